Context: an optimization exercise on an open-source flow, tuned for a short achievable clock period and few clock cycles. The choices shown serve that exercise and are no tape-out recipe.
Only simulation tests tie the RTL to the original design; equivalence was not proved.
Runs are listed by start time; runs that overlapped did not see each other's results, and the first one shown may already differ from the original design.
Not every run is shown, and edits may drop behaviour that the tests do not exercise.
Power and IR drop assume default switching activity.

`run.sh`:
```
#!/bin/bash
# synth_recipe.tcl (not shown) runs the flow's synth.tcl, then flattens the netlist and writes it again
# the make line also repeats each setting of config.mk as NAME=value (left out here)
make -C /OpenROAD-flow-scripts/flow DESIGN_CONFIG=/design/flow/config.mk WORK_HOME=/design/flow/orfs CLKGATE_MAP_FILE= SYNTH_SCRIPT=/design/flow/synth_recipe.tcl finish
```
`config.mk`:
```
export PLATFORM = sky130hd
export DESIGN_NAME = mc_core_top
export DESIGN_NICKNAME = mc_core_top
export VERILOG_FILES = /design/flow/design.v
export SDC_FILE = /design/flow/constraint.sdc
export NUM_CORES = 4
export LEC_CHECK = 0
export CAP_MARGIN = 20
export CELL_PAD_IN_SITES_GLOBAL_PLACEMENT = 2
export CORE_MARGIN = 2
export CORE_UTILIZATION = 30
export GPL_ROUTABILITY_DRIVEN = 1
export PLACE_DENSITY = 0.35
export SLEW_MARGIN = 20
```
`constraint.sdc`:
```
create_clock -name core_clock -period 8.5 [get_ports {clk}]
set_input_delay 1.7000 -clock core_clock [delete_from_list [all_inputs] [get_ports {clk}]]
set_output_delay 1.7000 -clock core_clock [all_outputs]
set_load 0.01 [all_outputs]
```
`design.v`:
```
`default_nettype none
package mc_pkg;
    localparam int XLEN = 32;
    typedef enum logic [1:0] {
        ALU_OP_ADD  = 2'b00,
        ALU_OP_SUB  = 2'b01,
        ALU_OP_FUNC = 2'b10
    } t_alu_op;
    typedef enum logic [2:0] {
        ALU_ADD = 3'b000,
        ALU_SUB = 3'b001,
        ALU_AND = 3'b010,
        ALU_OR  = 3'b011,
        ALU_SLT = 3'b101
    } t_alu_ctrl;
    typedef enum logic [1:0] {
        SRC_A_PC     = 2'b00,
        SRC_A_OLD_PC = 2'b01,
        SRC_A_RS1    = 2'b10
    } t_src_a;
    typedef enum logic [1:0] {
        SRC_B_RS2  = 2'b00,
        SRC_B_IMM  = 2'b01,
        SRC_B_FOUR = 2'b10
    } t_src_b;
    typedef enum logic [1:0] {
        RES_ALU_OUT = 2'b00,
        RES_DATA    = 2'b01,
        RES_ALU     = 2'b10
    } t_result_src;
    typedef struct packed {
        logic [6:0] funct7;
        logic [4:0] rs2;
        logic [4:0] rs1;
        logic [2:0] funct3;
        logic [4:0] rd;
        logic [6:0] opcode;
    } t_instr_r;
    typedef struct packed {
        logic [11:0] imm;
        logic [4:0]  rs1;
        logic [2:0]  funct3;
        logic [4:0]  rd;
        logic [6:0]  opcode;
    } t_instr_i;
    typedef struct packed {
        logic [6:0] imm_hi;
        logic [4:0] rs2;
        logic [4:0] rs1;
        logic [2:0] funct3;
        logic [4:0] imm_lo;
        logic [6:0] opcode;
    } t_instr_s;
    typedef struct packed {
        logic       imm_12;
        logic [5:0] imm_10_5;
        logic [4:0] rs2;
        logic [4:0] rs1;
        logic [2:0] funct3;
        logic [3:0] imm_4_1;
        logic       imm_11;
        logic [6:0] opcode;
    } t_instr_b;
    typedef struct packed {
        logic       imm_20;
        logic [9:0] imm_10_1;
        logic       imm_11;
        logic [7:0] imm_19_12;
        logic [4:0] rd;
        logic [6:0] opcode;
    } t_instr_j;
    typedef union packed {
        t_instr_r r;
        t_instr_i i;
        t_instr_s s;
        t_instr_b b;
        t_instr_j j;
    } t_instr;
    localparam logic [6:0] OP_LOAD   = 7'b0000011;
    localparam logic [6:0] OP_STORE  = 7'b0100011;
    localparam logic [6:0] OP_R      = 7'b0110011;
    localparam logic [6:0] OP_I      = 7'b0010011;
    localparam logic [6:0] OP_BRANCH = 7'b1100011;
    localparam logic [6:0] OP_JAL    = 7'b1101111;
endpackage
`default_nettype wire
`timescale 1ns/1ps
`default_nettype none
import mc_pkg::*;
module main_fsm
(
    input  logic        clk,
    input  logic        arstn,
    input  logic [6:0]  i_op,
    input  logic [2:0]  i_func_3,
    input  logic        i_func_7_5,
    output mc_pkg::t_alu_op     o_alu_op,
    output mc_pkg::t_result_src o_result_src,
    output mc_pkg::t_src_a      o_alu_src_1,
    output mc_pkg::t_src_b      o_alu_src_2,
    output logic        o_mem_addr_src,
    output logic        o_reg_write_en,
    output logic        o_pc_update,
    output logic        o_mem_write_en,
    output logic        o_instr_write_en,
    output logic        o_branch
);
    typedef enum logic [3:0] {
        FETCH, DECODE, MEMADDR, MEMREAD, MEMWB, MEMWRITE,
        EXECUTER, EXECUTEI, ALUWB, JAL, BRANCH
    } t_state;
    typedef enum logic [2:0] {
        CL_NONE, CL_LOAD, CL_STORE, CL_R, CL_I, CL_BRANCH, CL_JAL
    } t_class;
    t_state state;
    t_state next_state;
    t_class instr_class;
    logic   alu_f3_ok;
    assign alu_f3_ok = (i_func_3 == 3'b000) || (i_func_3 == 3'b010) ||
                       (i_func_3 == 3'b110) || (i_func_3 == 3'b111);
    always_comb begin
        instr_class = CL_NONE;
        case (i_op)
            OP_LOAD:   if (i_func_3 == 3'b010) instr_class = CL_LOAD;
            OP_STORE:  if (i_func_3 == 3'b010) instr_class = CL_STORE;
            OP_R: begin
                if (alu_f3_ok && (!i_func_7_5 || i_func_3 == 3'b000)) begin
                    instr_class = CL_R;
                end
            end
            OP_I:      if (alu_f3_ok) instr_class = CL_I;
            OP_BRANCH: if (i_func_3 == 3'b000) instr_class = CL_BRANCH;
            OP_JAL:    instr_class = CL_JAL;
            default:   instr_class = CL_NONE;
        endcase
    end
    always_ff @(posedge clk, negedge arstn) begin
        if (!arstn) begin
            state <= FETCH;
        end else begin
            state <= next_state;
        end
    end
    always_comb begin
        next_state = FETCH;
        case (state)
            FETCH: next_state = DECODE;
            DECODE: begin
                case (instr_class)
                    CL_LOAD, CL_STORE: next_state = MEMADDR;
                    CL_R:              next_state = EXECUTER;
                    CL_I:              next_state = EXECUTEI;
                    CL_BRANCH:         next_state = BRANCH;
                    CL_JAL:            next_state = JAL;
                    default:           next_state = FETCH;
                endcase
            end
            MEMADDR:  next_state = (instr_class == CL_LOAD) ? MEMREAD : MEMWRITE;
            MEMREAD:  next_state = MEMWB;
            EXECUTER: next_state = ALUWB;
            EXECUTEI: next_state = ALUWB;
            JAL:      next_state = ALUWB;
            default:  next_state = FETCH;
        endcase
    end
    always_comb begin
        o_alu_op         = ALU_OP_ADD;
        o_result_src     = RES_ALU_OUT;
        o_alu_src_1      = SRC_A_PC;
        o_alu_src_2      = SRC_B_RS2;
        o_mem_addr_src   = 1'b0;
        o_reg_write_en   = 1'b0;
        o_pc_update      = 1'b0;
        o_mem_write_en   = 1'b0;
        o_instr_write_en = 1'b0;
        o_branch         = 1'b0;
        case (state)
            FETCH: begin
                o_instr_write_en = 1'b1;
                o_alu_src_2      = SRC_B_FOUR;
                o_result_src     = RES_ALU;
                o_pc_update      = 1'b1;
            end
            DECODE: begin
                o_alu_src_1 = SRC_A_OLD_PC;
                o_alu_src_2 = SRC_B_IMM;
            end
            MEMADDR: begin
                o_alu_src_1 = SRC_A_RS1;
                o_alu_src_2 = SRC_B_IMM;
            end
            MEMREAD: o_mem_addr_src = 1'b1;
            MEMWB: begin
                o_result_src   = RES_DATA;
                o_reg_write_en = 1'b1;
            end
            MEMWRITE: begin
                o_mem_addr_src = 1'b1;
                o_mem_write_en = 1'b1;
            end
            EXECUTER: begin
                o_alu_src_1 = SRC_A_RS1;
                o_alu_op    = ALU_OP_FUNC;
            end
            EXECUTEI: begin
                o_alu_src_1 = SRC_A_RS1;
                o_alu_src_2 = SRC_B_IMM;
                o_alu_op    = ALU_OP_FUNC;
            end
            ALUWB: o_reg_write_en = 1'b1;
            JAL: begin
                o_alu_src_1 = SRC_A_OLD_PC;
                o_alu_src_2 = SRC_B_FOUR;
                o_pc_update = 1'b1;
            end
            BRANCH: begin
                o_alu_src_1 = SRC_A_RS1;
                o_alu_op    = ALU_OP_SUB;
                o_branch    = 1'b1;
            end
            default: o_branch = 1'b0;
        endcase
    end
endmodule
`default_nettype wire
`timescale 1ns/1ps
`default_nettype none
import mc_pkg::*;
module alu_decoder
(
    input  mc_pkg::t_alu_op   i_alu_op,
    input  logic [2:0] i_func_3,
    input  logic      i_func_7_5,
    input  logic      i_op_5,
    output mc_pkg::t_alu_ctrl o_alu_ctrl
);
    always_comb begin
        case (i_alu_op)
            ALU_OP_ADD: o_alu_ctrl = ALU_ADD;
            ALU_OP_SUB: o_alu_ctrl = ALU_SUB;
            default: begin
                case (i_func_3)
                    3'b000:  o_alu_ctrl = (i_op_5 && i_func_7_5) ? ALU_SUB : ALU_ADD;
                    3'b010:  o_alu_ctrl = ALU_SLT;
                    3'b110:  o_alu_ctrl = ALU_OR;
                    3'b111:  o_alu_ctrl = ALU_AND;
                    default: o_alu_ctrl = ALU_ADD;
                endcase
            end
        endcase
    end
endmodule
`default_nettype wire
`timescale 1ns/1ps
`default_nettype none
import mc_pkg::*;
module control_unit
(
    input  logic    clk,
    input  logic    arstn,
    input  logic [6:0]          i_op,
    input  logic [2:0]          i_funct3,
    input  logic                i_funct7_5,
    output mc_pkg::t_src_a      o_alu_src_a,
    output mc_pkg::t_src_b      o_alu_src_b,
    output mc_pkg::t_alu_ctrl   o_alu_ctrl,
    output mc_pkg::t_result_src o_result_src,
    output logic                o_mem_addr_src,
    output logic                o_reg_write_en,
    output logic                o_pc_update,
    output logic                o_instr_write_en,
    output logic                o_branch,
    output logic                o_mem_write_en
);
    mc_pkg::t_alu_op alu_op;
    main_fsm u_main_fsm (
        .clk              (clk),
        .arstn            (arstn),
        .i_op             (i_op),
        .i_func_3         (i_funct3),
        .i_func_7_5       (i_funct7_5),
        .o_alu_op         (alu_op),
        .o_result_src     (o_result_src),
        .o_alu_src_1      (o_alu_src_a),
        .o_alu_src_2      (o_alu_src_b),
        .o_mem_addr_src   (o_mem_addr_src),
        .o_reg_write_en   (o_reg_write_en),
        .o_pc_update      (o_pc_update),
        .o_mem_write_en   (o_mem_write_en),
        .o_instr_write_en (o_instr_write_en),
        .o_branch         (o_branch)
    );
    alu_decoder u_alu_decoder (
        .i_alu_op   (alu_op),
        .i_func_3   (i_funct3),
        .i_func_7_5 (i_funct7_5),
        .i_op_5     (i_op[5]),
        .o_alu_ctrl (o_alu_ctrl)
    );
endmodule
`default_nettype wire
`timescale 1ns/1ps
`default_nettype none
import mc_pkg::*;
module reg_file
(
    input  logic            clk,
    input  logic            arstn,
    input  logic [4:0]      i_rs1,
    input  logic [4:0]      i_rs2,
    input  logic            i_we,
    input  logic [4:0]      i_rd,
    input  logic [mc_pkg::XLEN-1:0] i_wdata,
    output logic [mc_pkg::XLEN-1:0] o_rdata1,
    output logic [mc_pkg::XLEN-1:0] o_rdata2
);
    logic [XLEN-1:0] regs [1:31];
    always_ff @(posedge clk, negedge arstn) begin
        if (!arstn) begin
            for (int i = 1; i < 32; i++) begin
                regs[i] <= '0;
            end
        end else if (i_we && (i_rd != 5'd0)) begin
            regs[i_rd] <= i_wdata;
        end
    end
    assign o_rdata1 = (i_rs1 == 5'd0) ? '0 : regs[i_rs1];
    assign o_rdata2 = (i_rs2 == 5'd0) ? '0 : regs[i_rs2];
endmodule
`default_nettype wire
`timescale 1ns/1ps
`default_nettype none
import mc_pkg::*;
module datapath
#(
    parameter logic [mc_pkg::XLEN-1:0] RESET_PC = '0
)
(
    input  logic            clk,
    input  logic            arstn,
    input  logic [mc_pkg::XLEN-1:0] i_mem_rdata,
    input  logic [mc_pkg::XLEN-1:0] i_rdata1,
    input  logic [mc_pkg::XLEN-1:0] i_rdata2,
    output logic [mc_pkg::XLEN-1:0] o_mem_addr,
    output logic [mc_pkg::XLEN-1:0] o_mem_wdata,
    output logic [4:0]      o_rs1,
    output logic [4:0]      o_rs2,
    output logic [4:0]      o_rd,
    output logic            o_rd_we,
    output logic [mc_pkg::XLEN-1:0] o_rd_wdata,
    output logic [6:0]          o_op,
    output logic [2:0]          o_funct3,
    output logic                o_funct7_5,
    input  mc_pkg::t_src_a      i_alu_src_a,
    input  mc_pkg::t_src_b      i_alu_src_b,
    input  mc_pkg::t_alu_ctrl   i_alu_ctrl,
    input  mc_pkg::t_result_src i_result_src,
    input  logic                i_mem_addr_src,
    input  logic                i_reg_write_en,
    input  logic                i_pc_update,
    input  logic                i_instr_write_en,
    input  logic                i_branch
);
    mc_pkg::t_instr          instr;
    logic [XLEN-1:0] pc;
    logic [XLEN-1:0] old_pc;
    logic [XLEN-1:0] data_reg;
    logic [XLEN-1:0] a_reg;
    logic [XLEN-1:0] b_reg;
    logic [XLEN-1:0] alu_out;
    logic [XLEN-1:0] imm_ext;
    logic [XLEN-1:0] src_a;
    logic [XLEN-1:0] src_b;
    logic [XLEN-1:0] alu_result;
    logic [XLEN-1:0] result;
    logic            zero;
    always_ff @(posedge clk, negedge arstn) begin
        if (!arstn) begin
            pc    <= RESET_PC;
            instr <= '0;
        end else begin
            if (i_pc_update || (i_branch && zero)) begin
                pc <= result;
            end
            if (i_instr_write_en) begin
                instr <= i_mem_rdata;
            end
        end
    end
    always_ff @(posedge clk) begin
        if (i_instr_write_en) begin
            old_pc <= pc;
        end
        data_reg <= i_mem_rdata;
        a_reg    <= i_rdata1;
        b_reg    <= i_rdata2;
        alu_out  <= alu_result;
    end
    assign o_op       = instr.r.opcode;
    assign o_funct3   = instr.r.funct3;
    assign o_funct7_5 = instr.r.funct7[5];
    assign o_rs1        = instr.r.rs1;
    assign o_rs2        = instr.r.rs2;
    assign o_rd         = instr.r.rd;
    always_comb begin
        case (instr.r.opcode)
            OP_STORE:  imm_ext = {{20{instr.s.imm_hi[6]}}, instr.s.imm_hi, instr.s.imm_lo};
            OP_BRANCH: imm_ext = {{20{instr.b.imm_12}}, instr.b.imm_11,
                                  instr.b.imm_10_5, instr.b.imm_4_1, 1'b0};
            OP_JAL:    imm_ext = {{12{instr.j.imm_20}}, instr.j.imm_19_12,
                                  instr.j.imm_11, instr.j.imm_10_1, 1'b0};
            default:   imm_ext = {{20{instr.i.imm[11]}}, instr.i.imm};
        endcase
    end
    always_comb begin
        case (i_alu_src_a)
            SRC_A_PC:     src_a = pc;
            SRC_A_OLD_PC: src_a = old_pc;
            SRC_A_RS1:    src_a = a_reg;
            default:      src_a = '0;
        endcase
        case (i_alu_src_b)
            SRC_B_RS2:  src_b = b_reg;
            SRC_B_IMM:  src_b = imm_ext;
            SRC_B_FOUR: src_b = 32'd4;
            default:    src_b = '0;
        endcase
    end
    always_comb begin
        case (i_alu_ctrl)
            ALU_SUB: alu_result = src_a - src_b;
            ALU_AND: alu_result = src_a & src_b;
            ALU_OR:  alu_result = src_a | src_b;
            ALU_SLT: alu_result = {31'd0, $signed(src_a) < $signed(src_b)};
            default: alu_result = src_a + src_b;
        endcase
    end
    assign zero = (alu_result == '0);
    always_comb begin
        case (i_result_src)
            RES_DATA: result = data_reg;
            RES_ALU:  result = alu_result;
            default:  result = alu_out;
        endcase
    end
    assign o_mem_addr  = i_mem_addr_src ? alu_out : pc;
    assign o_mem_wdata = b_reg;
    assign o_rd_we     = i_reg_write_en;
    assign o_rd_wdata  = result;
endmodule
`default_nettype wire
`timescale 1ns/1ps
`default_nettype none
import mc_pkg::*;
module mc_core_top
#(
    parameter logic [mc_pkg::XLEN-1:0] RESET_PC = 32'h0
)
(
    input  logic            clk,
    input  logic            arstn,
    input  logic [mc_pkg::XLEN-1:0] i_mem_rdata,
    output logic [mc_pkg::XLEN-1:0] o_mem_addr,
    output logic [mc_pkg::XLEN-1:0] o_mem_wdata,
    output logic            o_mem_we
);
    logic [4:0]      rs1;
    logic [4:0]      rs2;
    logic [4:0]      rd;
    logic            rd_we;
    logic [XLEN-1:0] rd_wdata;
    logic [XLEN-1:0] rdata1;
    logic [XLEN-1:0] rdata2;
    logic [6:0]  op;
    logic [2:0]  funct3;
    logic        funct7_5;
    mc_pkg::t_src_a      alu_src_a;
    mc_pkg::t_src_b      alu_src_b;
    mc_pkg::t_alu_ctrl   alu_ctrl;
    mc_pkg::t_result_src result_src;
    logic        mem_addr_src;
    logic        reg_write_en;
    logic        pc_update;
    logic        instr_write_en;
    logic        branch;
    logic        mem_write_en;
    control_unit u_control_unit (
        .clk   (clk),
        .arstn (arstn),
        .i_op             (op),
        .i_funct3         (funct3),
        .i_funct7_5       (funct7_5),
        .o_alu_src_a      (alu_src_a),
        .o_alu_src_b      (alu_src_b),
        .o_alu_ctrl       (alu_ctrl),
        .o_result_src     (result_src),
        .o_mem_addr_src   (mem_addr_src),
        .o_reg_write_en   (reg_write_en),
        .o_pc_update      (pc_update),
        .o_instr_write_en (instr_write_en),
        .o_branch         (branch),
        .o_mem_write_en   (mem_write_en)
    );
    datapath #(
        .RESET_PC (RESET_PC)
    ) u_datapath (
        .clk         (clk),
        .arstn       (arstn),
        .i_mem_rdata (i_mem_rdata),
        .i_rdata1    (rdata1),
        .i_rdata2    (rdata2),
        .o_mem_addr  (o_mem_addr),
        .o_mem_wdata (o_mem_wdata),
        .o_rs1       (rs1),
        .o_rs2       (rs2),
        .o_rd        (rd),
        .o_rd_we     (rd_we),
        .o_rd_wdata  (rd_wdata),
        .o_op             (op),
        .o_funct3         (funct3),
        .o_funct7_5       (funct7_5),
        .i_alu_src_a      (alu_src_a),
        .i_alu_src_b      (alu_src_b),
        .i_alu_ctrl       (alu_ctrl),
        .i_result_src     (result_src),
        .i_mem_addr_src   (mem_addr_src),
        .i_reg_write_en   (reg_write_en),
        .i_pc_update      (pc_update),
        .i_instr_write_en (instr_write_en),
        .i_branch         (branch)
    );
    reg_file u_reg_file (
        .clk      (clk),
        .arstn    (arstn),
        .i_rs1    (rs1),
        .i_rs2    (rs2),
        .i_we     (rd_we),
        .i_rd     (rd),
        .i_wdata  (rd_wdata),
        .o_rdata1 (rdata1),
        .o_rdata2 (rdata2)
    );
    assign o_mem_we = mem_write_en;
endmodule
`default_nettype wire
```
==> run notes, run 1 <==
H-tree depth=4; Seq cells post-synth=1220; Crit path buffers/inverters=3; antenna violations before repair=26; GRT busiest layer=met2; Psw=~0.013 W; mux cell area share after synthesis=1.48%; Initial Utilization=30.1%; Flop pwr share=between 20% and 30%; root buf cell=clkbuf_16; Sink Count=about 1200; synthesized area per cell=around 9 µm²; die height=approximately 450 µm; Compound-Gate Fraction of Synth Area=27.3%; Post-DP Area=approximately 65000 µm²; crit path time final=7.27 ns; met1 GRT Util=about half; maximum number of pins on one net before global-route repair=around 130; drt pass-1 iters=9; CP Data Arrival Time=about 8 ns; Pint=0.0134 W; worst stage delay on the critical path=between 0.7 and 0.8 ns; largest family of logic cells by synthesized area=compound AO/OA/AOI/OAI gates; Clk pin slew, worst setup/hold paths=0.06 ns; vias per cell=roughly 6.2; postcts setup bufs=0; leading area contributor after synthesis=dfrtp_1; Post-synth ARST share=between 80% and 90%; status=finished clean; Synth warnings=5; Cell Area, Synth=roughly 60000 µm²; Layout area overhead=16.3%; die area=slightly above 200000 µm²; Cell Chain, Critical Path=nor2b_1 > nand2_1 > nand2_4 > buf_4 > a21oi_1 > o21a_1 > ha_1 > clkinv_1 > a221oi_1 > nand2_1 > a21oi_1 > o2111ai_1 > a211oi_1 > nand4bb_1 > or4_1 > nor4_2 > nand4_1 > o21ai_4 > buf_4 > mux2i_1; clock network power share=between 20% and 30%; share of post-route cells with drive strength above 1=between 10% and 20%; post-route DRC violation count=0; routed wire length=between 300 and 400 mm; measured slew at the worst slew-check pin=around 1.4 ns; post-route insts no fill=roughly 9300; # setup viols final=0; Simple-Gate Fraction of Synth Area=between 10% and 20%; DP HPWL=228 mm; Tcrit/Tclk final=a little under nine tenths; core area=approximately 200000 µm²; Startpoint Class=flop; XOR/XNOR Fraction of Synth Area=0.219%; fmax=between 100 and 150 MHz; die span in x=452 µm; FP Rows=around 160; Max clock buf depth=3; RSZ-0062 raised after global routing=false; top cell type's share of synthesized area=44.1%; first-pass GRT wire length=a little over 500 mm; GRT overflow=0; top cells by area, synth=dfrtp_1 (44%), o21ai_0 (8.9%), nand2_1 (8.0%); clock latency (worst-skew pair)=between 0.8 and 0.9 ns; Finished Cell Area=69900 µm²; cell count after synthesis=6661; syn nets=about 6800; Placed Cells=around 9000; I/O Buffers=98; Slowest-stage cell, CP=a211oi_1; number of hold violations in the final report=0; most frequent cells in the layout=nand2_1 (1267), dfrtp_1 (1058), o21ai_0 (1056); met3 usage=7.21%; Post-synth EDFFs=32; # nets final=around 6700; Worst path top cell family by delay=compound AO/OA/AOI/OAI gates; max FFs per register=roughly 1000; Pwr per Cell Area=roughly 380 nW/µm²; Slew HR=under 10%; Tightest Hold Check Type=reg -> reg; Post-CTS Hold Buffers=0; DRT antenna net count=0; GP Congestion=about 0.9; highest fanout seen on the critical path=50; WP data required=between 9 and 10 ns; top_reg_cell synth=dfrtp_1; CTS resizes=0; CP Capture Type=flop; First DRT Iteration DRCs=a little under 8000; post-synth cell types=94; I/O pins=99; adder-cell share of the synthesized area=2.19%; fillers=approximately 21000; met2 usage=about 56%; Max-Cap Viols=0; kind of critical path=reg -> reg; Top reg by flops=u_reg_file.regs; sequential element share of the synthesized area=between 50% and 60%; Worst Skew=about 0.029 ns; vias in the first global route=55400; P_leak=between 20 and 30 nW; via count=roughly 58000; wire per inst=about 40 µm; Combinational Power Share=roughly 48%; Fin Setup TNS=0 ns; gr usage total=35.9%; TritonCTS Buffers=between 150 and 200; TritonCTS clock tree=done; commonest non-fill, non-tap cell in the layout=nand2_1; max-slew violations=0; switching part of the total=roughly half; VDD IR max=0.230 mV
## path summary, 6_finish.rpt
| path | startpoint | to | slack, ns | depth (start not counted) |
|---|---|---|---|---|
| hold reg to reg | u_datapath.pc[10] | u_datapath.old_pc[10] | 0.44 | 0 |
| hold / removal | u_datapath.pc[10] | u_datapath.old_pc[10] | 0.44 | 0 |
| max in group asynchronous | arstn | u_reg_file.regs[2][15] | 5.65 | 3 |
| setup reg to reg | u_control_unit.u_main_fsm.state[3] | u_datapath.pc[2] | 1.23 | 20 |
| min in group asynchronous | arstn | u_reg_file.regs[1][9] | 0.90 | 1 |
| setup / recovery | u_control_unit.u_main_fsm.state[3] | u_datapath.pc[2] | 1.23 | 20 |
## cells by family after synthesis
| logic type | count (synthesis) |
|---|---|
| adders and majority gates | 104 |
| buffers and inverters | 755 |
| DFF | 1220 |
| muxes | 84 |
| and+or+nand+nor | 1967 |
| AOI/OAI and AO/OA | 2516 |
| xor gates and xnor gates | 15 |
## cell type report
type,instances,area [µm²],area share [%]
multi-input cells,4686,28000,40.1
well taps,2656,3320,4.75
repair buffers,337,2920,4.17
diodes,12,30.0,0.0430
flip-flops and latches,1220,30100,43.0
inverters,141,531,0.759
clock inverters,44,409,0.585
clock buffers,239,4610,6.60
## synthesized netlist by cell type (all sizes together) (128+ instances only)
cell type,n
nand2,1278
o21ai,1074
dfrtp,1060
clkbuf,548
a22oi,384
a21oi,291
a221oi,242
a22o,238
nor2,235
inv,139
nand4,133
dfxtp,128
## per-layer routing
metal / routed length [µm] / vias to the layer above
met3: 28400 / 740
met5: 28 / -
met4: 15300 / 4
met1: 162000 / 29700
met2: 169000 / 2999
li1: - / 24100
## power by group through the flow
stage | Clock, W | Sequential (W) | Combinational [W]
final | 0.00665 | 0.00714 | 0.0125
after global placement | 0 | 0.00725 | 0.0124
after global routing | 0.00697 | 0.00719 | 0.0131
after floorplan | 0 | 0.00684 | 0.00635
after detailed placement | 0 | 0.00723 | 0.0122
after CTS | 0.00675 | 0.00713 | 0.0123
## through the flow
step	utilization, %	worst slack, ns	total power (W)	hold WS (ns)
floorplan	-	3.03	0.0132	0.425
global placement	32.5	1.32	0.0196	0.427
detailed placement	32.5	1.33	0.0195	0.430
CTS	35.0	1.28	0.0262	0.443
global route	35.0	0.835	0.0272	0.447
finish	35.1	1.23	0.0263	0.437
Testbench counts, summed over its fixed seeds: cycles 135,867.
==> run 2: changes to the inputs <==
==> design.v (replaced) <==
`default_nettype none
package mc_pkg;
    localparam int XLEN = 32;
    typedef enum logic [1:0] {
        ALU_OP_ADD  = 2'b00,
        ALU_OP_SUB  = 2'b01,
        ALU_OP_FUNC = 2'b10
    } t_alu_op;
    typedef enum logic [2:0] {
        ALU_ADD = 3'b000,
        ALU_SUB = 3'b001,
        ALU_AND = 3'b010,
        ALU_OR  = 3'b011,
        ALU_SLT = 3'b101
    } t_alu_ctrl;
    typedef enum logic [1:0] {
        SRC_A_PC     = 2'b00,
        SRC_A_OLD_PC = 2'b01,
        SRC_A_RS1    = 2'b10
    } t_src_a;
    typedef enum logic [1:0] {
        SRC_B_RS2  = 2'b00,
        SRC_B_IMM  = 2'b01,
        SRC_B_FOUR = 2'b10
    } t_src_b;
    typedef enum logic [1:0] {
        RES_ALU_OUT = 2'b00,
        RES_DATA    = 2'b01,
        RES_ALU     = 2'b10
    } t_result_src;
    typedef struct packed {
        logic [6:0] funct7;
        logic [4:0] rs2;
        logic [4:0] rs1;
        logic [2:0] funct3;
        logic [4:0] rd;
        logic [6:0] opcode;
    } t_instr_r;
    typedef struct packed {
        logic [11:0] imm;
        logic [4:0]  rs1;
        logic [2:0]  funct3;
        logic [4:0]  rd;
        logic [6:0]  opcode;
    } t_instr_i;
    typedef struct packed {
        logic [6:0] imm_hi;
        logic [4:0] rs2;
        logic [4:0] rs1;
        logic [2:0] funct3;
        logic [4:0] imm_lo;
        logic [6:0] opcode;
    } t_instr_s;
    typedef struct packed {
        logic       imm_12;
        logic [5:0] imm_10_5;
        logic [4:0] rs2;
        logic [4:0] rs1;
        logic [2:0] funct3;
        logic [3:0] imm_4_1;
        logic       imm_11;
        logic [6:0] opcode;
    } t_instr_b;
    typedef struct packed {
        logic       imm_20;
        logic [9:0] imm_10_1;
        logic       imm_11;
        logic [7:0] imm_19_12;
        logic [4:0] rd;
        logic [6:0] opcode;
    } t_instr_j;
    typedef union packed {
        t_instr_r r;
        t_instr_i i;
        t_instr_s s;
        t_instr_b b;
        t_instr_j j;
    } t_instr;
    localparam logic [6:0] OP_LOAD   = 7'b0000011;
    localparam logic [6:0] OP_STORE  = 7'b0100011;
    localparam logic [6:0] OP_R      = 7'b0110011;
    localparam logic [6:0] OP_I      = 7'b0010011;
    localparam logic [6:0] OP_BRANCH = 7'b1100011;
    localparam logic [6:0] OP_JAL    = 7'b1101111;
endpackage
`default_nettype wire
`timescale 1ns/1ps
`default_nettype none
module reg_file
(
    input  logic        clk,
    input  logic        arstn,
    input  logic [4:0]  i_rs1,
    input  logic [4:0]  i_rs2,
    input  logic        i_we,
    input  logic [4:0]  i_rd,
    input  logic [31:0] i_wdata,
    output logic [31:0] o_rdata1,
    output logic [31:0] o_rdata2
);
    logic [31:0] regs [1:31];
    always_ff @(posedge clk, negedge arstn) begin
        if (!arstn) begin
            for (int i = 1; i < 32; i++) begin
                regs[i] <= '0;
            end
        end else if (i_we && (i_rd != 5'd0)) begin
            regs[i_rd] <= i_wdata;
        end
    end
    assign o_rdata1 = (i_rs1 == 5'd0) ? '0 : regs[i_rs1];
    assign o_rdata2 = (i_rs2 == 5'd0) ? '0 : regs[i_rs2];
endmodule
`default_nettype wire
`timescale 1ns/1ps
`default_nettype none
import mc_pkg::*;
module mc_core_top
#(
    parameter logic [mc_pkg::XLEN-1:0] RESET_PC = 32'h0
)
(
    input  logic            clk,
    input  logic            arstn,
    input  logic [mc_pkg::XLEN-1:0] i_mem_rdata,
    output logic [mc_pkg::XLEN-1:0] o_mem_addr,
    output logic [mc_pkg::XLEN-1:0] o_mem_wdata,
    output logic            o_mem_we
);
    logic [31:0] maddr;       
    logic [31:0] fpc;         
    logic        mcyc;        
    logic        mwe;         
    logic        mld;         
    logic [4:0]  mrd;         
    logic [31:0] mwdata;
    logic        ir_valid;
    logic [31:0] ir;
    logic [31:0] ir_pc;
    logic        e_valid;
    logic [31:0] e_a;
    logic [31:0] e_b;
    logic [31:0] e_sd;        
    logic [31:0] e_target;    
    logic [4:0]  e_rd;
    logic        e_wen;       
    logic        e_load;
    logic        e_store;
    logic        e_beq;       
    logic        e_sub;
    logic        e_slt;
    logic        e_or;
    logic        e_and;
    logic        e_fwd_a;     
    logic        e_fwd_b;
    logic        e_fwd_sd;
    logic [4:0]  d_rs1;
    logic [4:0]  d_rs2;
    logic [31:0] rf_rdata1;
    logic [31:0] rf_rdata2;
    logic        rf_we;
    logic [4:0]  rf_rd;
    logic [31:0] rf_wdata;
    reg_file u_reg_file (
        .clk      (clk),
        .arstn    (arstn),
        .i_rs1    (d_rs1),
        .i_rs2    (d_rs2),
        .i_we     (rf_we),
        .i_rd     (rf_rd),
        .i_wdata  (rf_wdata),
        .o_rdata1 (rf_rdata1),
        .o_rdata2 (rf_rdata2)
    );
    logic [6:0]  d_op;
    logic [2:0]  d_f3;
    logic [4:0]  d_rd;
    logic        d_alu_f3_ok;
    logic        d_load, d_store, d_beq, d_jal, d_r, d_i;
    logic        d_beq_same;
    logic        d_wen;
    logic [31:0] d_imm_i, d_imm_s, d_imm_b, d_imm_j;
    logic [31:0] d_target;
    assign d_op  = ir[6:0];
    assign d_f3  = ir[14:12];
    assign d_rd  = ir[11:7];
    assign d_rs1 = ir[19:15];
    assign d_rs2 = ir[24:20];
    assign d_alu_f3_ok = (d_f3 == 3'b000) || (d_f3 == 3'b010) ||
                         (d_f3 == 3'b110) || (d_f3 == 3'b111);
    assign d_load  = (d_op == OP_LOAD)   && (d_f3 == 3'b010);
    assign d_store = (d_op == OP_STORE)  && (d_f3 == 3'b010);
    assign d_beq   = (d_op == OP_BRANCH) && (d_f3 == 3'b000);
    assign d_jal   = (d_op == OP_JAL);
    assign d_r     = (d_op == OP_R) && d_alu_f3_ok && (!ir[30] || d_f3 == 3'b000);
    assign d_i     = (d_op == OP_I) && d_alu_f3_ok;
    assign d_beq_same = d_beq && (d_rs1 == d_rs2);
    assign d_wen   = (d_load || d_r || d_i || d_jal) && (d_rd != 5'd0);
    assign d_imm_i = {{20{ir[31]}}, ir[31:20]};
    assign d_imm_s = {{20{ir[31]}}, ir[31:25], ir[11:7]};
    assign d_imm_b = {{20{ir[31]}}, ir[7], ir[30:25], ir[11:8], 1'b0};
    assign d_imm_j = {{12{ir[31]}}, ir[19:12], ir[20], ir[30:21], 1'b0};
    assign d_target = ir_pc + (d_jal ? d_imm_j : d_imm_b);
    logic [31:0] e_sum;
    logic [31:0] e_diff;
    logic        e_lt;
    logic [31:0] e_res;
    logic        e_eq;
    assign e_sum  = e_a + e_b;
    assign e_diff = e_a - e_b;
    assign e_lt   = (e_a[31] ^ e_b[31]) ? e_a[31] : e_diff[31];
    assign e_eq   = (e_a == e_b);
    always_comb begin
        if (e_sub)      e_res = e_diff;
        else if (e_slt) e_res = {31'd0, e_lt};
        else if (e_or)  e_res = e_a | e_b;
        else if (e_and) e_res = e_a & e_b;
        else            e_res = e_sum;
    end
    logic        hold;
    logic        e_fire;
    logic        e_redirect;
    logic        e_mem;
    logic        d_fire;
    logic        d_redirect;
    logic [31:0] nfa;
    logic        fwd_e1, fwd_e2;
    logic        ld_e1, ld_e2;
    logic [31:0] d_v1, d_v2;
    assign hold       = mcyc;
    assign e_fire     = e_valid && !hold;
    assign e_redirect = e_fire && e_beq && e_eq;
    assign e_mem      = e_fire && (e_load || e_store);
    assign d_fire     = ir_valid && !hold && !e_redirect;
    assign d_redirect = d_fire && (d_jal || d_beq_same);
    always_comb begin
        if (e_redirect)      nfa = e_target;
        else if (d_redirect) nfa = d_target;
        else if (hold)       nfa = fpc;
        else                 nfa = maddr + 32'd4;
    end
    assign fwd_e1 = e_fire && e_wen && (e_rd == d_rs1);
    assign fwd_e2 = e_fire && e_wen && (e_rd == d_rs2);
    assign ld_e1  = e_fire && e_load && (e_rd != 5'd0) && (e_rd == d_rs1);
    assign ld_e2  = e_fire && e_load && (e_rd != 5'd0) && (e_rd == d_rs2);
    assign d_v1   = fwd_e1 ? e_res : rf_rdata1;
    assign d_v2   = fwd_e2 ? e_res : rf_rdata2;
    assign rf_we    = hold ? mld : (e_fire && e_wen);
    assign rf_rd    = hold ? mrd : e_rd;
    assign rf_wdata = hold ? i_mem_rdata : e_res;
    always_ff @(posedge clk, negedge arstn) begin
        if (!arstn) begin
            maddr    <= RESET_PC;
            mcyc     <= 1'b0;
            mwe      <= 1'b0;
            mld      <= 1'b0;
            ir_valid <= 1'b0;
            e_valid  <= 1'b0;
        end else begin
            maddr <= e_mem ? e_sum : nfa;
            mcyc  <= e_mem;
            mwe   <= e_fire && e_store;
            mld   <= e_fire && e_load && (e_rd != 5'd0);
            if (!hold) begin
                ir_valid <= !(e_redirect || d_redirect);
                e_valid  <= d_fire && (d_load || d_store || (d_beq && !d_beq_same) || d_wen);
            end
        end
    end
    always_ff @(posedge clk) begin
        fpc <= nfa;
        if (e_mem) begin
            mrd    <= e_rd;
            mwdata <= e_sd;
        end
        if (!hold) begin
            ir    <= i_mem_rdata;
            ir_pc <= maddr;
        end
        if (hold) begin
            if (e_fwd_a)  e_a  <= i_mem_rdata;
            if (e_fwd_b)  e_b  <= i_mem_rdata;
            if (e_fwd_sd) e_sd <= i_mem_rdata;
            e_fwd_a  <= 1'b0;
            e_fwd_b  <= 1'b0;
            e_fwd_sd <= 1'b0;
        end else begin
            e_a      <= d_jal ? ir_pc : d_v1;
            if (d_r || d_beq)                e_b <= d_v2;
            else if (d_store)                e_b <= d_imm_s;
            else if (d_jal)                  e_b <= 32'd4;
            else                             e_b <= d_imm_i;
            e_sd     <= d_v2;
            e_target <= d_target;
            e_rd     <= d_rd;
            e_wen    <= d_wen && !d_load;
            e_load   <= d_load;
            e_store  <= d_store;
            e_beq    <= d_beq && !d_beq_same;
            e_sub    <= d_r && (d_f3 == 3'b000) && ir[30];
            e_slt    <= (d_r || d_i) && (d_f3 == 3'b010);
            e_or     <= (d_r || d_i) && (d_f3 == 3'b110);
            e_and    <= (d_r || d_i) && (d_f3 == 3'b111);
            e_fwd_a  <= ld_e1 && !d_jal;
            e_fwd_b  <= ld_e2 && (d_r || d_beq);
            e_fwd_sd <= ld_e2 && d_store;
        end
    end
    assign o_mem_addr  = maddr;
    assign o_mem_wdata = mwdata;
    assign o_mem_we    = mwe;
endmodule
`default_nettype wire
==> run 2 against run 1 <==
- total power down 29%
- clock skew increased by 0.015 ns
- non-clock buffer count shrank 13
- routed wire length increased by 15%
- synthesized cell count increased by 11%
- critical path depth decreased by 4
- clock-buffer cell count up 7
- die area grew 13%
- final cell count is 11% higher
- design area is 13% higher
- still clean
- register-to-register slack better by 1.4 ns
- critical path type unchanged
- flip-flop and latch count rose by 86
==> run notes, run 2 <==
Tcrit/Tclk final=68.7% (-17 points); highest fanout seen on the critical path=27 (-46%); First DRT Iteration DRCs=8491 (+8.3%); max-slew violations=0 (unchanged); post-route insts no fill=10400 (+11%); most frequent cells in the layout=nand2_1 (1319), dfrtp_1 (1028), o21ai_0 (983); Post-synth EDFFs=242 (+660%); DRT antenna net count=0 (unchanged); CP Data Arrival Time=6.55 ns (-1.44 ns); kind of critical path=reg -> reg; post-route DRC violation count=0 (unchanged); Post-synth ARST share=78.8% (-8.1 points); top cells by area, synth=dfrtp_1 (38%), edfxtp_1 (11%), a22oi_1 (9.0%); Top reg by flops=u_reg_file.regs; multi-input logic area=32400 µm² (+15%); I/O pins=99 (unchanged); Startpoint Class=flop; H-tree depth=4 (unchanged); Setup crit start=ir[5]; synthesized area per cell=9.20 µm² (+2.0%); Slew HR=17.7% (+12 points); fin worst setup slack=2.66 ns (+1.43 ns); die area=230000 µm² (+13%); gr usage total=36.8% (+0.85 points); Fin Setup TNS=0 ns (unchanged); core area=225000 µm² (+13%); top_reg_cell synth=dfrtp_1; Placed Cells=10100 (+11%); syn nets=7557 (+11%); Layout area overhead=15.7%; post-synth cell types=104 (+11%); Clk pin slew, worst setup/hold paths=0.07 ns (about the same); Sink Count=1306 (+7.0%); die span in x=480 µm (+6.3%); commonest non-fill, non-tap cell in the layout=nand2_1; GP Congestion=0.925 (+3.6%); RSZ-0062 raised after global routing=false; clock latency (worst-skew pair)=0.88 ns (+0.06 ns); Max clock buf depth=3 (unchanged); CTS resizes=0 (unchanged); P_leak=33.6 nW (+16%); VDD IR max=0.211 mV (-8.3%); Initial Utilization=30.2% (+0.076 points); root buf cell=clkbuf_16; crit path time final=5.84 ns (-1.43 ns); R2R Path Start=ir[5]; FP Rows=174 (+6.1%); # setup viols final=0 (unchanged); drt pass-1 iters=9 (unchanged); worst hold start=e_sd[14]; DP HPWL=275 mm (+20%); status=finished clean; vias in the first global route=61800 (+12%); routed wire length=432 mm (+15%); cell count after synthesis=7388 (+11%); Cell Area, Synth=68000 µm² (+13%); Max-Cap Viols=0 (unchanged); hold slack=0.416 ns (-0.0206 ns); Placement Setup Slack=2.71 ns (+1.38 ns); Pwr per Cell Area=236 nW/µm² (-37%); measured slew at the worst slew-check pin=1.22 ns (-0.175 ns); Synth warnings=3 (-2); sequential element share of the synthesized area=49.6% (-0.42 points); postcts setup bufs=0 (unchanged); wire per inst=41.6 µm (+3.7%); fmax=171 MHz (+25%); vias per cell=6.17 (about the same); TritonCTS Buffers=163 (+5.8%); share of post-route cells with drive strength above 1=10.1% (-0.011 points); top cell type's share of synthesized area=37.9% (-6.3 points); Worst Skew=0.0441 ns (+0.0146 ns); Tightest Hold Check Type=reg -> reg; maximum number of pins on one net before global-route repair=133 (-0.75%); GRT overflow=0 (unchanged); CP Capture Type=flop; fillers=23300 (+13%); number of hold violations in the final report=0 (unchanged); max FFs per register=992 (unchanged); most numerous cell in the Yosys netlist=nand2_1; Post-CTS Hold Buffers=0 (unchanged); TritonCTS clock tree=done; Synth top cells by count=nand2_1 (1350), dfrtp_1 (1029), o21ai_0 (995); # nets final=7416 (+11%); I/O Buffers=98 (unchanged); antenna violations before repair=37 (+42%); first-pass GRT wire length=578 mm (+15%); leading area contributor after synthesis=dfrtp_1; Seq cells post-synth=1306 (+7.0%); die height=480 µm (+6.3%); FF/Latch Area=33700 µm² (+12%); via count=64100 (+11%); WP data required=9.21 ns (about the same)
run 2: cell count changes after synthesis, sizes merged, moves of 61 or more:
cell / change
xnor2: +64
a22oi: +435
a22o: -210
edfxtp: +210
a221oi: -214
nand2: +72
dfxtp: -93
buf: +61
nor2: +63
run 2: worst paths after layout:
kind                            cells past startpoint                       to  slack (ns)
worst max-delay path                               16                maddr[27]        2.66
worst min-delay path                                0               mwdata[14]        0.42
worst max register to register                     16                maddr[27]        2.66
worst min register to register                      0               mwdata[14]        0.42
max in group asynchronous                           3  u_reg_file.regs[21][19]        5.77
min in group asynchronous                           1                      mwe        0.76
run 2: power breakdown:
| part | switching, W | internal [W] | total, W |
|---|---|---|---|
| Combinational | 0.00311 | 0.00117 | 0.00428 |
| Clock | 0.00311 | 0.00422 | 0.00732 |
| Sequential | 0.000280 | 0.00671 | 0.00699 |
| Total | 0.00649 | 0.0121 | 0.0186 |
run 2: cells by family after synthesis:
family | Yosys count | share of synthesized area, %
DFF | 1306 | 49.6
muxes | 106 | 1.66
xor gates and xnor gates | 106 | 1.37
AOI/OAI and AO/OA | 2733 | 26.0
adders and majority gates | 135 | 2.53
buffers and inverters | 758 | 4.41
and+or+nand+nor | 2244 | 14.5
run 2: area by class of cell:
class	instances	share of cell area, %
Clock buffer	246	5.99
Antenna cell	11	0.0350
Inverter	128	0.622
Clock inverter	58	0.970
Tap cell	2992	4.76
Multi-Input combinational cell	5324	41.1
Timing Repair Buffer	324	3.67
Sequential cell	1306	42.8
run 2: routing by layer:
metal	wire length, µm	track usage (%)	vias up	share of wire (%)
met1	181000	48.3	33000	42
li1	-	-	26900	-
met5	55	0	-	0.013
met3	30400	6.46	899	7.0
met4	25900	19.1	8	6.0
met2	194000	57.8	3300	45
run 2: per-stage QoR:
step                total power [W]  area, µm²  utilization (%)
global placement             0.0113      73100             32.5
CTS                          0.0186      78600             34.9
floorplan                   0.00922      68000                -
detailed placement           0.0113      73100             32.5
finish                       0.0186      78700             35.0
global route                 0.0192      78700             35.0
run 2: worst max-delay path, cell delays in order (launching register included):
cell and delay [ns]:
edfxtp_1 0.46, nand3b_1 0.20, or2_2 0.65, nand2_1 0.14, nand2_1 0.11, ha_1 0.36, inv_1 0.11, fa_1 0.45
nor2b_1 0.22, o211ai_1 0.21, a2111oi_0 0.99, o21ai_1 0.28, a311oi_1 0.61, o21a_1 0.28, nor3_1 0.09, a211oi_1 0.37
o31ai_1 0.13
Testbench counts for the RTL of run 2, summed over its fixed seeds: cycles 49,263.
==> run 3: changes to the inputs <==
--- a/design.v
+++ b/design.v
@@ -94,5 +94,8 @@
     input  logic [4:0]  i_rs2,
-    input  logic        i_we,
-    input  logic [4:0]  i_rd,
-    input  logic [31:0] i_wdata,
+    input  logic        i_we1,
+    input  logic [4:0]  i_rd1,
+    input  logic [31:0] i_wdata1,
+    input  logic        i_we2,
+    input  logic [4:0]  i_rd2,
+    input  logic [31:0] i_wdata2,
     output logic [31:0] o_rdata1,
@@ -106,4 +109,10 @@
             end
-        end else if (i_we && (i_rd != 5'd0)) begin
-            regs[i_rd] <= i_wdata;
+        end else begin
+            for (int i = 1; i < 32; i++) begin
+                if (i_we1 && (i_rd1 == 5'(i))) begin
+                    regs[i] <= i_wdata1;
+                end else if (i_we2 && (i_rd2 == 5'(i))) begin
+                    regs[i] <= i_wdata2;
+                end
+            end
         end
@@ -130,3 +139,3 @@
     logic [31:0] maddr;       
-    logic [31:0] fpc;         
+    logic [31:0] fa;          
     logic        mcyc;        
@@ -139,2 +148,15 @@
     logic [31:0] ir_pc;
+    logic [31:0] ir_pc4;
+    logic        ir_pred;     
+    logic [31:0] ir_ptarget;  
+    localparam int NJ = 4;
+    logic [NJ-1:0] jt_valid;
+    logic [29:0]   jt_tag    [NJ];
+    logic [31:0]   jt_target [NJ];
+    logic [1:0]    jt_ptr;
+    localparam int NB = 16;
+    logic [NB-1:0] ib_valid;
+    logic [29:0]   ib_tag  [NB];
+    logic [31:0]   ib_data [NB];
+    logic [3:0]    ib_ptr;
     logic        e_valid;
@@ -156,2 +178,4 @@
     logic        e_fwd_sd;
+    logic        e_chk;       
+    logic [31:0] e_ptarget;
     logic [4:0]  d_rs1;
@@ -160,5 +184,3 @@
     logic [31:0] rf_rdata2;
-    logic        rf_we;
-    logic [4:0]  rf_rd;
-    logic [31:0] rf_wdata;
+    logic        rf_we1;
     reg_file u_reg_file (
@@ -168,5 +190,8 @@
         .i_rs2    (d_rs2),
-        .i_we     (rf_we),
-        .i_rd     (rf_rd),
-        .i_wdata  (rf_wdata),
+        .i_we1    (rf_we1),
+        .i_rd1    (e_rd),
+        .i_wdata1 (e_res),
+        .i_we2    (mld),
+        .i_rd2    (mrd),
+        .i_wdata2 (i_mem_rdata),
         .o_rdata1 (rf_rdata1),
@@ -219,3 +244,3 @@
     end
-    logic        hold;
+    logic        e_stall;
     logic        e_fire;
@@ -224,13 +249,46 @@
     logic        d_fire;
+    logic        d_uncond;
     logic        d_redirect;
+    logic        d_fix;
+    logic        f_ok;
+    logic [31:0] f_word;
     logic [31:0] nfa;
+    logic        jt_hit;
+    logic [31:0] jt_hit_target;
+    logic        ib_hit;
+    logic [31:0] ib_hit_data;
     logic        fwd_e1, fwd_e2;
+    logic        fwd_m1, fwd_m2;
     logic        ld_e1, ld_e2;
     logic [31:0] d_v1, d_v2;
-    assign hold       = mcyc;
-    assign e_fire     = e_valid && !hold;
-    assign e_redirect = e_fire && e_beq && e_eq;
+    assign e_stall    = mcyc && (e_fwd_a || e_fwd_b || e_fwd_sd);
+    assign e_fire     = e_valid && !e_stall;
+    assign e_redirect = e_fire && ((e_beq && e_eq) || (e_chk && (e_ptarget != e_target)));
     assign e_mem      = e_fire && (e_load || e_store);
-    assign d_fire     = ir_valid && !hold && !e_redirect;
-    assign d_redirect = d_fire && (d_jal || d_beq_same);
+    assign d_fire     = ir_valid && !e_stall && !e_redirect;
+    assign d_uncond   = d_jal || d_beq_same;
+    assign d_redirect = d_fire && d_uncond && !ir_pred;
+    assign d_fix      = d_fire && !d_uncond && ir_pred;
+    always_comb begin
+        jt_hit = 1'b0;
+        jt_hit_target = '0;
+        for (int k = 0; k < NJ; k++) begin
+            if (jt_valid[k] && (jt_tag[k] == fa[31:2])) begin
+                jt_hit = 1'b1;
+                jt_hit_target = jt_hit_target | jt_target[k];
+            end
+        end
+    end
+    always_comb begin
+        ib_hit = 1'b0;
+        ib_hit_data = '0;
+        for (int k = 0; k < NB; k++) begin
+            if (ib_valid[k] && (ib_tag[k] == fa[31:2])) begin
+                ib_hit = 1'b1;
+                ib_hit_data = ib_hit_data | ib_data[k];
+            end
+        end
+    end
+    assign f_ok   = !e_stall && (!mcyc || ib_hit);
+    assign f_word = mcyc ? ib_hit_data : i_mem_rdata;
     always_comb begin
@@ -238,4 +296,6 @@
         else if (d_redirect) nfa = d_target;
-        else if (hold)       nfa = fpc;
-        else                 nfa = maddr + 32'd4;
+        else if (d_fix)      nfa = ir_pc4;
+        else if (!f_ok)      nfa = fa;
+        else if (jt_hit)     nfa = jt_hit_target;
+        else                 nfa = fa + 32'd4;
     end
@@ -243,9 +303,9 @@
     assign fwd_e2 = e_fire && e_wen && (e_rd == d_rs2);
+    assign fwd_m1 = mld && (mrd == d_rs1);
+    assign fwd_m2 = mld && (mrd == d_rs2);
     assign ld_e1  = e_fire && e_load && (e_rd != 5'd0) && (e_rd == d_rs1);
     assign ld_e2  = e_fire && e_load && (e_rd != 5'd0) && (e_rd == d_rs2);
-    assign d_v1   = fwd_e1 ? e_res : rf_rdata1;
-    assign d_v2   = fwd_e2 ? e_res : rf_rdata2;
-    assign rf_we    = hold ? mld : (e_fire && e_wen);
-    assign rf_rd    = hold ? mrd : e_rd;
-    assign rf_wdata = hold ? i_mem_rdata : e_res;
+    assign d_v1   = fwd_e1 ? e_res : fwd_m1 ? i_mem_rdata : rf_rdata1;
+    assign d_v2   = fwd_e2 ? e_res : fwd_m2 ? i_mem_rdata : rf_rdata2;
+    assign rf_we1 = e_fire && e_wen;
     always_ff @(posedge clk, negedge arstn) begin
@@ -253,2 +313,3 @@
             maddr    <= RESET_PC;
+            fa       <= RESET_PC;
             mcyc     <= 1'b0;
@@ -258,4 +319,9 @@
             e_valid  <= 1'b0;
+            jt_valid <= '0;
+            jt_ptr   <= '0;
+            ib_valid <= '0;
+            ib_ptr   <= '0;
         end else begin
             maddr <= e_mem ? e_sum : nfa;
+            fa    <= nfa;
             mcyc  <= e_mem;
@@ -263,5 +329,19 @@
             mld   <= e_fire && e_load && (e_rd != 5'd0);
-            if (!hold) begin
-                ir_valid <= !(e_redirect || d_redirect);
-                e_valid  <= d_fire && (d_load || d_store || (d_beq && !d_beq_same) || d_wen);
+            if (!e_stall) begin
+                ir_valid <= f_ok && !(e_redirect || d_redirect || d_fix);
+                e_valid  <= d_fire && (d_load || d_store || (d_beq && !d_beq_same) || d_wen ||
+                                       (d_uncond && ir_pred));
+            end
+            if (d_redirect) begin
+                jt_valid[jt_ptr] <= 1'b1;
+                jt_ptr <= jt_ptr + 1'b1;
+            end
+            if (!mcyc && !ib_hit) begin
+                ib_valid[ib_ptr] <= 1'b1;
+                ib_ptr <= ib_ptr + 1'b1;
+            end
+            if (mwe) begin
+                for (int k = 0; k < NB; k++) begin
+                    if (ib_tag[k] == maddr[31:2]) ib_valid[k] <= 1'b0;
+                end
             end
@@ -270,3 +350,2 @@
     always_ff @(posedge clk) begin
-        fpc <= nfa;
         if (e_mem) begin
@@ -275,7 +354,18 @@
         end
-        if (!hold) begin
-            ir    <= i_mem_rdata;
-            ir_pc <= maddr;
+        if (!e_stall) begin
+            ir         <= f_word;
+            ir_pc      <= fa;
+            ir_pc4     <= fa + 32'd4;
+            ir_pred    <= jt_hit;
+            ir_ptarget <= jt_hit_target;
+        end
+        if (d_redirect) begin
+            jt_tag[jt_ptr]    <= ir_pc[31:2];
+            jt_target[jt_ptr] <= d_target;
+        end
+        if (!mcyc && !ib_hit) begin
+            ib_tag[ib_ptr]  <= fa[31:2];
+            ib_data[ib_ptr] <= i_mem_rdata;
         end
-        if (hold) begin
+        if (e_stall) begin
             if (e_fwd_a)  e_a  <= i_mem_rdata;
@@ -287,3 +377,3 @@
         end else begin
-            e_a      <= d_jal ? ir_pc : d_v1;
+            e_a       <= d_jal ? ir_pc : d_v1;
             if (d_r || d_beq)                e_b <= d_v2;
@@ -292,16 +382,18 @@
             else                             e_b <= d_imm_i;
-            e_sd     <= d_v2;
-            e_target <= d_target;
-            e_rd     <= d_rd;
-            e_wen    <= d_wen && !d_load;
-            e_load   <= d_load;
-            e_store  <= d_store;
-            e_beq    <= d_beq && !d_beq_same;
-            e_sub    <= d_r && (d_f3 == 3'b000) && ir[30];
-            e_slt    <= (d_r || d_i) && (d_f3 == 3'b010);
-            e_or     <= (d_r || d_i) && (d_f3 == 3'b110);
-            e_and    <= (d_r || d_i) && (d_f3 == 3'b111);
-            e_fwd_a  <= ld_e1 && !d_jal;
-            e_fwd_b  <= ld_e2 && (d_r || d_beq);
-            e_fwd_sd <= ld_e2 && d_store;
+            e_sd      <= d_v2;
+            e_target  <= d_target;
+            e_rd      <= d_rd;
+            e_wen     <= d_wen && !d_load;
+            e_load    <= d_load;
+            e_store   <= d_store;
+            e_beq     <= d_beq && !d_beq_same;
+            e_sub     <= d_r && (d_f3 == 3'b000) && ir[30];
+            e_slt     <= (d_r || d_i) && (d_f3 == 3'b010);
+            e_or      <= (d_r || d_i) && (d_f3 == 3'b110);
+            e_and     <= (d_r || d_i) && (d_f3 == 3'b111);
+            e_fwd_a   <= ld_e1 && !d_jal;
+            e_fwd_b   <= ld_e2 && (d_r || d_beq);
+            e_fwd_sd  <= ld_e2 && d_store;
+            e_chk     <= d_uncond && ir_pred;
+            e_ptarget <= ir_ptarget;
         end
--- a/config.mk
+++ b/config.mk
@@ -7,2 +7,3 @@
 export LEC_CHECK = 0
+export ABC_CLOCK_PERIOD_IN_PS = 3000
 export CAP_MARGIN = 20
@@ -10,5 +11,7 @@
 export CORE_MARGIN = 2
-export CORE_UTILIZATION = 30
+export CORE_UTILIZATION = 40
 export GPL_ROUTABILITY_DRIVEN = 1
-export PLACE_DENSITY = 0.35
+export GPL_TIMING_DRIVEN = 1
+export PLACE_DENSITY = 0.55
+export SETUP_SLACK_MARGIN = 5
 export SLEW_MARGIN = 20
==> run 3 against run 2 <==
- area after synthesis is 100% higher
- global-route usage is 10 points higher
- synthesized cell count is 70% higher
- sequential share of layout area is 2.7 points lower
- critical endpoint is now ib_tag[7][5]
- largest cell class unchanged
- highest routed layer unchanged
==> run notes, run 3 <==
status=finished clean; GRT overflow=0 (unchanged); measured slew at the worst slew-check pin=1.31 ns (+0.0874 ns); via count=130000 (+100%); drt pass-1 iters=10 (+1); DRT antenna net count=0 (unchanged); CP Data Arrival Time=5.00 ns (-1.55 ns); syn nets=12800 (+69%); WP data required=9.18 ns (-0.03 ns); Slowest-stage cell, CP=a2111o_2; max FFs per register=992 (unchanged); clock network power share=28.3% (-11 points); Placement Setup Slack=2.55 ns (-0.158 ns); Layout area overhead=34.3%; Placed Cells=16700 (+66%); fin worst setup slack=4.18 ns (+1.52 ns); number of hold violations in the final report=0 (unchanged); Post-synth EDFFs=1578 (+550%); FP Rows=216 (+24%); Reg2Reg Depth=15 (-1); Post-CTS Hold Buffers=0 (unchanged); Slew HR=11.9% (-5.8 points); DP HPWL=453 mm (+65%); Tcrit/Tclk final=50.8% (-18 points); Clk pin slew, worst setup/hold paths=0.06 ns (about the same); Initial Utilization=40.1% (+9.9 points); Largest regs=u_reg_file.regs (992), ib_data (512), ib_tag (480); antenna violations before repair=70 (+89%); top_reg_cell synth=edfxtp_1; TritonCTS clock tree=done; core area=346000 µm² (+54%); VDD IR max=0.185 mV (-12%); TritonCTS Buffers=316 (+94%); Startpoint Class=flop; RSZ-0062 raised after global routing=true; top cells by area, synth=edfxtp_1 (34%), dfrtp_1 (20%), xnor2_1 (6.8%); Combinational Power Share=38.0% (+15 points); die area=352000 µm² (+53%); Reg-to-Reg End=ib_tag[7][5]; maximum number of pins on one net before global-route repair=145 (+9.0%); Synth warnings=35 (+32); Synth top cells by count=edfxtp_1 (1578), nand2_1 (1123), dfrtp_1 (1087); leading area contributor after synthesis=edfxtp_1; fillers=29400 (+26%); max-slew violations=0 (unchanged); Cell Area, Synth=139000 µm² (+100%); # nets final=13800 (+87%); clock latency (worst-skew pair)=1.01 ns (+0.13 ns); vias per cell=7.00 (+13%); R2R Path Start=fa[26]; crit path time final=4.32 ns (-1.52 ns); cell seen most often among critical-path stages=buf_12; Tightest Hold Check Type=reg -> reg; FF-to-FF setup slack=4.18 ns (+1.52 ns); most frequent cells in the layout=edfxtp_1 (1578), dfrtp_1 (1026), xnor2_1 (1003); die span in x=593 µm (+24%); fmax=231 MHz (+35%); I/O Buffers=98 (unchanged); Worst Setup EP=ib_tag[7][5]; cell count after synthesis=12600 (+70%); most numerous cell in the Yosys netlist=edfxtp_1; kind of critical path=reg -> reg; die height=593 µm (+24%); Psw=0.0185 W (+190%); Worst Skew=0.0816 ns (+0.0376 ns); post-synth cell types=98 (-5.8%); highest fanout seen on the critical path=8 (-70%); synthesized area per cell=11.0 µm² (+20%); share of post-route cells with drive strength above 1=30.4% (+20 points); Top reg by flops=u_reg_file.regs; post-route DRC violation count=0 (unchanged); Sink Count=2668 (+100%); first-pass GRT wire length=1110 mm (+93%); Max clock buf depth=4 (+1); wire per inst=46.8 µm (+13%); Post-synth ARST share=40.7% (-38 points); Max-Cap Viols=0 (unchanged); commonest non-fill, non-tap cell in the layout=edfxtp_1; First DRT Iteration DRCs=21300 (+150%); GP Congestion=0.930 (+0.59%); vias in the first global route=120000 (+94%); gr usage total=47.0% (+10 points); CP Capture Type=flop; Seq cells post-synth=2668 (+100%); Setup crit start=fa[26]; worst stage delay on the critical path=0.60 ns (-0.39 ns); post-route insts no fill=18600 (+79%); Pint=0.0314 W (+160%); switching part of the total=37.1% (+2.2 points); root buf cell=clkbuf_16; routed wire length=869 mm (+100%); Flop pwr share=33.7% (-3.9 points); P_leak=68.9 nW (+100%); top cell type's share of synthesized area=34.1% (-3.7 points); Cell Chain, Critical Path=buf_12 > buf_12 > xor2_2 > nand3b_1 > nor4_4 > a2111o_2 > or4_4 > buf_12 > nor2_4 > nand2_4 > buf_6 > nor3b_4 > buf_12 > buf_12 > buf_16; H-tree depth=5 (+1); I/O pins=99 (unchanged); Pwr per Cell Area=268 nW/µm² (+13%); # setup viols final=0 (unchanged); Fin Setup TNS=0 ns (unchanged); sequential element share of the synthesized area=53.8% (+4.2 points)
-- run 3: power by group through the flow --
stage	sequential (W)	clock [W]	combinational (W)
CTS	0.0168	0.0141	0.0161
detailed placement	0.0171	0	0.0104
global placement	0.0171	0	0.0105
floorplan	0.0165	0	0.00595
global route	0.0169	0.0146	0.0190
finish	0.0168	0.0141	0.0190
-- run 3: final cells by class --
| class | count | area, µm² | area share (%) |
|---|---|---|---|
| tap | 4578 | 5730 | 3.07 |
| clock inverter | 132 | 1400 | 0.749 |
| antenna | 52 | 130 | 0.0698 |
| inverter | 143 | 559 | 0.300 |
| clock buffer | 442 | 8970 | 4.81 |
| timing repair buffer | 1822 | 25000 | 13.4 |
| multi-input combinational | 8721 | 69800 | 37.4 |
| sequential | 2668 | 74800 | 40.1 |
-- run 3: routing by layer --
metal  track usage (%)  vias to the layer above  routed length [µm]
li1                  -                    49500                   -
met1              57.4                    65700              306000
met2              68.9                    11200              364000
met3              16.0                     3578              115000
met4              35.1                       61               84300
met5             0.785                        -                 786
-- run 3: kinds of logic after synthesis --
logic type / count (synthesis) / synth area share (%)
mux: 876 / 6.54
buf+inv: 1243 / 3.76
flops: 2668 / 53.8
compound gates: 3335 / 15.8
xor+xnor: 1245 / 7.87
simple gates: 3089 / 10.9
fa+ha+maj: 140 / 1.28
-- run 3: worst max-delay path, delay by kind of cell, from the launching register on --
family	cells	cell delay (ns)
buffers and inverters	7	1.17
flip-flops	1	0.58
AND/OR/NAND/NOR	6	1.43
XOR/XNOR	1	0.16
AO/OA/AOI/OAI	1	0.60
-- run 3: worst min path at each step --
stage              startpoint       endpoint  cells past startpoint
2_1_floorplan   ir_ptarget[0]   e_ptarget[0]                      0
3_3_place_gp   ir_ptarget[14]  e_ptarget[14]                      0
3_5_place_dp    ir_ptarget[0]   e_ptarget[0]                      0
4_1_cts              e_sd[27]     mwdata[27]                      0
5_1_grt              e_sd[27]     mwdata[27]                      0
6_report              e_sd[1]      mwdata[1]                      0
-- run 3: metrics by stage --
| stage | cell area (µm²) | total power, W | utilization (%) | hold WS (ns) |
|---|---|---|---|---|
| 2_1_floorplan | 139000 | 0.0224 | - | 0.400 |
| 3_3_place_gp | 147000 | 0.0276 | 42.4 | 0.401 |
| 3_5_place_dp | 147000 | 0.0276 | 42.5 | 0.405 |
| 4_1_cts | 177000 | 0.0470 | 51.2 | 0.387 |
| 5_1_grt | 186000 | 0.0505 | 53.8 | 0.396 |
| 6_report | 186000 | 0.0499 | 53.9 | 0.408 |
-- run 3: timing repair --
item / CTS / global route
setup buffers: 738 / 269
gates cloned: 196 / 57
setup endpoints to repair: 2726 / 2122
pin swaps: 345 / 289
resized for setup: 2029 / 1485
Testbench counts for the RTL of run 3, summed over its fixed seeds: cycles 43,200.
==> run 4: changes to the inputs <==
==> design.v (replaced) <==
`default_nettype none
package mc_pkg;
    localparam int XLEN = 32;
    typedef enum logic [1:0] {
        ALU_OP_ADD  = 2'b00,
        ALU_OP_SUB  = 2'b01,
        ALU_OP_FUNC = 2'b10
    } t_alu_op;
    typedef enum logic [2:0] {
        ALU_ADD = 3'b000,
        ALU_SUB = 3'b001,
        ALU_AND = 3'b010,
        ALU_OR  = 3'b011,
        ALU_SLT = 3'b101
    } t_alu_ctrl;
    typedef enum logic [1:0] {
        SRC_A_PC     = 2'b00,
        SRC_A_OLD_PC = 2'b01,
        SRC_A_RS1    = 2'b10
    } t_src_a;
    typedef enum logic [1:0] {
        SRC_B_RS2  = 2'b00,
        SRC_B_IMM  = 2'b01,
        SRC_B_FOUR = 2'b10
    } t_src_b;
    typedef enum logic [1:0] {
        RES_ALU_OUT = 2'b00,
        RES_DATA    = 2'b01,
        RES_ALU     = 2'b10
    } t_result_src;
    typedef struct packed {
        logic [6:0] funct7;
        logic [4:0] rs2;
        logic [4:0] rs1;
        logic [2:0] funct3;
        logic [4:0] rd;
        logic [6:0] opcode;
    } t_instr_r;
    typedef struct packed {
        logic [11:0] imm;
        logic [4:0]  rs1;
        logic [2:0]  funct3;
        logic [4:0]  rd;
        logic [6:0]  opcode;
    } t_instr_i;
    typedef struct packed {
        logic [6:0] imm_hi;
        logic [4:0] rs2;
        logic [4:0] rs1;
        logic [2:0] funct3;
        logic [4:0] imm_lo;
        logic [6:0] opcode;
    } t_instr_s;
    typedef struct packed {
        logic       imm_12;
        logic [5:0] imm_10_5;
        logic [4:0] rs2;
        logic [4:0] rs1;
        logic [2:0] funct3;
        logic [3:0] imm_4_1;
        logic       imm_11;
        logic [6:0] opcode;
    } t_instr_b;
    typedef struct packed {
        logic       imm_20;
        logic [9:0] imm_10_1;
        logic       imm_11;
        logic [7:0] imm_19_12;
        logic [4:0] rd;
        logic [6:0] opcode;
    } t_instr_j;
    typedef union packed {
        t_instr_r r;
        t_instr_i i;
        t_instr_s s;
        t_instr_b b;
        t_instr_j j;
    } t_instr;
    localparam logic [6:0] OP_LOAD   = 7'b0000011;
    localparam logic [6:0] OP_STORE  = 7'b0100011;
    localparam logic [6:0] OP_R      = 7'b0110011;
    localparam logic [6:0] OP_I      = 7'b0010011;
    localparam logic [6:0] OP_BRANCH = 7'b1100011;
    localparam logic [6:0] OP_JAL    = 7'b1101111;
endpackage
`default_nettype wire
`timescale 1ns/1ps
`default_nettype none
module alu_addsub
(
    input  logic [31:0] i_a,
    input  logic [31:0] i_b,
    input  logic        i_sub,
    output logic [31:0] o_arith,     
    output logic        o_lt         
);
    logic [31:0] x;
    logic [31:0] c_add, c_sub;
    logic [31:0] c;
    logic [31:0] y;
    logic        diff31;
    assign x = i_a ^ i_b;
    ks_prefix u_c_add (.i_g(i_a & i_b), .i_p(x), .o_c(c_add));
    ks_prefix u_c_sub (.i_g((i_a & ~i_b) | {31'd0, ~x[0]}), .i_p(~x), .o_c(c_sub));
    assign c       = i_sub ? {c_sub[30:0], 1'b1} : {c_add[30:0], 1'b0};
    assign y       = x ^ {32{i_sub}};
    assign o_arith = y ^ c;
    assign diff31 = ~x[31] ^ c_sub[30];
    assign o_lt   = x[31] ? i_a[31] : diff31;
endmodule
`default_nettype wire
`timescale 1ns/1ps
`default_nettype none
module reg_file
(
    input  logic        clk,
    input  logic        arstn,
    input  logic [4:0]  i_rs1,
    input  logic [4:0]  i_rs2,
    input  logic [31:1] i_we,      
    input  logic [31:0] i_wdata,
    output logic [31:0] o_rdata1,
    output logic [31:0] o_rdata2
);
    logic [31:0] regs [1:31];
    always_ff @(posedge clk, negedge arstn) begin
        if (!arstn) begin
            for (int i = 1; i < 32; i++) begin
                regs[i] <= '0;
            end
        end else begin
            for (int i = 1; i < 32; i++) begin
                if (i_we[i]) regs[i] <= i_wdata;
            end
        end
    end
    assign o_rdata1 = (i_rs1 == 5'd0) ? '0 : regs[i_rs1];
    assign o_rdata2 = (i_rs2 == 5'd0) ? '0 : regs[i_rs2];
endmodule
`default_nettype wire
`timescale 1ns/1ps
`default_nettype none
module ks_adder
#(
    parameter int W = 32,
    parameter int L = 5      
)
(
    input  logic [W-1:0] i_a,
    input  logic [W-1:0] i_b,
    input  logic         i_cin,
    output logic [W-1:0] o_sum
);
    logic [W-1:0] g [0:L];
    logic [W-1:0] p [0:L];
    logic [W-1:0] x;
    logic [W-1:0] c;
    assign x = i_a ^ i_b;
    assign g[0] = (i_a & i_b) | {{(W-1){1'b0}}, x[0] & i_cin};
    assign p[0] = x;
    for (genvar l = 0; l < L; l++) begin : g_level
        for (genvar i = 0; i < W; i++) begin : g_bit
            if (i >= (1 << l)) begin : g_comb
                assign g[l+1][i] = g[l][i] | (p[l][i] & g[l][i - (1 << l)]);
                assign p[l+1][i] = p[l][i] & p[l][i - (1 << l)];
            end else begin : g_pass
                assign g[l+1][i] = g[l][i];
                assign p[l+1][i] = p[l][i];
            end
        end
    end
    assign c     = {g[L][W-2:0], i_cin};
    assign o_sum = x ^ c;
endmodule
`default_nettype wire
`default_nettype none
module ks_prefix
#(
    parameter int W = 32,
    parameter int L = 5      
)
(
    input  logic [W-1:0] i_g,
    input  logic [W-1:0] i_p,
    output logic [W-1:0] o_c
);
    logic [W-1:0] g [0:L];
    logic [W-1:0] p [0:L];
    assign g[0] = i_g;
    assign p[0] = i_p;
    for (genvar l = 0; l < L; l++) begin : g_level
        for (genvar i = 0; i < W; i++) begin : g_bit
            if (i >= (1 << l)) begin : g_comb
                assign g[l+1][i] = g[l][i] | (p[l][i] & g[l][i - (1 << l)]);
                assign p[l+1][i] = p[l][i] & p[l][i - (1 << l)];
            end else begin : g_pass
                assign g[l+1][i] = g[l][i];
                assign p[l+1][i] = p[l][i];
            end
        end
    end
    assign o_c = g[L];
endmodule
`default_nettype wire
`timescale 1ns/1ps
`default_nettype none
import mc_pkg::*;
module mc_core_top
#(
    parameter logic [mc_pkg::XLEN-1:0] RESET_PC = 32'h0
)
(
    input  logic            clk,
    input  logic            arstn,
    input  logic [mc_pkg::XLEN-1:0] i_mem_rdata,
    output logic [mc_pkg::XLEN-1:0] o_mem_addr,
    output logic [mc_pkg::XLEN-1:0] o_mem_wdata,
    output logic            o_mem_we
);
    logic [31:0] maddr;       
    logic [31:0] fa;          
    logic        mcyc;        
    logic        mwe;         
    logic        mld;         
    logic [31:0] mwdata;
    logic        w_wen;       
    logic [4:0]  w_rd;        
    logic [31:0] w_data;
    logic        ir_valid;
    logic [31:0] ir;
    logic [31:0] ir_pc;
    logic [31:0] ir_pc4;
    logic        ir_pred;     
    logic [31:0] ir_ptarget;  
    localparam int NJ = 4;
    logic [NJ-1:0] jt_valid;
    logic [29:0]   jt_tag    [NJ];
    logic [29:0]   jt_tagm1  [NJ];  
    logic [31:0]   jt_target [NJ];
    logic [1:0]    jt_ptr;
    logic [NJ-1:0] jt_hv;     
    localparam int NB = 16;
    logic [NB-1:0] ib_valid;
    logic [29:0]   ib_tag  [NB];
    logic [29:0]   ib_tagm1 [NB];   
    logic [31:0]   ib_data [NB];
    logic [NB-1:0] ib_ptr;    
    logic          ib_ins;    
    logic [NB-1:0] ib_hv;     
    logic        e_valid;
    logic [31:0] e_a;
    logic [31:0] e_b;
    logic [31:0] e_sd;        
    logic [31:0] e_target;    
    logic [4:0]  e_rd;
    logic        e_wen;       
    logic        e_load;
    logic        e_store;
    logic        e_beq;       
    logic        e_add;
    logic        e_sub;
    logic        e_slt;
    logic        e_or;
    logic        e_and;
    logic        e_chk;       
    logic [4:0]  d_rs1;
    logic [4:0]  d_rs2;
    logic [31:0] rf_rdata1;
    logic [31:0] rf_rdata2;
    logic        rf_we;
    logic [31:1] rf_we_oh;    
    logic [31:0] rf_wdata;
    assign rf_we    = w_wen || mld;
    assign rf_wdata = mld ? i_mem_rdata : w_data;
    reg_file u_reg_file (
        .clk      (clk),
        .arstn    (arstn),
        .i_rs1    (d_rs1),
        .i_rs2    (d_rs2),
        .i_we     (rf_we_oh),
        .i_wdata  (rf_wdata),
        .o_rdata1 (rf_rdata1),
        .o_rdata2 (rf_rdata2)
    );
    logic [6:0]  d_op;
    logic [2:0]  d_f3;
    logic [4:0]  d_rd;
    logic        d_alu_f3_ok;
    logic        d_load, d_store, d_beq, d_jal, d_r, d_i;
    logic        d_beq_same;
    logic        d_uncond;
    logic        d_wen;
    logic        d_use1, d_use2;
    logic [31:0] d_imm_i, d_imm_s, d_imm_b, d_imm_j;
    logic [31:0] d_target;
    logic [31:0] d_target_j, d_target_b;
    assign d_op  = ir[6:0];
    assign d_f3  = ir[14:12];
    assign d_rd  = ir[11:7];
    assign d_rs1 = ir[19:15];
    assign d_rs2 = ir[24:20];
    assign d_alu_f3_ok = (d_f3 == 3'b000) || (d_f3 == 3'b010) ||
                         (d_f3 == 3'b110) || (d_f3 == 3'b111);
    assign d_load  = (d_op == OP_LOAD)   && (d_f3 == 3'b010);
    assign d_store = (d_op == OP_STORE)  && (d_f3 == 3'b010);
    assign d_beq   = (d_op == OP_BRANCH) && (d_f3 == 3'b000);
    assign d_jal   = (d_op == OP_JAL);
    assign d_r     = (d_op == OP_R) && d_alu_f3_ok && (!ir[30] || d_f3 == 3'b000);
    assign d_i     = (d_op == OP_I) && d_alu_f3_ok;
    assign d_beq_same = d_beq && (d_rs1 == d_rs2);
    assign d_uncond   = d_jal || d_beq_same;
    assign d_wen   = (d_load || d_r || d_i || d_jal) && (d_rd != 5'd0);
    assign d_use1  = d_load || d_store || d_beq || d_r || d_i;
    assign d_use2  = d_store || d_beq || d_r;
    assign d_imm_i = {{20{ir[31]}}, ir[31:20]};
    assign d_imm_s = {{20{ir[31]}}, ir[31:25], ir[11:7]};
    assign d_imm_b = {{20{ir[31]}}, ir[7], ir[30:25], ir[11:8], 1'b0};
    assign d_imm_j = {{12{ir[31]}}, ir[19:12], ir[20], ir[30:21], 1'b0};
    ks_adder u_add_tj (.i_a(ir_pc), .i_b(d_imm_j), .i_cin(1'b0), .o_sum(d_target_j));
    ks_adder u_add_tb (.i_a(ir_pc), .i_b(d_imm_b), .i_cin(1'b0), .o_sum(d_target_b));
    assign d_target   = d_jal ? d_target_j : d_target_b;
    logic [31:0] e_sum;
    logic [31:0] e_diff;
    logic        e_lt;
    logic [31:0] e_res;
    logic        e_eq;
    alu_addsub u_alu (.i_a(e_a), .i_b(e_b), .i_sub(e_sub), .o_arith(e_diff), .o_lt(e_lt));
    assign e_sum  = e_diff;
    assign e_eq   = (e_a == e_b);
    assign e_res  = ({32{e_add || e_sub}} & e_diff) |
                    ({32{e_slt}} & {31'd0, e_lt}) | ({32{e_or}} & (e_a | e_b)) |
                    ({32{e_and}} & (e_a & e_b));
    logic        e_redirect;
    logic        e_mem;
    logic        d_stall;
    logic        d_fire;
    logic        d_redirect;
    logic        redirect;
    logic [31:0] redirect_target;
    logic        f_ok;
    logic [31:0] f_word;
    logic [31:0] nfa;
    logic        jt_hit;
    logic [31:0] jt_hit_target;
    logic        ib_hit;
    logic [31:0] ib_hit_data;
    logic        fwd_e1, fwd_e2;
    logic        fwd_w1, fwd_w2;
    logic [31:0] d_v1, d_v2;
    assign e_redirect = e_valid && ((e_beq && e_eq) || e_chk);
    assign e_mem      = e_valid && (e_load || e_store);
    assign d_stall    = ir_valid && e_valid && e_load && (e_rd != 5'd0) &&
                        ((d_use1 && (e_rd == d_rs1)) || (d_use2 && (e_rd == d_rs2)));
    assign d_fire     = ir_valid && !d_stall && !e_redirect;
    assign d_redirect = ir_valid && !d_stall && (d_uncond ^ ir_pred);
    assign redirect   = e_redirect || d_redirect;
    always_comb begin
        jt_hit_target = '0;
        for (int k = 0; k < NJ; k++) begin
            if (jt_hv[k]) jt_hit_target = jt_hit_target | jt_target[k];
        end
        ib_hit_data = '0;
        for (int k = 0; k < NB; k++) begin
            if (ib_hv[k]) ib_hit_data = ib_hit_data | ib_data[k];
        end
    end
    assign jt_hit = |jt_hv;
    assign ib_hit = |ib_hv;
    assign f_ok   = !d_stall && (!mcyc || ib_hit);
    assign f_word = mcyc ? ib_hit_data : i_mem_rdata;
    logic [31:0]   fa_seq;
    logic [NJ-1:0] jt_hv_seq, jt_hv_jt, jt_hv_next;
    logic [NB-1:0] ib_hv_seq, ib_hv_jt, ib_hv_next;
    logic [NB-1:0] ib_inv;
    logic [NB-1:0] ib_put;
    logic          jt_put;
    logic          hit_next;
    ks_adder u_add_seq (.i_a(fa), .i_b(32'd4), .i_cin(1'b0), .o_sum(fa_seq));
    assign jt_put = ir_valid && !d_stall && d_uncond && !ir_pred;
    always_comb begin
        for (int j = 0; j < NJ; j++) begin
            jt_hv_seq[j] = jt_valid[j] && (jt_tagm1[j] == fa[31:2]);
            jt_hv_jt[j]  = 1'b0;
            for (int k = 0; k < NJ; k++) begin
                if (jt_hv[k] && jt_valid[j] && (jt_tag[j] == jt_target[k][31:2])) jt_hv_jt[j] = 1'b1;
            end
        end
        for (int j = 0; j < NB; j++) begin
            ib_hv_seq[j] = ib_valid[j] && (ib_tagm1[j] == fa[31:2]);
            ib_hv_jt[j]  = 1'b0;
            for (int k = 0; k < NJ; k++) begin
                if (jt_hv[k] && ib_valid[j] && (ib_tag[j] == jt_target[k][31:2])) ib_hv_jt[j] = 1'b1;
            end
            ib_inv[j] = mwe && (ib_tag[j] == maddr[31:2]);
            ib_put[j] = ib_ins && ib_ptr[j];
        end
    end
    always_comb begin
        if (e_redirect)    redirect_target = e_target;
        else if (ir_pred)  redirect_target = ir_pc4;
        else if (d_jal)    redirect_target = d_target_j;
        else               redirect_target = d_target_b;
        if (redirect)      nfa = redirect_target;
        else if (!f_ok)    nfa = fa;
        else if (jt_hit)   nfa = jt_hit_target;
        else               nfa = fa_seq;
    end
    always_comb begin
        if (redirect) begin
            jt_hv_next = '0;
            ib_hv_next = '0;
        end else if (!f_ok) begin
            jt_hv_next = jt_hv;
            ib_hv_next = ib_hv;
        end else if (jt_hit) begin
            jt_hv_next = jt_hv_jt;
            ib_hv_next = ib_hv_jt;
        end else begin
            jt_hv_next = jt_hv_seq;
            ib_hv_next = ib_hv_seq;
        end
        ib_hv_next = ib_hv_next & ~ib_inv & ~ib_put;
    end
    always_comb begin
        if (redirect)    hit_next = 1'b0;
        else if (!f_ok)  hit_next = ib_hit;
        else if (jt_hit) hit_next = |ib_hv_jt;
        else             hit_next = |ib_hv_seq;
    end
    assign fwd_e1 = e_valid && e_wen && (e_rd == d_rs1);
    assign fwd_e2 = e_valid && e_wen && (e_rd == d_rs2);
    assign fwd_w1 = rf_we && (w_rd == d_rs1) && (d_rs1 != 5'd0);
    assign fwd_w2 = rf_we && (w_rd == d_rs2) && (d_rs2 != 5'd0);
    assign d_v1   = fwd_w1 ? rf_wdata : rf_rdata1;
    assign d_v2   = fwd_w2 ? rf_wdata : rf_rdata2;
    always_ff @(posedge clk, negedge arstn) begin
        if (!arstn) begin
            maddr    <= RESET_PC;
            fa       <= RESET_PC;
            mcyc     <= 1'b0;
            mwe      <= 1'b0;
            mld      <= 1'b0;
            w_wen    <= 1'b0;
            ir_valid <= 1'b0;
            e_valid  <= 1'b0;
            jt_valid <= '0;
            jt_ptr   <= '0;
            jt_hv    <= '0;
            ib_valid <= '0;
            ib_ptr   <= NB'(1);
            ib_ins   <= 1'b1;
            rf_we_oh <= '0;
            ib_hv    <= '0;
        end else begin
            maddr   <= e_mem ? e_sum : nfa;
            fa      <= nfa;
            jt_hv   <= jt_hv_next;
            ib_hv   <= ib_hv_next;
            mcyc    <= e_mem;
            mwe     <= e_valid && e_store;
            mld     <= e_valid && e_load && (e_rd != 5'd0);
            w_wen   <= e_valid && e_wen;
            e_valid <= d_fire && (d_load || d_store || (d_beq && !d_beq_same) || d_wen ||
                                  (d_uncond && ir_pred));
            if (!d_stall) begin
                ir_valid <= f_ok && !redirect;
            end
            if (jt_put) begin
                jt_valid[jt_ptr] <= 1'b1;
                jt_ptr <= jt_ptr + 1'b1;
            end
            if (ib_ins) begin
                ib_ptr <= {ib_ptr[NB-2:0], ib_ptr[NB-1]};
            end
            ib_ins <= !e_mem && !hit_next;
            for (int i = 1; i < 32; i++) begin
                rf_we_oh[i] <= e_valid && (e_wen || e_load) && (e_rd == 5'(i));
            end
            ib_valid <= (ib_valid & ~ib_inv) | ib_put;
        end
    end
    always_ff @(posedge clk) begin
        mwdata <= e_sd;
        w_rd   <= e_rd;
        w_data <= e_res;
        if (!d_stall) begin
            ir         <= f_word;
            ir_pc      <= fa;
            ir_pc4     <= fa_seq;
            ir_pred    <= jt_hit;
            ir_ptarget <= jt_hit_target;
        end
        if (jt_put) begin
            jt_tag[jt_ptr]    <= ir_pc[31:2];
            jt_tagm1[jt_ptr]  <= ir_pc[31:2] - 30'd1;
            jt_target[jt_ptr] <= d_target;
        end
        for (int k = 0; k < NB; k++) begin
            if (ib_put[k]) begin
                ib_tag[k]  <= fa[31:2];
                ib_tagm1[k] <= fa[31:2] - 30'd1;
                ib_data[k] <= i_mem_rdata;
            end
        end
        if (fwd_e1 && !d_jal)            e_a <= e_res;
        else if (d_jal)                  e_a <= ir_pc;
        else                             e_a <= d_v1;
        if (fwd_e2 && (d_r || d_beq))    e_b <= e_res;
        else if (d_r || d_beq)           e_b <= d_v2;
        else if (d_store)                e_b <= d_imm_s;
        else if (d_jal)                  e_b <= 32'd4;
        else                             e_b <= d_imm_i;
        e_sd      <= fwd_e2 ? e_res : d_v2;
        e_target  <= d_target;
        e_rd      <= d_rd;
        e_wen     <= d_wen && !d_load;
        e_load    <= d_load;
        e_store   <= d_store;
        e_beq     <= d_beq && !d_beq_same;
        e_sub     <= d_r && (d_f3 == 3'b000) && ir[30];
        e_slt     <= (d_r || d_i) && (d_f3 == 3'b010);
        e_or      <= (d_r || d_i) && (d_f3 == 3'b110);
        e_and     <= (d_r || d_i) && (d_f3 == 3'b111);
        e_add     <= !((d_r || d_i) && ((d_f3 == 3'b010) || (d_f3 == 3'b110) ||
                                        (d_f3 == 3'b111) || ir[30] && d_r));
        e_chk     <= d_uncond && ir_pred && (ir_ptarget != d_target);
    end
    assign o_mem_addr  = maddr;
    assign o_mem_wdata = mwdata;
    assign o_mem_we    = mwe;
endmodule
`default_nettype wire
--- a/config.mk
+++ b/config.mk
@@ -14,3 +14,3 @@
 export GPL_TIMING_DRIVEN = 1
-export PLACE_DENSITY = 0.55
+export PLACE_DENSITY = 0.5
 export SETUP_SLACK_MARGIN = 5
==> run 4 against run 3 <==
- fmax is 15% higher
- total power fell by 0.80%
- clock-buffer cell count rose by 48
- clock skew is 0.019 ns lower
- largest power group is now sequential cells
- largest cell class unchanged
- core utilization decreased by 6.7 points
- highest routed layer unchanged
- via count rose by 20%
==> run notes, run 4 <==
status=finished clean; CP Data Arrival Time=4.67 ns (-0.33 ns); TritonCTS Buffers=382 (+21%); Worst Setup EP=maddr[29]; die span in x=666 µm (+12%); die area=444000 µm² (+26%); wire per inst=49.2 µm (+5.0%); vias in the first global route=143000 (+19%); Final Util=47.2% (-6.7 points); Synth top cells by count=xnor2_1 (2184), edfxtp_1 (1967), xor2_1 (1504); Worst Skew=0.0626 ns (-0.0191 ns); share of post-route cells with drive strength above 1=16.0% (-14 points); Seq cells post-synth=3331 (+25%); Pint=0.0319 W (+1.7%); R2R Path Start=fa[15]; Flop pwr share=38.2% (+4.5 points); Tcrit/Tclk final=44.4% (-6.5 points); die height=666 µm (+12%); CP Capture Type=flop; synthesized area per cell=10.7 µm² (-2.6%); VDD IR max=0.195 mV (+5.2%); H-tree depth=5 (unchanged); top cell type's share of synthesized area=33.7% (-0.46 points); Post-synth ARST share=34.6% (-6.2 points); measured slew at the worst slew-check pin=1.25 ns (-0.0655 ns); Clk pin slew, worst setup/hold paths=0.06 ns (about the same); Synth warnings=44 (+26%); Placement Setup Slack=3.42 ns (+0.871 ns); Reg-to-Reg End=maddr[29]; GRT overflow=0 (unchanged); max-slew violations=0 (unchanged); maximum number of pins on one net before global-route repair=160 (+10%); Sink Count=3331 (+25%); Psw=0.0176 W (-5.0%); top cells by area, synth=edfxtp_1 (34%), dfrtp_1 (16%), xnor2_1 (11%); leading area contributor after synthesis=edfxtp_1; post-synth cell types=109 (+11%); root buf cell=clkbuf_16; FF-to-FF setup slack=4.73 ns (+0.55 ns); top_reg_cell synth=edfxtp_1; most numerous cell in the Yosys netlist=xnor2_1; Layout area overhead=17.5%; WP data required=9.40 ns (+0.22 ns); Max clock buf depth=4 (unchanged); Initial Utilization=40.1% (about the same); Pwr per Cell Area=240 nW/µm² (-10%); drt pass-1 iters=10 (unchanged); switching part of the total=35.5% (-1.6 points); GP Congestion=1.04 (+12%); syn nets=16500 (+29%); Top reg by flops=u_reg_file.regs; post-route DRC violation count=0 (unchanged); core area=437000 µm² (+26%); Cell Area, Synth=175000 µm² (+26%); Max-Cap Viols=0 (unchanged); Largest regs=u_reg_file.regs (992), ib_data (512); RSZ-0062 raised after global routing=true; hold slack=0.334 ns (-0.0739 ns); fillers=39900 (+35%); # nets final=16400 (+18%); clock latency (worst-skew pair)=1.05 ns (+0.04 ns); fin worst setup slack=4.73 ns (+0.549 ns); via count=156000 (+20%); P_leak=70.7 nW (+2.7%); sequential element share of the synthesized area=52.5% (-1.2 points); Post-DP Area=184000 µm² (+25%); crit path time final=3.77 ns (-0.549 ns); antenna violations before repair=128 (+83%); routed wire length=1100 mm (+27%); fmax=265 MHz (+15%); Combinational Power Share=26.5% (-12 points); Slew HR=16.9% (+5.0 points); gr usage total=48.0% (+1.0 points); Setup crit start=fa[15]; DRT antenna net count=0 (unchanged); vias per cell=6.96 (-0.54%); Startpoint Class=flop; cell count after synthesis=16300 (+30%); most frequent cells in the layout=xnor2_1 (2146), edfxtp_1 (1967), xor2_1 (1481); Tightest Hold Check Type=reg -> reg; number of hold violations in the final report=0 (unchanged); Reg2Reg Depth=10 (-5); kind of critical path=reg -> reg; first-pass GRT wire length=1420 mm (+27%); TritonCTS clock tree=done; DP HPWL=681 mm (+50%); Post-synth EDFFs=1967 (+25%); clock network power share=35.4% (+7.1 points); Finished Cell Area=206000 µm² (+11%); Fin Setup TNS=0 ns (unchanged); FP Rows=243 (+13%); I/O pins=99 (unchanged); # setup viols final=0 (unchanged); commonest non-fill, non-tap cell in the layout=xnor2_1; I/O Buffers=98 (unchanged); max FFs per register=992 (unchanged); First DRT Iteration DRCs=30500 (+43%); highest fanout seen on the critical path=21 (+13)
==> run 4: changes by cell type after synthesis, moves of 294 or more <==
cell      change
a21oi_1     +649
buf_1       +555
edfxtp_1    +389
mux2i_1     -559
nand2_1     -645
nand4_1     +294
nor2_1      +784
nor4_1      +467
o21ai_0     -587
xnor2_1    +1105
xor2_1     +1341
==> run 4: logic make-up (layout without fill, tap and decap cells) <==
| logic type | count (synthesis) | in the layout | share of synthesized area, % |
|---|---|---|---|
| muxes | 111 | 116 | 0.662 |
| buffers and inverters | 1988 | 2144 | 4.35 |
| AOI/OAI and AO/OA | 3250 | 3250 | 12.1 |
| other | 0 | 123 | 0 |
| and+or+nand+nor | 3816 | 3831 | 10.8 |
| adders and majority gates | 150 | 150 | 1.08 |
| xor gates and xnor gates | 3691 | 3691 | 18.5 |
| DFF | 3331 | 3331 | 52.5 |
==> run 4: how the worst min path moves through the flow <==
stage	endpoint	cells past startpoint	startpoint
after floorplan	mwdata[0]	0	e_sd[0]
after CTS	mwdata[7]	0	e_sd[7]
after detailed placement	mwdata[7]	0	e_sd[7]
after global routing	mwdata[7]	0	e_sd[7]
after global placement	mwdata[7]	0	e_sd[7]
final	mwdata[7]	0	e_sd[7]
==> run 4: layout make-up <==
type / instances / area, µm² / area share (%)
flip-flops and latches: 3331 / 92500 / 44.9
multi-input cells: 11000 / 80800 / 39.2
repair buffers: 1239 / 11600 / 5.62
clock buffers: 490 / 10500 / 5.11
well taps: 5757 / 7200 / 3.49
clock inverters: 224 / 2480 / 1.21
inverters: 191 / 751 / 0.364
diodes: 123 / 308 / 0.149
==> run 4: critical path: stages, from the launching register on <==
cell and delay (ns):
dfrtp_4 0.55, buf_4 0.65, nand3_1 0.48, nor3_2 0.51, and2_1 0.22, xor2_1 0.09, a21oi_1 0.21, nor2_1 0.06
a211oi_1 0.48, o311a_4 0.30, a21oi_2 0.04
==> run 4: stage by stage <==
step                total power, W  std cells
floorplan                   0.0236      16300
global placement            0.0298      21100
detailed placement          0.0298      21100
CTS                         0.0484      22100
global route                0.0501      22300
finish                      0.0495      22400
==> run 4: layer usage <==
metal | global-route usage (%) | part of all wire, % | wire length (µm)
met5 | 0.347 | 0.084 | 922
met4 | 37.8 | 9.9 | 109000
met3 | 18.3 | 14 | 151000
met2 | 67.5 | 41 | 446000
met1 | 58.9 | 36 | 394000
==> run 4: power groups by stage <==
stage                     Clock [W]  Sequential, W  Combinational (W)
after detailed placement          0         0.0197             0.0102
final                        0.0175         0.0189             0.0131
after floorplan                   0         0.0188            0.00477
after global placement            0         0.0197             0.0101
after global routing         0.0182         0.0189             0.0130
after CTS                    0.0176         0.0189             0.0120
==> run 4: repair_timing <==
item / CTS / global route
cloned: 18 / 9
setup buffers: 302 / 130
pin swaps: 119 / 116
hold buffers: 0 / 0
endpoints found under the setup margin: 1123 / 633
gates resized for setup: 831 / 324
Testbench counts for the RTL of run 4, summed over its fixed seeds: cycles 43,463.

[afterwards: timing with drivers on the ports]
The flow's constraints put no driver on any port. The routed layouts listed below were extracted and timed again, unchanged, in two steps.
Step 1 assumes that a clkbuf_16 drives the clock port and a buf_2 every other input.
Step 2 also shifts input and output timing later by t, the mid clock arrival at the registers, as if the neighbouring blocks saw the same clock.
Slacks: ideal ports / drivers / drivers and shift; pairs: ideal ports / drivers.
run | shift t [ns] | setup slack, ns | slew at the worst register clock pin (ns)
run 1 | 0.893 | 1.228 / 1.228 / 1.228 | 0.07 / 0.07
run 2 | 0.938 | 2.660 / 2.660 / 2.660 | 0.07 / 0.07
run 3 | 1.081 | 4.179 / 4.179 / 4.179 | 0.07 / 0.07
run 4 | 1.169 | 4.728 / 4.728 / 3.929 | 0.08 / 0.08
After both steps setup and hold are still met in every run listed. For run 4, which loses most, drivers alone change the setup slack by 0.000 ns; drivers and shift together by -0.799 ns.
